Source: an optimization exercise on an open RTL-to-GDS flow (aim: small area). Production flows keep margins and buffers that such runs may drop. At most, simulation tests tie the RTL to the original design; equivalence was not proved. Order is by start time. A run may have started before the one above it ended, and the first run may already hold edits. The series may have gaps, and a smaller design here may also do less where the tests do not look. The RTL of run 2 was laid out without a check of its function. Power figures rest on the tool's default switching activity, not on a simulated workload.

$ cat flow/run.sh
#!/bin/bash
# synth_recipe.tcl (not shown) runs the flow's synth.tcl, then flattens the netlist and writes it again
# the make line also repeats each setting of config.mk as NAME=value (left out here)
make -C /OpenROAD-flow-scripts/flow DESIGN_CONFIG=/design/flow/config.mk WORK_HOME=/design/flow/orfs CLKGATE_MAP_FILE= SYNTH_SCRIPT=/design/flow/synth_recipe.tcl finish
$ cat flow/design.v
module systolic_ctrl #(
  parameter int unsigned WIDTH       = 16,
  parameter int unsigned MAX_LENGTH  = 64,
  parameter int unsigned NUM_UNITS   = 64,
  parameter int unsigned WDOG_CYCLES = 1024
) (
  input  logic                                     clk,
  input  logic                                     reset,
  input  logic                                     job_valid,
  output logic                                     job_ready,
  input  logic [$clog2(NUM_UNITS+1)-1:0]           job_rows,
  input  logic [$clog2(MAX_LENGTH)-1:0]            job_length,
  output logic                                     elem_valid,
  output logic [$clog2(MAX_LENGTH)-1:0]            elem_idx,
  output logic                                     arr_start,
  output logic [NUM_UNITS-1:0]                     arr_active_units,
  output logic [$clog2(MAX_LENGTH)-1:0]            arr_length,
  input  logic [NUM_UNITS-1:0]                     arr_done,
  input  logic [NUM_UNITS*WIDTH-1:0]               arr_result,
  output logic                                     res_valid,
  input  logic                                     res_ready,
  output logic [WIDTH-1:0]                         res_data,
  output logic [$clog2(NUM_UNITS)-1:0]             res_index,
  output logic                                     res_last,
  output logic                                     busy,
  output logic                                     err
);
  localparam int unsigned LW = $clog2(MAX_LENGTH);
  localparam int unsigned RW = $clog2(NUM_UNITS + 1);
  localparam int unsigned IW = $clog2(NUM_UNITS);
  typedef enum logic [2:0] {StIdle, StStart, StFeed, StWait, StDrain} state_e;
  state_e                     state_q, state_d;
  logic [RW-1:0]              rows_q, rows_d, rows_clamp;
  logic [LW-1:0]              len_q, len_d;
  logic [LW-1:0]              elem_q, elem_d;
  logic [IW-1:0]              res_q, res_d;
  logic [NUM_UNITS-1:0]       mask_q, mask_d;
  logic [NUM_UNITS*WIDTH-1:0] snap_q, snap_d;
  logic                       active, draining, all_done, last_res;
  localparam int unsigned DW = $clog2(WDOG_CYCLES + 1);
  logic [DW-1:0]              wdog_q, wdog_d;
  logic                       err_q, err_d;
  assign rows_clamp = (job_rows > RW'(NUM_UNITS)) ? RW'(NUM_UNITS) : job_rows;
  assign all_done   = (arr_done & mask_q) == mask_q;
  assign last_res   = RW'(res_q) == (rows_q - RW'(1));
  assign active     = state_q != StIdle;
  assign draining   = state_q == StDrain;
  always_ff @(posedge clk or posedge reset) begin
    if (reset) begin
      state_q <= StIdle;
      rows_q  <= '0;
      len_q   <= '0;
      elem_q  <= '0;
      res_q   <= '0;
      mask_q  <= '0;
      snap_q  <= '0;
      wdog_q  <= '0;
      err_q   <= 1'b0;
    end else begin
      state_q <= state_d;
      rows_q  <= rows_d;
      len_q   <= len_d;
      elem_q  <= elem_d;
      res_q   <= res_d;
      mask_q  <= mask_d;
      snap_q  <= snap_d;
      wdog_q  <= wdog_d;
      err_q   <= err_d;
    end
  end
  always_comb begin
    state_d        = state_q;
    rows_d         = rows_q;
    len_d          = len_q;
    elem_d         = elem_q;
    res_d          = res_q;
    mask_d         = mask_q;
    snap_d         = snap_q;
    wdog_d         = wdog_q;
    err_d          = err_q;
    job_ready  = 1'b0;
    arr_start  = 1'b0;
    elem_valid = 1'b0;
    res_valid  = 1'b0;
    unique case (state_q)
      StIdle: begin
        job_ready = 1'b1;
        if (job_valid) begin
          rows_d = rows_clamp;
          len_d  = job_length;
          elem_d = '0;
          res_d  = '0;
          for (int i = 0; i < int'(NUM_UNITS); i++) begin
            mask_d[i] = i < int'(rows_clamp);
          end
          err_d = 1'b0;
          if (rows_clamp != '0 && job_length != '0) begin
            state_d = StStart;
          end
        end
      end
      StStart: begin
        arr_start = 1'b1;
        state_d       = StFeed;
      end
      StFeed: begin
        elem_valid = 1'b1;
        if (elem_q == (len_q - LW'(1))) begin
          state_d = StWait;
          wdog_d  = '0;
        end else begin
          elem_d = elem_q + LW'(1);
        end
      end
      StWait: begin
        if (all_done) begin
          snap_d  = arr_result;
          res_d   = '0;
          state_d = StDrain;
        end else if (wdog_q == DW'(WDOG_CYCLES - 1)) begin
          err_d   = 1'b1;
          state_d = StIdle;
        end else begin
          wdog_d = wdog_q + DW'(1);
        end
      end
      StDrain: begin
        res_valid = 1'b1;
        if (res_ready) begin
          if (last_res) begin
            state_d = StIdle;
          end else begin
            res_d = res_q + IW'(1);
          end
        end
      end
      default: state_d = StIdle;
    endcase
  end
  assign busy             = active;
  assign arr_active_units = active ? mask_q : '0;
  assign arr_length       = active ? len_q : '0;
  assign elem_idx         = (state_q == StFeed) ? elem_q : '0;
  assign res_index        = draining ? res_q : '0;
  assign res_data         = draining ? snap_q[int'(res_q) * WIDTH +: WIDTH] : '0;
  assign res_last         = draining && last_res;
  assign err              = err_q;
endmodule
$ cat flow/config.mk
export PLATFORM = sky130hd
export DESIGN_NAME = systolic_ctrl
export DESIGN_NICKNAME = systolic_ctrl
export VERILOG_FILES = /design/flow/design.v
export SDC_FILE = /design/flow/constraint.sdc
export NUM_CORES = 4
export LEC_CHECK = 0
export CAP_MARGIN = 20
export CORE_AREA = 6 6 434 434
export DIE_AREA = 0 0 440 440
export SLEW_MARGIN = 20
$ cat flow/constraint.sdc
create_clock -name core_clock -period 6.0 [get_ports {clk}]
set_input_delay 1.2000 -clock core_clock [delete_from_list [all_inputs] [get_ports {clk}]]
set_output_delay 1.2000 -clock core_clock [all_outputs]
set_load 0.01 [all_outputs]
==> results of run 1 <==
-- final timing paths --
kind,to,slack [ns],cells past startpoint
setup / recovery,res_data[14],0.25,9
hold / removal,snap_q[998],0.48,1
setup reg to reg,snap_q[484],2.54,8
hold reg to reg,snap_q[998],0.48,1
max in group asynchronous,snap_q[390],3.52,3
min in group asynchronous,snap_q[577],1.45,3
-- placed cells by master, fill, tap and decap left out, drive strengths merged, types with 17 or more instances in the layout --
master / count
clkdlybuf4s50: 1209
dfrtp: 1127
mux2: 1025
mux4: 320
clkbuf: 188
o21ai: 102
nand2: 101
buf: 86
diode: 71
nor2: 58
and2: 58
nand2b: 50
inv: 36
mux2i: 33
a21oi: 30
clkinv: 28
o2111ai: 17
o22ai: 17
-- registers in the layout (all words and copies together) (netlist names) --
signal / cells
err_q: 1
state_q: 3
len_q: 6
mask_q: 63
snap_q: 1024
wdog_q: 11
res_q: 6
rows_q: 7
elem_q: 6
-- timing repair --
action	CTS	global route
hold buffers	0	0
setup endpoints to repair	14	0
setup buffers	3	0
gates resized for setup	2	0
-- metrics by stage --
| step | instances | util |
|---|---|---|
| 2_1_floorplan | 3337 | - |
| 4_1_cts | 6997 | 0.391 |
| 3_3_place_gp | 6768 | 0.368 |
| 3_5_place_dp | 6768 | 0.368 |
| 5_1_grt | 7047 | 0.392 |
| 6_report | 7068 | 0.392 |
-- cells by family after synthesis --
| kind of cell | after synthesis | share of synthesized area |
|---|---|---|
| AO/OA/AOI/OAI | 194 | 0.0221 |
| adder cells (fa/ha/maj) | 5 | 0.00121 |
| AND/OR/NAND/NOR | 349 | 0.0354 |
| buffers and inverters | 264 | 0.0242 |
| flip-flops | 1127 | 0.545 |
| multiplexers | 1378 | 0.369 |
| XOR/XNOR | 20 | 0.00339 |
-- report_power, final --
group,leakage (nW),switching (mW),internal (mW)
Clock,2.05,3.44,4.53
Sequential,15.6,0.329,7.92
Combinational,14.3,1.49,1.65
-- area by class of cell --
cell class	instances	area share
antenna	71	0.00250
clock buffer	188	0.0524
clock inverter	38	0.00664
inverter	33	0.00187
multi-input combinational	1946	0.314
sequential	1127	0.397
tap	2370	0.0417
timing repair buffer	1295	0.184
-- routing by layer --
layer | up-vias | wire [µm] | GRT usage
li1 | 14900 | - | -
met1 | 19000 | 90900 | 0.286
met2 | 1383 | 118000 | 0.402
met3 | 417 | 15800 | 0.0592
met4 | 62 | 9190 | 0.0924
met5 | - | 412 | 0
-- critical path, delay by kind of cell (launching register included) --
kind	cells	cell delay, ns
muxes	3	1.52
buffers and inverters	5	1.51
DFF	1	0.41
AOI/OAI and AO/OA	1	0.28
==> metrics.yaml, run 1 <==
timing:
  holdWs_ns: 0.481
  fin_skew_ns: 0.0380
  fin_tns_setup_ns: 0
  finalWorstSetupSlack_ns: 0.253
  setup_violations: 0
  final_max_slew_viol_count: 0
  fin_crit_ns: 5.75
  rsz0062_at_grt: "false"
  period_share: 0.958
  finalHoldViolCount: 0
  maxSlewHeadroom: 0.266
  fmax_mhz: 174
  worst_pin_slew_ns: 1.10
setup_path:
  crit_type: "flip-flop to output pin"
  worstSetupEndpointType: "output pin"
  critical_path.cell_chain: "buf_12 -> buf_12 -> buf_4 -> mux4_2 -> mux4_2 -> mux2i_1 -> buf_4 -> o22ai_1 -> clkdlybuf4s50_1"
  crit_start: "res_q[0]"
  crit_fanout: 30
  worstPathArrival_ns: 4.55
  startpoint_type: "flip-flop"
  cp_slowest_cell: "mux4_2"
  worstPathRequired_ns: 4.80
  cpPeakStageDelay_ns: 0.62
  r2r_start: "mask_q[8]"
clock_tree:
  clock_latency_ns: 0.80
  cts_tree: "done"
  h-tree-depth: 4
  clk_pin_slew_ns: 0.06
  root_buffer: "clkbuf_16"
  cts_buffers: 132
  clock-sinks: 1127
  cts.path.max_buffers: 3
status:
  status: "timing/DRC/antenna clean"
global_routing:
  grt_pass1_vias: 37600
  antenna_found_initial: 162
  grt_max_degree: 178
  grt_pass1_wl_um: 316000
  grt_use_total: 0.235
  grt-ovfl-total: 0
layout:
  design_area_um2: 71100
  layout.nets: 5645
  syn2layout_area_growth_pct: 37.3
  multi_input_area_um2: 22300
  ff_latch_area_um2: 28200
  fill_cells: 17200
  drive_gt1_frac: 0.330
drt:
  totalWireLength_um: 235000
  via_count: 35800
  drc: 0
  drtIter0Drc: 2672
  antenna_left: 0
  drt_first_pass_iters: 6
  wl_per_cell_um: 33.2
  via_per_inst: 5.06
synth:
  ys_top_cells_by_count: "1,127 x dfrtp_1, 916 x mux2_2, 320 x mux4_2, 130 x buf_2, 109 x mux2_1"
  yosysTopAreaCell: "dfrtp_1"
  netlist-cell-type-count: 57
  synth_edf_count: 0
  synth_area_um2: 51700
  synth_seq_cells: 1127
  syn_avg_cell_area_um2: 15.5
  synthTopCellsByArea: "dfrtp_1 54%, mux2_2 20%, mux4_2 14%, mux2_1 2.4%, buf_2 1.3%"
  seq_area_frac_synth: 0.545
  ys_warn_count: 1
  syn_inst: 3337
  yosysTopAreaCellShare: 0.545
  synth_most_common_cell: "dfrtp_1"
  synthArstFlopShare: 1.00
  ys.flop_type: "dfrtp_1"
  synth_nets: 4447
floorplanning:
  rows: 156
  die-area_um2: 194000
  initial_core_util: 0.285
  die_h_um: 440
  fp.dieW_um: 440
  ioPinCount: 1210
  coreArea_um2: 181000
place:
  io_buffers: 1209
  place_ws_ns: 0.641
  dpl_cell_area_um2: 66600
  hpwl_um: 188000
  gp_congestion: 0.968
job:
  drv_cap: 0
power_and_ir_drop:
  peakVddDrop_mv: 0.213
  total_power_mw: 19.3
  leakage_nw: 31.9
  p_per_area_nw_per_um2: 272
min_path:
  min_from: "snap_q[998]"
  holdCritPathClass: "flip-flop to flip-flop"
==> run 2, diff against run 1 <==
==> flow/design.v (replaced) <==
module systolic_ctrl #(
  parameter int unsigned WIDTH       = 16,
  parameter int unsigned MAX_LENGTH  = 64,
  parameter int unsigned NUM_UNITS   = 64,
  parameter int unsigned WDOG_CYCLES = 1024
) (
  input  logic                                     clk,
  input  logic                                     reset,
  input  logic                                     job_valid,
  output logic                                     job_ready,
  input  logic [$clog2(NUM_UNITS+1)-1:0]           job_rows,
  input  logic [$clog2(MAX_LENGTH)-1:0]            job_length,
  output logic                                     elem_valid,
  output logic [$clog2(MAX_LENGTH)-1:0]            elem_idx,
  output logic                                     arr_start,
  output logic [NUM_UNITS-1:0]                     arr_active_units,
  output logic [$clog2(MAX_LENGTH)-1:0]            arr_length,
  input  logic [NUM_UNITS-1:0]                     arr_done,
  input  logic [NUM_UNITS*WIDTH-1:0]               arr_result,
  output logic                                     res_valid,
  input  logic                                     res_ready,
  output logic [WIDTH-1:0]                         res_data,
  output logic [$clog2(NUM_UNITS)-1:0]             res_index,
  output logic                                     res_last,
  output logic                                     busy,
  output logic                                     err
);
  localparam int unsigned CW = 10;   
  typedef enum logic [2:0] {
    StIdle  = 3'b000,
    StStart = 3'b001,
    StFeed  = 3'b011,
    StWait  = 3'b010,
    StDrain = 3'b110
  } state_e;
  state_e          state_q, state_d;
  logic            err_q, err_d;
  logic [5:0]      last_q;      
  logic [5:0]      len_q;
  logic [CW-1:0]   cnt_q, cnt_d;
  logic [CW-1:0]   cnt_inc;
  logic [NUM_UNITS*WIDTH-1:0] snap_q;
  logic idle, st_start, st_feed, st_wait, st_drain;
  logic all_done, feed_last, res_last_w, wdog_end, nonempty;
  logic [NUM_UNITS-1:0] mask;
  assign idle     = state_q == StIdle;
  assign st_start = state_q == StStart;
  assign st_feed  = state_q == StFeed;
  assign st_wait  = state_q == StWait;
  assign st_drain = state_q == StDrain;
  assign cnt_inc = cnt_q + CW'(1);
  always_comb begin
    for (int i = 0; i < NUM_UNITS; i++) begin
      mask[i] = !idle && (6'(i) <= last_q);
    end
  end
  assign all_done   = &(arr_done | ~mask);
  assign feed_last  = cnt_inc[5:0] == len_q;
  assign res_last_w = cnt_q[5:0] == last_q;
  assign wdog_end   = &cnt_q;
  assign nonempty   = (job_rows != '0) && (job_length != '0);
  always_ff @(posedge clk or posedge reset) begin
    if (reset) begin
      state_q <= StIdle;
      err_q   <= 1'b0;
    end else begin
      state_q <= state_d;
      err_q   <= err_d;
    end
  end
  always_ff @(posedge clk) begin
    if (idle) begin
      len_q  <= job_length;
      last_q <= job_rows[6] ? 6'h3f : job_rows[5:0] - 6'd1;
    end
    cnt_q <= cnt_d;
  end
  always_ff @(posedge clk) begin
    snap_q <= (arr_result & {(NUM_UNITS*WIDTH){!st_drain}}) |
              (snap_q & {(NUM_UNITS*WIDTH){st_drain}});
  end
  always_comb begin
    state_d = state_q;
    err_d   = err_q;
    cnt_d   = cnt_q;
    unique case (state_q)
      StIdle: begin
        cnt_d = '0;
        if (job_valid) begin
          err_d = 1'b0;
          if (nonempty) state_d = StStart;
        end
      end
      StStart: begin
        cnt_d   = '0;
        state_d = StFeed;
      end
      StFeed: begin
        if (feed_last) begin
          cnt_d   = '0;
          state_d = StWait;
        end else begin
          cnt_d = cnt_inc;
        end
      end
      StWait: begin
        if (all_done) begin
          cnt_d   = '0;
          state_d = StDrain;
        end else if (wdog_end) begin
          err_d   = 1'b1;
          state_d = StIdle;
        end else begin
          cnt_d = cnt_inc;
        end
      end
      StDrain: begin
        if (res_ready) begin
          cnt_d = cnt_inc;
          if (res_last_w) state_d = StIdle;
        end
      end
      default: begin
        state_d = StIdle;
      end
    endcase
  end
  assign job_ready        = idle;
  assign busy             = !idle;
  assign arr_start        = st_start;
  assign elem_valid       = st_feed;
  assign res_valid        = st_drain;
  assign arr_active_units = mask;
  assign arr_length       = idle ? 6'd0 : len_q;
  assign elem_idx         = cnt_q[5:0];
  assign res_index        = cnt_q[5:0];
  assign res_last         = res_last_w;
  logic [NUM_UNITS-1:0] sel;
  always_comb begin
    for (int u = 0; u < NUM_UNITS; u++) sel[u] = cnt_q[5:0] == 6'(u);
    res_data = '0;
    for (int u = 0; u < NUM_UNITS; u++)
      res_data = res_data | (snap_q[u*WIDTH +: WIDTH] & {WIDTH{sel[u]}});
  end
  assign err              = err_q;
endmodule
==> flow/flow/run.sh (new file) <==
#!/bin/bash
# Standard layout; keep the tool output in a log beside the work folder.
bash standard.sh > standard.log 2>&1
==> flow/standard.sh (new file) <==
#!/bin/bash
# synth_recipe.tcl (not shown) runs the flow's synth.tcl, then flattens the netlist and writes it again
# the make line also repeats each setting of config.mk as NAME=value (left out here)
make -C /OpenROAD-flow-scripts/flow DESIGN_CONFIG=/design/flow/config.mk WORK_HOME=/design/flow/orfs CLKGATE_MAP_FILE= SYNTH_SCRIPT=/design/flow/synth_recipe.tcl "${@:-finish}"
removed: flow/run.sh
==> metrics.yaml, run 2 <==
global_routing:
  grt_pass1_vias: 30900  # -18%
  grt_max_degree: 172  # -3.4%
  grt-ovfl-total: 0  # unchanged
  antenna_found_initial: 181  # +12%
  grt_use_total: 0.284  # +0.0482
  grt_pass1_wl_um: 351000  # +11%
timing:
  maxSlewHeadroom: 0.247  # -0.0188
  finalHoldViolCount: 0  # unchanged
  setup_violations: 1  # +1
  fin_skew_ns: 0.0511  # +0.0131 ns
  final_max_slew_viol_count: 0  # unchanged
  fmax_mhz: 165  # -4.9%
  finalWorstSetupSlack_ns: -0.0460  # -0.299 ns
  fin_tns_setup_ns: -0.0460  # -0.0460 ns
  worst_pin_slew_ns: 1.13  # +0.0255 ns
  fin_crit_ns: 6.05  # +0.299 ns
  period_share: 1.01  # +0.0498
drt:
  drc: 0  # unchanged
  totalWireLength_um: 289000  # +23%
  via_count: 32400  # -9.4%
  antenna_left: 0  # unchanged
  wl_per_cell_um: 47.2  # +42%
  drt_first_pass_iters: 7  # +1
  via_per_inst: 5.31  # +4.8%
  drtIter0Drc: 5224  # +96%
clock_tree:
  cts_tree: "done"
  clock-sinks: 1050  # -6.8%
  ctsHoldBuffers: 0  # unchanged
  clk_pin_slew_ns: 0.06  # about the same
  cts.path.max_buffers: 3  # unchanged
  clock_latency_ns: 0.79  # about the same
  h-tree-depth: 3  # -1
  root_buffer: "clkbuf_16"
  cts_buffers: 119  # -9.8%
floorplanning:
  rows: 156  # unchanged
  coreArea_um2: 181000  # unchanged
  initial_core_util: 0.218  # -0.0673
  ioPinCount: 1210  # unchanged
  die-area_um2: 194000  # unchanged
  fp.dieW_um: 440  # unchanged
  die_h_um: 440  # unchanged
synth:
  netlist-cell-type-count: 74  # +30%
  synthArstFlopShare: 0.00381  # -0.996
  ys.flop_type: "edfxtp_1"
  syn_inst: 2217  # -34%
  synth_compound_area_frac: 0.132  # +0.110
  synth_area_um2: 39600  # -24%
  ys_warn_count: 1  # unchanged
  synth_comb_area_leader: "compound AO/OA/AOI/OAI gates"
  synth_seq_cells: 1050  # -6.8%
  yosysTopAreaCell: "edfxtp_1"
  synthTopCellsByArea: "edfxtp_1 79%, a221oi_1 4.7%, a22o_1 4.6%, a22oi_1 1.8%, nand4_1 1.0%"
  syn_avg_cell_area_um2: 17.8  # +15%
  seq_area_frac_synth: 0.797  # +0.252
  synthMuxAreaShare: 0.000253  # -0.368
  synthAdderAreaFrac: 0.00183  # +0.000626
  yosys.area_share.simple: 0.0471  # +0.0117
  ys_top_cells_by_count: "1,046 x edfxtp_1, 210 x a221oi_1, 209 x a22o_1, 95 x a22oi_1, 82 x nor2_1"
  synth_nets: 3327  # -25%
  synth_most_common_cell: "edfxtp_1"
  synth_xor_area_frac: 0.00509  # +0.00171
  yosysTopAreaCellShare: 0.794  # +0.249
  synth_edf_count: 1046  # +1,046
place:
  gp_congestion: 0.993  # +2.6%
  hpwl_um: 232000  # +23%
  io_buffers: 1209  # unchanged
  place_ws_ns: 0.386  # -0.255 ns
power_and_ir_drop:
  peakVddDrop_mv: 0.240  # +13%
  leakage_nw: 21.0  # -34%
  p_per_area_nw_per_um2: 337  # +24%
layout:
  layout_common_cells: "1,200 x clkdlybuf4s50_1, 1,046 x edfxtp_1, 209 x a22o_1"
  final_common_cell: "clkdlybuf4s50_1"
  drive_gt1_frac: 0.118  # -0.212
  syn2layout_area_growth_pct: 51.6
  finish.utilization: 0.331  # -0.0613
  layout.nets: 4687  # -17%
setup_path:
  crit_type: "flip-flop to output pin"
  startpoint_type: "flip-flop"
  crit_fanout: 13  # -57%
  worstPathRequired_ns: 4.80  # about the same
  worstPathArrival_ns: 4.85  # +0.30 ns
  worstSetupEndpointType: "output pin"
status:
  so.violations: "setup timing"
  status: "finished with violations"
min_path:
  holdCritPathClass: "flip-flop to flip-flop"
job:
  drv_cap: 0  # unchanged
[run 2: cell types whose count changed after synthesis, moves of 94 or more]
| cell | previous run | this run |
|---|---|---|
| dfrtp_1 | 1127 | 4 |
| buf_2 | 130 | 16 |
| a221oi_1 | 1 | 210 |
| edfxtp_1 | 0 | 1046 |
| mux2_2 | 916 | 0 |
| mux2_1 | 109 | 0 |
| a22o_1 | 2 | 209 |
| mux4_2 | 320 | 0 |
| a22oi_1 | 1 | 95 |
[run 2: stage by stage]
step,hold slack [ns],power [mW],cell area [µm²],std cells
3_3_place_gp,0.519,12.7,55700,5821
5_1_grt,0.560,20.7,59900,6080
4_1_cts,0.531,20.3,59800,6041
3_5_place_dp,0.509,12.7,55700,5821
6_report,0.529,20.2,60000,6111
2_1_floorplan,0.516,9.71,39600,2217
[run 2: per-layer routing]
metal | track usage | vias up | part of all wire
met2 | 0.458 | 2776 | 0.46
met5 | 0 | - | 0.0016
met4 | 0.105 | 72 | 0.045
li1 | - | 12300 | -
met1 | 0.358 | 16600 | 0.39
met3 | 0.0887 | 704 | 0.10
[run 2: worst paths after layout]
check,startpoint,end,slack (ns),depth (start not counted)
worst min-delay path,err_q,err_q,0.53,2
worst max-delay path,cnt_q[2],res_data[5],-0.05,10
min in group asynchronous,reset,state_q[0],0.61,2
max in group asynchronous,reset,state_q[1],5.23,2
worst min register to register,err_q,err_q,0.53,2
worst max register to register,state_q[0],cnt_q[1],1.31,9
[run 2: cells by family after synthesis]
group / count (synthesis)
flops: 1050
compound gates: 642
simple gates: 346
buf+inv: 149
xor+xnor: 23
fa+ha+maj: 6
mux: 1
[run 2: worst max-delay path, stage by stage, from the launching register on]
cell and delay, ns:
edfxtp_1 0.60, buf_4 0.28, nand3_1 0.28, nor2_4 0.14
buf_4 0.25, a22o_1 0.27, a221oi_2 0.35, nand4_1 0.61
buf_4 0.36, or4_1 0.64, buf_4 0.23
[run 2: report_power, final]
part	leakage (nW)	internal [mW]	switching, mW	total [mW]
registers	11.1	8.47	0.364	8.83
clock network	1.91	4.23	3.31	7.54
logic	7.94	1.58	2.25	3.83
total	21.0	14.3	5.92	20.2
[run 2: final cells by class]
type	instances	area (µm²)
antenna	70	175
clock buffer	137	3050
clock inverter	78	923
fill	17600	121000
inverter	24	90.1
multi-input combinational	1018	7860
sequential	1050	31500
tap	2370	2970
timing repair buffer	1364	13400
[run 2: timing repair]
item | in CTS | in global routing
setup endpoints to repair | 12 | 5
pin swaps | 3 | 2
gates resized for setup | 9 | 5
setup buffers | 5 | 0
==> run 3, diff against run 2 <==
--- a/flow/design.v
+++ b/flow/design.v
@@ -35,7 +35,7 @@
   } state_e;
   state_e          state_q, state_d;
   logic            err_q, err_d;
-  logic [5:0]      last_q;      
+  logic [5:0]      rows_q;      
   logic [5:0]      len_q;
   logic [CW-1:0]   cnt_q, cnt_d;
   logic [CW-1:0]   cnt_inc;
@@ -51,12 +51,12 @@
   assign cnt_inc = cnt_q + CW'(1);
   always_comb begin
     for (int i = 0; i < NUM_UNITS; i++) begin
-      mask[i] = !idle && (6'(i) <= last_q);
+      mask[i] = !idle && ((rows_q == 6'd0) || (6'(i) < rows_q));
     end
   end
   assign all_done   = &(arr_done | ~mask);
   assign feed_last  = cnt_inc[5:0] == len_q;
-  assign res_last_w = cnt_q[5:0] == last_q;
+  assign res_last_w = cnt_inc[5:0] == rows_q;
   assign wdog_end   = &cnt_q;
   assign nonempty   = (job_rows != '0) && (job_length != '0);
   always_ff @(posedge clk or posedge reset) begin
@@ -71,7 +71,7 @@
   always_ff @(posedge clk) begin
     if (idle) begin
       len_q  <= job_length;
-      last_q <= job_rows[6] ? 6'h3f : job_rows[5:0] - 6'd1;
+      rows_q <= job_rows[6] ? 6'd0 : job_rows[5:0];
     end
     cnt_q <= cnt_d;
   end
==> flow/flow/run.sh (replaced) <==
#!/bin/bash
# Standard ORFS layout (standard.sh, unchanged synthesis), with the port buffers
# made from the smallest buffer cell instead of the resizer's default choice.
bash standard.sh 'BUFFER_PORTS_ARGS=-buffer_cell sky130_fd_sc_hd__buf_1' finish > standard.log 2>&1
--- a/flow/config.mk
+++ b/flow/config.mk
@@ -6,6 +6,6 @@
 export NUM_CORES = 4
 export LEC_CHECK = 0
 export CAP_MARGIN = 20
-export CORE_AREA = 6 6 434 434
-export DIE_AREA = 0 0 440 440
+export CORE_AREA = 6 6 314 314
+export DIE_AREA = 0 0 320 320
 export SLEW_MARGIN = 20
==> metrics.yaml, run 3 <==
synth:
  seq_area_frac_synth: 0.797  # about the same
  yosysTopAreaCell: "edfxtp_1"
  ys_top_cells_by_count: "1,046 x edfxtp_1, 239 x a22o_1, 238 x a221oi_1, 98 x nor2_1, 89 x clkbuf_1"
  synthArstFlopShare: 0.00381  # unchanged
  netlist-cell-type-count: 67  # -9.5%
  synth_area_um2: 39500  # about the same
  synth_seq_cells: 1050  # unchanged
  synth_most_common_cell: "edfxtp_1"
  syn_inst: 2212  # -0.23%
  synth_nets: 3321  # -0.18%
  synth_edf_count: 1046  # unchanged
  syn_avg_cell_area_um2: 17.9  # +0.16%
  synthTopCellsByArea: "edfxtp_1 79%, a22o_1 5.3%, a221oi_1 5.3%, nand4_1 1.1%, nor2_1 0.93%"
  ys.flop_type: "edfxtp_1"
  ys_warn_count: 1  # unchanged
  yosysTopAreaCellShare: 0.795  # about the same
floorplanning:
  rows: 112  # -28%
  initial_core_util: 0.422  # +0.204
  die_h_um: 320  # -27%
  fp.dieW_um: 320  # -27%
status:
  lastStage: "I/O pin placement"
  status: "stopped before the end"
  error_line: "[ERROR PPL-0024] Number of IO pins (1210) exceeds maximum number of available positions (1154). Increase the die perimeter from 1280.00um to 1645.60um."
-- run 3: cell count changes after synthesis, moves of 8 or more --
| cell | previous run | this run |
|---|---|---|
| a31oi_1 | 11 | 19 |
| a22oi_1 | 95 | 42 |
| a22o_1 | 209 | 239 |
| nor3_1 | 28 | 15 |
| a21oi_1 | 55 | 69 |
| clkbuf_1 | 81 | 89 |
| a221oi_1 | 210 | 238 |
| nor4_1 | 16 | 7 |
| nand3_1 | 34 | 22 |
| nor2_1 | 82 | 98 |
-- run 3: logic make-up after synthesis --
kind of cell | count (synthesis) | share of synthesized area
simple gates | 325 | 0.0434
compound gates | 668 | 0.138
xor+xnor | 21 | 0.00465
flops | 1050 | 0.797
fa+ha+maj | 4 | 0.00127
buf+inv | 144 | 0.0159
==> run 4, diff against run 3 <==
--- a/flow/config.mk
+++ b/flow/config.mk
@@ -6,6 +6,6 @@
 export NUM_CORES = 4
 export LEC_CHECK = 0
 export CAP_MARGIN = 20
-export CORE_AREA = 6 6 314 314
-export DIE_AREA = 0 0 320 320
+export CORE_AREA = 6 6 434 434
+export DIE_AREA = 0 0 440 440
 export SLEW_MARGIN = 20
==> metrics.yaml, run 4 <==
status:
  status: "timing/DRC/antenna clean"
timing:
  worst_pin_slew_ns: 1.12
  fin_crit_ns: 5.90
  fin_tns_setup_ns: 0
  period_share: 0.983
  rsz0062_at_grt: "false"
  setup_violations: 0
  maxSlewHeadroom: 0.252
  finalHoldViolCount: 0
  fin_skew_ns: 0.0627
  fmax_mhz: 170
  final_max_slew_viol_count: 0
synth:
  synth_area_um2: 39500  # unchanged
  ys_warn_count: 1  # unchanged
  synthTopCellsByArea: "edfxtp_1 79%, a22o_1 5.3%, a221oi_1 5.3%, nand4_1 1.1%, nor2_1 0.93%"
  yosysTopAreaCell: "edfxtp_1"
  synthArstFlopShare: 0.00381  # unchanged
  seq_area_frac_synth: 0.797  # unchanged
  syn_avg_cell_area_um2: 17.9  # unchanged
  synth_edf_count: 1046  # unchanged
  yosysTopAreaCellShare: 0.795  # unchanged
  netlist-cell-type-count: 67  # unchanged
  syn_inst: 2212  # unchanged
  ys.flop_type: "edfxtp_1"
  synth_nets: 3321  # unchanged
  synth_most_common_cell: "edfxtp_1"
  ys_top_cells_by_count: "1,046 x edfxtp_1, 239 x a22o_1, 238 x a221oi_1, 98 x nor2_1, 89 x clkbuf_1"
  synth_seq_cells: 1050  # unchanged
power_and_ir_drop:
  leakage_nw: 17.7
  peakVddDrop_mv: 0.269
  p_per_area_nw_per_um2: 365
global_routing:
  grt_pass1_vias: 31600
  busiest_layer: "met2"
  antenna_found_initial: 166
  met1_usage: 0.367
  grt_pass1_wl_um: 356000
  grt_use_met3: 0.0996
  grt_use_total: 0.287
  grt-ovfl-total: 0
  grt_max_degree: 162
  use_met2: 0.435
drt:
  antenna_left: 0
  drtIter0Drc: 5530
  via_count: 33300
  drt_first_pass_iters: 14
  wl_per_cell_um: 47.8
  drc: 0
  totalWireLength_um: 293000
  via_per_inst: 5.44
layout:
  final_common_cell: "buf_1"
  layout_common_cells: "1,208 x buf_1, 1,046 x edfxtp_1, 239 x a22o_1"
  drive_gt1_frac: 0.120
  layout.nets: 4692
  syn2layout_area_growth_pct: 32.9
  finish.utilization: 0.290
floorplanning:
  coreArea_um2: 181000
  rows: 156  # +39%
  initial_core_util: 0.218  # -0.204
  die-area_um2: 194000
  fp.dieW_um: 440  # +38%
  ioPinCount: 1210
  die_h_um: 440  # +38%
place:
  hpwl_um: 238000
  io_buffers: 1209
  gp_congestion: 1.02
clock_tree:
  cts_tree: "done"
  clock-sinks: 1050
  h-tree-depth: 3
  cts.path.max_buffers: 3
  root_buffer: "clkbuf_16"
  cts_buffers: 121
  clk_pin_slew_ns: 0.06
  clock_latency_ns: 0.79
setup_path:
  worstSetupEndpointType: "output pin"
  worstPathArrival_ns: 4.70
  crit_type: "flip-flop to output pin"
  worstPathRequired_ns: 4.80
  startpoint_type: "flip-flop"
  crit_fanout: 9
job:
  drv_cap: 0
min_path:
  holdCritPathClass: "input port to asynchronous set/reset pin"
run 4: metal layers:
layer | routed length (µm) | vias up
li1 | - | 12300
met1 | 114000 | 17100
met2 | 128000 | 3016
met3 | 32700 | 828
met4 | 17300 | 78
met5 | 565 | -
run 4: worst paths after layout:
kind / from / endpoint / slack [ns] / cells past startpoint
worst min register to register: err_q / err_q / 0.60 / 2
worst min-delay path: reset / state_q[0] / 0.34 / 2
min in group core_clock: arr_result[416] / flip-flop / 0.55 / 1
max in group asynchronous: reset / state_q[1] / 5.51 / 2
worst max-delay path: cnt_q[1] / res_data[0] / 0.10 / 11
worst max register to register: rows_q[5] / cnt_q[1] / 1.44 / 9
run 4: power breakdown:
part / internal, mW / leakage, nW / switching [mW]
Sequential: 8.47 / 11.1 / 0.408
Clock: 4.26 / 1.93 / 3.31
Combinational: 0.772 / 4.69 / 1.98
Total: 13.5 / 17.7 / 5.70
run 4: worst max-delay path, stage by stage, from the launching register on:
cell	delay [ns]
edfxtp_1	0.51
inv_1	0.11
ha_1	0.28
nand2_1	0.32
nor2_4	0.13
buf_4	0.21
buf_4	0.23
a221oi_1	0.71
buf_4	0.22
nand4_1	0.27
or4_1	0.67
buf_1	0.20
run 4: layout make-up:
cell class | instances | area, µm²
Antenna cell | 66 | 165
Clock buffer | 138 | 3090
Clock inverter | 90 | 932
Fill cell | 18400 | 129000
Inverter | 19 | 75.1
Multi-Input combinational cell | 1018 | 7940
Sequential cell | 1050 | 31500
Tap cell | 2370 | 2970
Timing Repair Buffer | 1373 | 5860
run 4: kinds of logic (layout without fill, tap and decap cells):
family,Yosys count,in the layout,share of synthesized area
fa+ha+maj,4,4,0.00127
xor+xnor,21,21,0.00465
flops,1050,1050,0.797
other cells,0,66,0
compound gates,668,668,0.138
simple gates,325,325,0.0434
buf+inv,144,1620,0.0159
run 4: timing repair:
item                       CTS  global route
gates resized for setup     10             3
setup buffers                7             7
hold buffers                 0             0
setup endpoints to repair    7             2
pin swaps                    2             2
run 4: stage by stage:
stage	cell area [µm²]	std cells	power (mW)	setup WS (ns)	hold WS, ns
after global placement	48200	5816	11.7	0.447	0.577
after CTS	52300	6051	19.2	0.0134	0.292
after floorplan	39500	2212	9.57	-10.65	0.517
final	52500	6124	19.2	0.104	0.339
after global routing	52500	6095	19.6	0.00869	0.341
after detailed placement	48200	5816	11.6	0.527	0.557
==> run 5, diff against run 4 <==
--- a/flow/design.v
+++ b/flow/design.v
@@ -35,6 +35,7 @@
   } state_e;
   state_e          state_q, state_d;
   logic            err_q, err_d;
+  logic            load_q;      
   logic [5:0]      rows_q;      
   logic [5:0]      len_q;
   logic [CW-1:0]   cnt_q, cnt_d;
@@ -63,9 +64,11 @@
     if (reset) begin
       state_q <= StIdle;
       err_q   <= 1'b0;
+      load_q  <= 1'b1;
     end else begin
       state_q <= state_d;
       err_q   <= err_d;
+      load_q  <= state_d != StDrain;
     end
   end
   always_ff @(posedge clk) begin
@@ -76,7 +79,7 @@
     cnt_q <= cnt_d;
   end
   always_ff @(posedge clk) begin
-    snap_q <= (arr_result & {(NUM_UNITS*WIDTH){!st_drain}}) |
+    snap_q <= (arr_result & {(NUM_UNITS*WIDTH){load_q}}) |
               (snap_q & {(NUM_UNITS*WIDTH){st_drain}});
   end
   always_comb begin
==> flow/flow/run.sh (replaced) <==
#!/bin/bash
# Standard ORFS layout (standard.sh, unchanged synthesis), with
#  - port buffers made from the smallest buffer cell,
#  - a clock tree of clkbuf_8 leaves (clkbuf_16 root) with larger sink clusters and
#    no dummy balancing loads.
CTS="-sink_clustering_enable -repair_clock_nets -dont_use_dummy_load"
CTS="$CTS -buf_list sky130_fd_sc_hd__clkbuf_8 -root_buf sky130_fd_sc_hd__clkbuf_16"
CTS="$CTS -sink_clustering_size 18 -sink_clustering_max_diameter 60"
bash standard.sh \
  'BUFFER_PORTS_ARGS=-buffer_cell sky130_fd_sc_hd__buf_1' \
  "CTS_ARGS=$CTS" \
  finish > standard.log 2>&1
==> metrics.yaml, run 5 <==
status:
  status: "finished with violations"
  so.violations: "setup timing"
timing:
  final_max_slew_viol_count: 0  # unchanged
  finalHoldViolCount: 0  # unchanged
  setup_violations: 1  # +1
  holdWs_ns: 0.480  # +0.142 ns
  rsz0062_at_grt: "false"
  worst_pin_slew_ns: 1.45  # +0.328 ns
  fin_crit_ns: 6.01  # +0.113 ns
  finalWorstSetupSlack_ns: -0.00858  # -0.113 ns
  fmax_mhz: 166  # -1.9%
  fin_tns_setup_ns: -0.00858  # -0.00858 ns
  maxSlewHeadroom: 0.0331  # -0.219
  period_share: 1.00  # +0.0188
  fin_skew_ns: 0.106  # +0.0428 ns
power_and_ir_drop:
  p_switching_mw: 6.30  # +10%
  p_per_area_nw_per_um2: 344  # -6.0%
  p_clk_frac: 0.249  # -0.145
  leakage_nw: 17.7  # -0.33%
  combPwrFrac: 0.281  # +0.138
  swShare: 0.375  # +0.0780
  power_frac_seq: 0.470  # +0.008
  peakVddDrop_mv: 0.202  # -25%
  intPower_mw: 10.5  # -22%
synth:
  yosysTopAreaCellShare: 0.524  # -0.271
  synth_seq_cells: 1051  # +0.095%
  yosysTopAreaCell: "dfxtp_1"
  ys_top_cells_by_count: "1,282 x a22o_1, 1,024 x dfxtp_1, 314 x clkbuf_1, 257 x a221oi_1, 114 x nor2_1"
  synth_edf_count: 22  # -98%
  ys.flop_type: "dfxtp_1"
  seq_area_frac_synth: 0.544  # -0.253
  syn_inst: 3462  # +57%
  ys_warn_count: 1  # unchanged
  netlist-cell-type-count: 68  # +1.5%
  syn_avg_cell_area_um2: 11.3  # -37%
  synth_nets: 4571  # +38%
  synthTopCellsByArea: "dfxtp_1 52%, a22o_1 29%, a221oi_1 5.8%, clkbuf_1 3.0%, edfxtp_1 1.7%"
  synth_area_um2: 39100  # -0.98%
  synthArstFlopShare: 0.00476  # +0.000948
  synth_most_common_cell: "a22o_1"
global_routing:
  grt_max_degree: 238  # +47%
  grt_use_total: 0.314  # +0.0269
  grt-ovfl-total: 0  # unchanged
  grt_pass1_vias: 38400  # +21%
  antenna_found_initial: 309  # +86%
  grt_pass1_wl_um: 402000  # +13%
drt:
  drtIter0Drc: 5959  # +7.8%
  wl_per_cell_um: 45.6  # -4.7%
  antenna_left: 0  # unchanged
  via_per_inst: 5.80  # +6.7%
  drc: 0  # unchanged
  via_count: 41300  # +24%
  totalWireLength_um: 324000  # +11%
  drt_first_pass_iters: 8  # -6
layout:
  reg.largest.list: "snap_q (1024), cnt_q (10)"
  largest_reg_flops: 1024
  regMostFlops: "snap_q"
  drive_gt1_frac: 0.0751  # -0.0451
  syn2layout_area_growth_pct: 24.9
  final_common_cell: "a22o_1"
  layout_common_cells: "1,282 x a22o_1, 1,207 x buf_1, 1,024 x dfxtp_1"
  layout.nets: 5694  # +21%
setup_path:
  worstPathArrival_ns: 4.81  # +0.11 ns
  worstPathRequired_ns: 4.80  # about the same
  worstSetupEndpointType: "output pin"
  startpoint_type: "flip-flop"
  crit_type: "flip-flop to output pin"
  crit_fanout: 16  # +7
clock_tree:
  cts_buffers: 100  # -17%
  root_buffer: "clkbuf_16"
  cts_tree: "done"
  cts_setup_buffers: 0  # -7
  clock-sinks: 1051  # +0.095%
  h-tree-depth: 3  # unchanged
  cts.path.max_buffers: 3  # unchanged
  clk_pin_slew_ns: 0.06  # about the same
  clock_latency_ns: 0.72  # -0.07 ns
floorplanning:
  die_h_um: 440  # unchanged
  ioPinCount: 1210  # unchanged
  rows: 156  # unchanged
  die-area_um2: 194000  # unchanged
  initial_core_util: 0.216  # -0.00213
  fp.dieW_um: 440  # unchanged
  coreArea_um2: 181000  # unchanged
min_path:
  holdCritPathClass: "flip-flop to flip-flop"
place:
  gp_congestion: 1.03  # +1.3%
  io_buffers: 1209  # unchanged
  hpwl_um: 266000  # +12%
job:
  drv_cap: 0  # unchanged
-- run 5: cell types whose count changed after synthesis, moves of 16 or more --
cell / delta
a22o_1: +1043
dfxtp_1: +1024
edfxtp_1: -1024
clkbuf_1: +225
a22oi_1: -41
a221oi_1: +19
a21oi_1: -18
o21ai_0: +17
nor2_1: +16
-- run 5: metal layers --
metal | global-route usage | wire (µm)
met1 | 0.348 | 118000
met2 | 0.467 | 137000
met3 | 0.154 | 40400
met4 | 0.228 | 28400
met5 | 0 | 966
-- run 5: worst paths after layout --
kind,startpoint,to,slack [ns],depth (start not counted)
worst max-delay path,cnt_q[4],res_data[4],-0.009,8
max in group asynchronous,reset,load_q,5.19,2
worst min-delay path,snap_q[463],snap_q[463],0.48,1
min in group asynchronous,reset,state_q[2],0.55,2
worst min register to register,snap_q[463],snap_q[463],0.48,1
worst max register to register,rows_q[3],cnt_q[7],1.05,8
-- run 5: power groups by stage --
| stage | Clock, mW | Combinational [mW] | Sequential [mW] |
|---|---|---|---|
| floorplan | 0 | 1.71 | 7.74 |
| detailed placement | 0 | 4.63 | 8.00 |
| global placement | 0 | 4.61 | 8.02 |
| CTS | 4.21 | 4.65 | 7.85 |
| finish | 4.18 | 4.73 | 7.89 |
| global route | 4.46 | 4.74 | 7.89 |
-- run 5: cell families after synthesis --
group	after synthesis	share of synthesized area
buf+inv	370	0.0374
xor+xnor	21	0.00505
flops	1051	0.544
simple gates	331	0.0437
compound gates	1685	0.369
fa+ha+maj	4	0.00128
-- run 5: layout make-up --
class / count / area [µm²]
fill: 19100 / 132000
timing repair buffer: 1366 / 5890
inverter: 25 / 93.8
antenna: 164 / 410
sequential: 1051 / 21300
clock buffer: 100 / 1480
multi-input combinational: 2041 / 16800
tap: 2370 / 2970
-- run 5: metrics by stage --
step / cell area (µm²) / setup slack, ns / cells / total power [mW] / util
6_report: 48900 / -0.00858 / 7117 / 16.8 / 0.270
4_1_cts: 48500 / 0.0315 / 6951 / 16.7 / 0.267
2_1_floorplan: 39100 / 2.36 / 3462 / 9.45 / -
3_3_place_gp: 47000 / 0.570 / 6850 / 12.6 / 0.259
5_1_grt: 48700 / 0.00750 / 7034 / 17.1 / 0.268
3_5_place_dp: 47000 / 0.561 / 6851 / 12.6 / 0.259
-- run 5: worst max-delay path, stage by stage (launching register included) --
cell,delay [ns]
edfxtp_1,0.48
inv_1,0.13
nand2_1,0.59
nor2_4,0.44
a22o_1,0.47
a221oi_1,0.46
nand4_1,0.52
or4_1,0.85
buf_1,0.20
-- run 5: what timing repair did --
action                                  4_1_cts  5_1_grt
endpoints found under the setup margin        1        1
hold buffers                                  0        0
pin swaps                                     0        0
resized for setup                             2        1
hold endpoints to repair                      0        0
==> run 6, diff against run 5 <==
--- a/flow/design.v
+++ b/flow/design.v
@@ -35,7 +35,6 @@
   } state_e;
   state_e          state_q, state_d;
   logic            err_q, err_d;
-  logic            load_q;      
   logic [5:0]      rows_q;      
   logic [5:0]      len_q;
   logic [CW-1:0]   cnt_q, cnt_d;
@@ -64,11 +63,9 @@
     if (reset) begin
       state_q <= StIdle;
       err_q   <= 1'b0;
-      load_q  <= 1'b1;
     end else begin
       state_q <= state_d;
       err_q   <= err_d;
-      load_q  <= state_d != StDrain;
     end
   end
   always_ff @(posedge clk) begin
@@ -79,7 +76,7 @@
     cnt_q <= cnt_d;
   end
   always_ff @(posedge clk) begin
-    snap_q <= (arr_result & {(NUM_UNITS*WIDTH){load_q}}) |
+    snap_q <= (arr_result & {(NUM_UNITS*WIDTH){!st_drain}}) |
               (snap_q & {(NUM_UNITS*WIDTH){st_drain}});
   end
   always_comb begin
==> metrics.yaml, run 6 <==
clock_tree:
  root_buffer: "clkbuf_16"
  h-tree-depth: 3  # unchanged
  clk_pin_slew_ns: 0.09  # +0.03 ns
  cts_buffers: 107  # +7.0%
  cts.path.max_buffers: 3  # unchanged
  clock-sinks: 1050  # -0.095%
  cts_tree: "done"
  clock_latency_ns: 0.70  # -0.02 ns
layout:
  fill_cells: 18600  # -2.9%
  layout.nets: 4671  # -18%
  drive_gt1_frac: 0.100  # +0.0252
  final_common_cell: "buf_1"
  multi_input_area_um2: 7940  # -53%
  design_area_um2: 50100  # +2.4%
  ff_latch_area_um2: 31500  # +48%
  layout_common_cells: "1,208 x buf_1, 1,046 x edfxtp_1, 239 x a22o_1"
  syn2layout_area_growth_pct: 26.6
synth:
  ys_top_cells_by_count: "1,046 x edfxtp_1, 239 x a22o_1, 238 x a221oi_1, 98 x nor2_1, 89 x clkbuf_1"
  synthTopCellsByArea: "edfxtp_1 79%, a22o_1 5.3%, a221oi_1 5.3%, nand4_1 1.1%, nor2_1 0.93%"
  syn_avg_cell_area_um2: 17.9  # +58%
  synth_area_um2: 39500  # +0.99%
  synth_nets: 3321  # -27%
  yosysTopAreaCellShare: 0.795  # +0.271
  ys_warn_count: 1  # unchanged
  seq_area_frac_synth: 0.797  # +0.253
  synth_most_common_cell: "edfxtp_1"
  syn_inst: 2212  # -36%
  synth_edf_count: 1046  # +4700%
  synth_seq_cells: 1050  # -0.095%
  netlist-cell-type-count: 67  # -1.5%
  synthArstFlopShare: 0.00381  # -0.000948
  ys.flop_type: "edfxtp_1"
  yosysTopAreaCell: "edfxtp_1"
setup_path:
  worstPathRequired_ns: 4.80  # about the same
  crit_type: "flip-flop to output pin"
  worstSetupEndpointType: "output pin"
  crit_fanout: 9  # -7
  startpoint_type: "flip-flop"
  reg2reg_depth: 9  # +1
  crit_start: "cnt_q[1]"
  worstPathArrival_ns: 4.67  # -0.14 ns
  r2r_start: "rows_q[5]"
timing:
  setup_violations: 0  # -1
  fin_tns_setup_ns: 0  # +0.00858 ns
  worst_pin_slew_ns: 1.15  # -0.303 ns
  finalHoldViolCount: 0  # unchanged
  fmax_mhz: 170  # +2.3%
  maxSlewHeadroom: 0.230  # +0.197
  period_share: 0.979  # -0.0228
  holdWs_ns: 0.442  # -0.0386 ns
  fin_skew_ns: 0.0758  # -0.0297 ns
  fin_crit_ns: 5.87  # -0.137 ns
  rsz0062_at_grt: "false"
  final_max_slew_viol_count: 0  # unchanged
drt:
  drc: 0  # unchanged
  via_count: 33000  # -20%
  antenna_left: 0  # unchanged
  totalWireLength_um: 292000  # -9.9%
  drtIter0Drc: 5392  # -9.5%
  via_per_inst: 5.49  # -5.3%
  wl_per_cell_um: 48.7  # +6.8%
  drt_first_pass_iters: 9  # +1
power_and_ir_drop:
  peakVddDrop_mv: 0.179  # -12%
  leakage_nw: 16.6  # -6.2%
  total_power_mw: 15.9  # -5.4%
  p_per_area_nw_per_um2: 318  # -7.6%
place:
  hpwl_um: 238000  # -11%
  io_buffers: 1209  # unchanged
  gp_congestion: 1.02  # -1.3%
  dpl_cell_area_um2: 48200  # +2.6%
floorplanning:
  coreArea_um2: 181000  # unchanged
  die_h_um: 440  # unchanged
  die-area_um2: 194000  # unchanged
  rows: 156  # unchanged
  initial_core_util: 0.218  # +0.00213
  fp.dieW_um: 440  # unchanged
  ioPinCount: 1210  # unchanged
global_routing:
  grt_max_degree: 162  # -32%
  antenna_found_initial: 174  # -44%
  grt_pass1_vias: 31300  # -18%
  grt_use_total: 0.286  # -0.0276
  grt-ovfl-total: 0  # unchanged
  grt_pass1_wl_um: 355000  # -12%
job:
  drv_cap: 0  # unchanged
min_path:
  holdCritPathClass: "input port to asynchronous set/reset pin"
status:
  status: "timing/DRC/antenna clean"
[run 6: critical path: stages, from the launching register on]
cell	delay, ns
edfxtp_1	0.53
buf_4	0.19
ha_1	0.25
nand3_1	0.35
nor2_4	0.22
buf_4	0.27
a22o_1	0.26
a221oi_1	0.30
buf_4	0.20
nand4_1	0.41
or4_4	0.77
buf_12	0.17
[run 6: area by class of cell]
class,instances,area share
tap,2370,0.0592
timing repair buffer,1366,0.116
antenna,71,0.00355
sequential,1050,0.630
clock buffer,107,0.0314
inverter,19,0.00150
multi-input combinational,1018,0.159
[run 6: final timing paths]
path	endpoint	slack [ns]
setup / recovery	res_data[6]	0.13
min in group core_clock	flip-flop	0.60
setup reg to reg	cnt_q[5]	1.35
hold reg to reg	err_q	0.60
max in group asynchronous	err_q	5.41
hold / removal	state_q[1]	0.44
[run 6: per-stage QoR]
stage | worst slack (ns) | utilization | instances
after global routing | 0.0134 | 0.276 | 5970
after floorplan | -10.65 | - | 2212
final | 0.128 | 0.276 | 6001
after detailed placement | 0.527 | 0.266 | 5816
after global placement | 0.447 | 0.266 | 5816
after CTS | 0.0401 | 0.275 | 5929
[run 6: per-layer routing]
layer / GRT usage / vias to the layer above / routed length (µm)
met5: 0 / - / 568
met4: 0.141 / 86 / 17200
met3: 0.102 / 835 / 33100
met2: 0.433 / 2990 / 128000
met1: 0.364 / 16900 / 113000
li1: - / 12100 / -
[run 6: kinds of logic after synthesis]
group,Yosys count,share of synthesized area
buf+inv,144,0.0159
compound gates,668,0.138
xor+xnor,21,0.00465
flops,1050,0.797
simple gates,325,0.0434
fa+ha+maj,4,0.00127
[run 6: power breakdown]
group          internal, mW  total [mW]  switching (mW)
Combinational         0.770        2.77            2.00
Clock                  1.72        4.26            2.54
Sequential             8.46        8.87           0.407
Total                  11.0        15.9            4.94
[run 6: timing repair]
item,CTS,global route
hold buffers,0,0
setup buffers,6,1
pin swaps,1,2
resized for setup,5,9
endpoints found under the setup margin,5,2
==> run 7, diff against run 6 <==
--- a/flow/design.v
+++ b/flow/design.v
@@ -35,6 +35,7 @@
   } state_e;
   state_e          state_q, state_d;
   logic            err_q, err_d;
+  logic            load_q;      
   logic [5:0]      rows_q;      
   logic [5:0]      len_q;
   logic [CW-1:0]   cnt_q, cnt_d;
@@ -63,9 +64,11 @@
     if (reset) begin
       state_q <= StIdle;
       err_q   <= 1'b0;
+      load_q  <= 1'b1;
     end else begin
       state_q <= state_d;
       err_q   <= err_d;
+      load_q  <= state_d != StDrain;
     end
   end
   always_ff @(posedge clk) begin
@@ -76,7 +79,7 @@
     cnt_q <= cnt_d;
   end
   always_ff @(posedge clk) begin
-    snap_q <= (arr_result & {(NUM_UNITS*WIDTH){!st_drain}}) |
+    snap_q <= (arr_result & {(NUM_UNITS*WIDTH){load_q}}) |
               (snap_q & {(NUM_UNITS*WIDTH){st_drain}});
   end
   always_comb begin
--- a/flow/flow/run.sh
+++ b/flow/flow/run.sh
@@ -5,7 +5,7 @@
 #    no dummy balancing loads.
 CTS="-sink_clustering_enable -repair_clock_nets -dont_use_dummy_load"
 CTS="$CTS -buf_list sky130_fd_sc_hd__clkbuf_8 -root_buf sky130_fd_sc_hd__clkbuf_16"
-CTS="$CTS -sink_clustering_size 18 -sink_clustering_max_diameter 60"
+CTS="$CTS -sink_clustering_size 16 -sink_clustering_max_diameter 50"
 bash standard.sh \
   'BUFFER_PORTS_ARGS=-buffer_cell sky130_fd_sc_hd__buf_1' \
   "CTS_ARGS=$CTS" \
--- a/flow/config.mk
+++ b/flow/config.mk
@@ -8,4 +8,5 @@
 export CAP_MARGIN = 20
 export CORE_AREA = 6 6 434 434
 export DIE_AREA = 0 0 440 440
-export SLEW_MARGIN = 20
+export SETUP_SLACK_MARGIN = 0.25
+export SLEW_MARGIN = 35
==> metrics.yaml, run 7 <==
power_and_ir_drop:
  leakage_nw: 17.9  # +8.2%
  p_clk_frac: 0.263  # -0.005
  p_switching_mw: 6.37  # +29%
  power_frac_seq: 0.459  # -0.099
  swShare: 0.370  # +0.0594
  p_per_area_nw_per_um2: 348  # +9.5%
  intPower_mw: 10.8  # -1.2%
  combPwrFrac: 0.278  # +0.104
  peakVddDrop_mv: 0.208  # +17%
clock_tree:
  clock_latency_ns: 0.75  # +0.05 ns
  h-tree-depth: 3  # unchanged
  ctsHoldBuffers: 0  # unchanged
  cts_buffers: 120  # +12%
  root_buffer: "clkbuf_16"
  clock-sinks: 1051  # +0.095%
  cts_tree: "done"
  clk_pin_slew_ns: 0.06  # -0.03 ns
  cts.path.max_buffers: 3  # unchanged
floorplanning:
  fp.dieW_um: 440  # unchanged
  ioPinCount: 1210  # unchanged
  die_h_um: 440  # unchanged
  die-area_um2: 194000  # unchanged
  initial_core_util: 0.216  # -0.00213
  coreArea_um2: 181000  # unchanged
  rows: 156  # unchanged
layout:
  layout.nets: 5728  # +23%
  largest_reg_flops: 1024
  drive_gt1_frac: 0.0843  # -0.0160
  reg.largest.list: "snap_q (1024), cnt_q (10)"
  regMostFlops: "snap_q"
  syn2layout_area_growth_pct: 26.3
  final_common_cell: "a22o_1"
  layout_common_cells: "1,282 x a22o_1, 1,207 x buf_1, 1,024 x dfxtp_1"
synth:
  ys.flop_type: "dfxtp_1"
  yosysTopAreaCellShare: 0.524  # -0.271
  synth_area_um2: 39100  # -0.98%
  synth_edf_count: 22  # -98%
  seq_area_frac_synth: 0.544  # -0.253
  yosysTopAreaCell: "dfxtp_1"
  synth_most_common_cell: "a22o_1"
  syn_avg_cell_area_um2: 11.3  # -37%
  synthArstFlopShare: 0.00476  # +0.000948
  synth_nets: 4571  # +38%
  synthTopCellsByArea: "dfxtp_1 52%, a22o_1 29%, a221oi_1 5.8%, clkbuf_1 3.0%, edfxtp_1 1.7%"
  syn_inst: 3462  # +57%
  ys_warn_count: 1  # unchanged
  ys_top_cells_by_count: "1,282 x a22o_1, 1,024 x dfxtp_1, 314 x clkbuf_1, 257 x a221oi_1, 114 x nor2_1"
  netlist-cell-type-count: 68  # +1.5%
  synth_seq_cells: 1051  # +0.095%
drt:
  via_count: 41500  # +26%
  highest_layer: "met5"
  totalWireLength_um: 325000  # +11%
  drt-met1-wl_um: 118000  # +4.1%
  via_per_inst: 5.80  # +5.6%
  drc: 0  # unchanged
  route.met3.wl_um: 39400  # +19%
  antenna_left: 0  # unchanged
  route.met2.wl_um: 137000  # +7.2%
  drtIter0Drc: 5832  # +8.2%
  wl_per_cell_um: 45.4  # -6.7%
  drt_first_pass_iters: 7  # -2
min_path:
  holdCritPathClass: "flip-flop to flip-flop"
  hold_depth: 1
setup_path:
  critical_path.cell_chain: "ha_1 -> nand3_2 -> nor2_4 -> buf_4 -> a22o_1 -> a221oi_1 -> nand4_1 -> or4_1 -> buf_1"
  cp_slowest_cell: "a221oi_1"
  worstSetupEndpointType: "output pin"
  startpoint_type: "flip-flop"
  worstPathArrival_ns: 4.62  # -0.05 ns
  crit_fanout: 10  # +1
  crit_type: "flip-flop to output pin"
  cpPeakStageDelay_ns: 0.78  # about the same
  reg2reg_depth: 8  # -1
  worstPathRequired_ns: 4.80  # about the same
timing:
  fin_crit_ns: 5.82  # -0.0497 ns
  worst_pin_slew_ns: 1.05  # -0.0957 ns
  fmax_mhz: 172  # +0.85%
  rsz0062_at_grt: "true"
  fin_tns_setup_ns: 0  # unchanged
  finalHoldViolCount: 0  # unchanged
  fin_skew_ns: 0.103  # +0.0270 ns
  setup_violations: 0  # unchanged
  maxSlewHeadroom: 0.298  # +0.0679
  period_share: 0.970  # -0.00829
  holdWs_ns: 0.478  # +0.0366 ns
  final_max_slew_viol_count: 0  # unchanged
job:
  drv_cap: 0  # unchanged
global_routing:
  grt_use_total: 0.315  # +0.0284
  antenna_found_initial: 301  # +73%
  grt_pass1_wl_um: 403000  # +14%
  grt_max_degree: 215  # +33%
  grt_pass1_vias: 38900  # +24%
  grt-ovfl-total: 0  # unchanged
place:
  io_buffers: 1209  # unchanged
  hpwl_um: 267000  # +12%
  gp_congestion: 1.03  # +1.3%
status:
  status: "timing/DRC/antenna clean"
==> run 7: cells by family after synthesis <==
logic type | synth area share
AO/OA/AOI/OAI | 0.369
flip-flops | 0.544
buffers and inverters | 0.0374
AND/OR/NAND/NOR | 0.0437
XOR/XNOR | 0.00505
adder cells (fa/ha/maj) | 0.00128
==> run 7: per-layer routing <==
layer  up-vias  track usage
li1      16500            -
met1     20500        0.350
met2      3307        0.466
met3      1018        0.148
met4       150        0.240
met5         -            0
==> run 7: critical path: cells and delay by family (launching register included) <==
kind	cells	cell delay, ns
buf+inv	2	0.45
simple gates	4	1.69
flops	1	0.50
compound gates	2	0.97
fa+ha+maj	1	0.32
==> run 7: area by class of cell <==
cell class | instances | area (µm²)
tap | 2370 | 2970
sequential | 1051 | 21300
timing repair buffer | 1380 | 6100
multi-input combinational | 2041 | 16800
clock buffer | 120 | 1750
inverter | 25 | 93.8
antenna | 164 | 410
fill | 19100 | 132000
==> run 7: path summary, 6_finish.rpt <==
kind,slack [ns],start,endpoint
setup / recovery,0.18,cnt_q[1],res_data[1]
hold / removal,0.48,snap_q[830],snap_q[830]
setup reg to reg,1.56,rows_q[5],cnt_q[2]
hold reg to reg,0.48,snap_q[830],snap_q[830]
max in group asynchronous,5.21,reset,load_q
min in group asynchronous,0.54,reset,state_q[2]
==> run 7: repair_timing <==
| action | in CTS | in global routing |
|---|---|---|
| endpoints found under the setup margin | 12 | 3 |
| setup buffers | 0 | 0 |
| gates resized for setup | 6 | 4 |
| pin swaps | 2 | 1 |
==> run 7: power groups by stage <==
stage	Clock (mW)	Sequential, mW	Combinational (mW)
6_report	4.52	7.90	4.77
5_1_grt	4.82	7.89	4.82
4_1_cts	4.57	7.86	4.71
2_1_floorplan	0	7.74	1.71
3_3_place_gp	0	8.02	4.61
3_5_place_dp	0	8.01	4.67
==> run 7: metrics by stage <==
stage / area [µm²] / power (mW) / utilization / std cells / worst slack, ns
2_1_floorplan: 39100 / 9.45 / - / 3462 / 2.36
3_3_place_gp: 47000 / 12.6 / 0.259 / 6850 / 0.570
3_5_place_dp: 47200 / 12.7 / 0.260 / 6866 / 0.690
4_1_cts: 49000 / 17.1 / 0.270 / 6986 / 0.178
5_1_grt: 49200 / 17.5 / 0.272 / 7064 / 0.234
6_report: 49500 / 17.2 / 0.273 / 7151 / 0.178
==> run 8, diff against run 7 <==
--- a/flow/config.mk
+++ b/flow/config.mk
@@ -8,5 +8,6 @@
 export CAP_MARGIN = 20
 export CORE_AREA = 6 6 434 434
 export DIE_AREA = 0 0 440 440
+export PLACE_DENSITY = 0.9
 export SETUP_SLACK_MARGIN = 0.25
 export SLEW_MARGIN = 35
==> metrics.yaml, run 8 <==
timing:
  final_max_slew_viol_count: 0  # unchanged
  setup_violations: 0  # unchanged
  fin_skew_ns: 0.117  # +0.0140 ns
  maxSlewHeadroom: 0.294  # -0.00337
  holdWs_ns: 0.474  # -0.00458 ns
  finalHoldViolCount: 0  # unchanged
  fmax_mhz: 172  # +0.19%
  worst_pin_slew_ns: 1.06  # +0.00504 ns
  fin_tns_setup_ns: 0  # unchanged
  rsz0062_at_grt: "true"
  fin_crit_ns: 5.81  # -0.0108 ns
  period_share: 0.969  # -0.00179
global_routing:
  grt_pass1_vias: 39600  # +1.8%
  grt_pass1_wl_um: 435000  # +7.9%
  grt-ovfl-total: 0  # unchanged
  grt_use_total: 0.342  # +0.0271
  antenna_found_initial: 331  # +10%
  grt_max_degree: 224  # +4.2%
layout:
  largest_reg_flops: 1024  # unchanged
  drive_gt1_frac: 0.0821  # -0.00215
  reg.largest.list: "snap_q (1024), cnt_q (10)"
  syn2layout_area_growth_pct: 26.2  # about the same
  regMostFlops: "snap_q"
  layout_common_cells: "1,282 x a22o_1, 1,201 x buf_1, 1,024 x dfxtp_1"
  layout.nets: 5703  # -0.44%
  final_common_cell: "a22o_1"
drt:
  drt_first_pass_iters: 14  # +7
  via_count: 43600  # +5.2%
  drtIter0Drc: 6921  # +19%
  drc: 0  # unchanged
  via_per_inst: 6.12  # +5.5%
  antenna_left: 0  # unchanged
  totalWireLength_um: 349000  # +7.4%
  wl_per_cell_um: 48.9  # +7.7%
clock_tree:
  cts.path.max_buffers: 3  # unchanged
  clock_latency_ns: 0.76  # about the same
  clk_pin_slew_ns: 0.06  # about the same
  root_buffer: "clkbuf_16"
  cts_buffers: 115  # -4.2%
  h-tree-depth: 3  # unchanged
  cts_tree: "done"
  ctsHoldBuffers: 0  # unchanged
  clock-sinks: 1051  # unchanged
min_path:
  holdCritPathClass: "flip-flop to flip-flop"
  min_from: "snap_q[719]"
  hold_end: "snap_q[719]"
  hold_depth: 1  # unchanged
synth:
  synthArstFlopShare: 0.00476  # unchanged
  syn_inst: 3462  # unchanged
  netlist-cell-type-count: 68  # unchanged
  yosysTopAreaCellShare: 0.524  # unchanged
  syn_avg_cell_area_um2: 11.3  # unchanged
  ys_top_cells_by_count: "1,282 x a22o_1, 1,024 x dfxtp_1, 314 x clkbuf_1, 257 x a221oi_1, 114 x nor2_1"
  synthTopCellsByArea: "dfxtp_1 52%, a22o_1 29%, a221oi_1 5.8%, clkbuf_1 3.0%, edfxtp_1 1.7%"
  synth_most_common_cell: "a22o_1"
  ys_warn_count: 1  # unchanged
  synth_nets: 4571  # unchanged
  ys.flop_type: "dfxtp_1"
  synth_edf_count: 22  # unchanged
  yosysTopAreaCell: "dfxtp_1"
  seq_area_frac_synth: 0.544  # unchanged
  synth_area_um2: 39100  # unchanged
  synth_seq_cells: 1051  # unchanged
floorplanning:
  initial_core_util: 0.216  # unchanged
  die-area_um2: 194000  # unchanged
  fp.dieW_um: 440  # unchanged
  die_h_um: 440  # unchanged
  rows: 156  # unchanged
  coreArea_um2: 181000  # unchanged
  ioPinCount: 1210  # unchanged
setup_path:
  worstPathArrival_ns: 4.61  # about the same
  r2r_start: "rows_q[1]"
  worstSetupEndpointType: "output pin"
  timing.rr.end: "cnt_q[4]"
  crit_fanout: 16  # +6
  startpoint_type: "flip-flop"
  reg2reg_depth: 8  # unchanged
  reg2reg_slack_ns: 1.69  # +0.13 ns
  worstPathRequired_ns: 4.80  # about the same
  crit_type: "flip-flop to output pin"
power_and_ir_drop:
  peakVddDrop_mv: 0.191  # -8.4%
  p_per_area_nw_per_um2: 356  # +2.4%
  leakage_nw: 17.9  # -0.30%
place:
  io_buffers: 1209  # unchanged
  hpwl_um: 286000  # +6.9%
  gp_congestion: 1.15  # +12%
status:
  status: "timing/DRC/antenna clean"
job:
  drv_cap: 0  # unchanged
[run 8: per-stage QoR]
stage / setup slack [ns] / util / total power, mW / cells / area [µm²]
after global placement: 0.299 / 0.258 / 13.0 / 6828 / 46800
after detailed placement: 0.680 / 0.259 / 13.0 / 6838 / 47000
after CTS: 0.0873 / 0.269 / 17.3 / 6953 / 48800
after global routing: 0.165 / 0.271 / 17.9 / 7015 / 49100
final: 0.188 / 0.272 / 17.6 / 7130 / 49400
after floorplan: 2.36 / - / 9.45 / 3462 / 39100
[run 8: timing repair]
item,in CTS,in global routing
endpoints found under the setup margin,7,6
resized for setup,6,9
pin swaps,0,3
setup buffers,0,4
[run 8: kinds of logic (layout without fill, tap and decap cells)]
group,after synthesis,in the layout,share of synthesized area
and+or+nand+nor,331,331,0.0437
adders and majority gates,4,4,0.00128
xor gates and xnor gates,21,21,0.00505
AOI/OAI and AO/OA,1685,1685,0.369
buffers and inverters,370,1500,0.0374
DFF,1051,1051,0.544
other,0,168,0
[run 8: worst max path at each step]
stage               cells after the start  slack, ns     start      endpoint
floorplan                              10       2.36  cnt_q[0]  res_data[14]
global placement                        8       0.30  cnt_q[5]   res_data[5]
detailed placement                      8       0.68  cnt_q[5]   res_data[5]
CTS                                     9       0.09  cnt_q[3]   res_data[7]
global route                           10       0.17  cnt_q[1]   res_data[7]
finish                                 10       0.19  cnt_q[1]   res_data[8]
[run 8: area by class of cell]
class | count | area (µm²)
diodes | 168 | 420
clock buffers | 115 | 1680
fillers | 19100 | 132000
inverters | 25 | 93.8
multi-input cells | 2041 | 16900
flip-flops and latches | 1051 | 21300
well taps | 2370 | 2970
repair buffers | 1360 | 6100
[run 8: power breakdown]
part	internal (mW)	leakage (nW)	switching [mW]
registers	7.42	8.92	0.620
logic	1.72	8.09	3.39
clock network	1.84	0.874	2.61
total	11.0	17.9	6.61
[run 8: layer usage]
| layer | vias up | global-route usage | wire length (µm) |
|---|---|---|---|
| li1 | 16500 | - | - |
| met1 | 21500 | 0.373 | 121000 |
| met2 | 4103 | 0.482 | 141000 |
| met3 | 1381 | 0.191 | 49200 |
| met4 | 188 | 0.279 | 35700 |
| met5 | - | 0.00302 | 1180 |
[run 8: worst max-delay path: stages (launching register included)]
cell and delay [ns]:
edfxtp_1 0.48, inv_1 0.12, ha_1 0.29, nand2_1 0.35, nor2_4 0.26, a22o_1 0.29
a221oi_1 0.66, buf_4 0.24, nand4_1 0.18, or4_1 0.80, buf_12 0.25
==> run 9, diff against run 8 <==
--- a/flow/config.mk
+++ b/flow/config.mk
@@ -8,6 +8,6 @@
 export CAP_MARGIN = 20
 export CORE_AREA = 6 6 434 434
 export DIE_AREA = 0 0 440 440
-export PLACE_DENSITY = 0.9
+export PLACE_DENSITY = 0.75
 export SETUP_SLACK_MARGIN = 0.25
 export SLEW_MARGIN = 35
==> metrics.yaml, run 9 <==
layout:
  drive_gt1_frac: 0.0843  # +0.00216
  finish.utilization: 0.272  # -0.000518
  reg.largest.list: "snap_q (1024), cnt_q (10)"
  stdcell_count: 7106  # -0.34%
  largest_reg_flops: 1024  # unchanged
  syn2layout_area_growth_pct: 26.0
  design_area_um2: 49300  # -0.19%
  final_common_cell: "a22o_1"
  regMostFlops: "snap_q"
  layout.nets: 5704  # +0.018%
  layout_common_cells: "1,282 x a22o_1, 1,206 x buf_1, 1,024 x dfxtp_1"
min_path:
  holdCritPathClass: "input port to asynchronous set/reset pin"
clock_tree:
  h-tree-depth: 3  # unchanged
  ctsHoldBuffers: 0  # unchanged
  cts_setup_buffers: 0  # unchanged
  clock_latency_ns: 0.75  # about the same
  root_buffer: "clkbuf_16"
  cts.path.max_buffers: 3  # unchanged
  clock-sinks: 1051  # unchanged
  clk_pin_slew_ns: 0.08  # +0.02 ns
  cts_buffers: 108  # -6.1%
  cts_tree: "done"
synth:
  synth_seq_cells: 1051  # unchanged
  synthTopCellsByArea: "dfxtp_1 52%, a22o_1 29%, a221oi_1 5.8%, clkbuf_1 3.0%, edfxtp_1 1.7%"
  synthArstFlopShare: 0.00476  # unchanged
  synth_nets: 4571  # unchanged
  seq_area_frac_synth: 0.544  # unchanged
  syn_avg_cell_area_um2: 11.3  # unchanged
  syn_inst: 3462  # unchanged
  ys_top_cells_by_count: "1,282 x a22o_1, 1,024 x dfxtp_1, 314 x clkbuf_1, 257 x a221oi_1, 114 x nor2_1"
  synth_most_common_cell: "a22o_1"
  synth_edf_count: 22  # unchanged
  ys_warn_count: 1  # unchanged
  yosysTopAreaCellShare: 0.524  # unchanged
  ys.flop_type: "dfxtp_1"
  yosysTopAreaCell: "dfxtp_1"
  synth_area_um2: 39100  # unchanged
  netlist-cell-type-count: 68  # unchanged
setup_path:
  cp_common_cell: "buf_4"
  startpoint_type: "flip-flop"
  r2r_start: "rows_q[2]"
  worstSetupEndpointType: "output pin"
  path_buf_inv: 4  # +1
  worstPathRequired_ns: 4.80  # about the same
  cp_top_family: "simple AND/OR/NAND/NOR gates"
  crit_end: "res_data[2]"
  cpPeakStageDelay_ns: 0.86  # +0.06 ns
  crit_fanout: 15  # -1
  critical_path.cell_chain: "buf_4 -> inv_1 -> ha_1 -> nand2_1 -> nor2_2 -> buf_4 -> a22o_1 -> a221oi_1 -> nand4_1 -> or4_1 -> buf_12"
  reg2reg_depth: 10  # +2
  crit_type: "flip-flop to output pin"
  worstPathArrival_ns: 4.65  # +0.04 ns
  reg2reg_slack_ns: 1.42  # -0.27 ns
  crit_start: "cnt_q[0]"
  timing.rr.end: "cnt_q[0]"
  crit_cells: 11  # +1
  cp_slowest_cell: "or4_1"
global_routing:
  antenna_found_initial: 314  # -5.1%
  grt-ovfl-total: 0  # unchanged
  grt_pass1_vias: 39400  # -0.62%
  grt_max_degree: 190  # -15%
  grt_pass1_wl_um: 422000  # -3.1%
  grt_use_total: 0.329  # -0.0125
place:
  dp.cells: 6852  # +0.20%
  dpl_cell_area_um2: 47100  # about the same
  gp_congestion: 1.11  # -3.8%
  hpwl_um: 278000  # -2.7%
  io_buffers: 1209  # unchanged
timing:
  setup_violations: 0  # unchanged
  finalHoldViolCount: 0  # unchanged
  fmax_mhz: 171  # -0.71%
  rsz0062_at_grt: "true"
  worst_pin_slew_ns: 1.09  # +0.0366 ns
  fin_skew_ns: 0.0882  # -0.0286 ns
  period_share: 0.976  # +0.00696
  maxSlewHeadroom: 0.270  # -0.0245
  final_max_slew_viol_count: 0  # unchanged
  fin_crit_ns: 5.85  # +0.0418 ns
drt:
  drt_first_pass_iters: 6  # -8
  totalWireLength_um: 339000  # -3.0%
  via_per_inst: 5.99  # -2.1%
  via_count: 42600  # -2.5%
  wl_per_cell_um: 47.7  # -2.6%
  drtIter0Drc: 6037  # -13%
  drc: 0  # unchanged
  antenna_left: 0  # unchanged
job:
  drv_cap: 0  # unchanged
power_and_ir_drop:
  power_frac_seq: 0.463  # +0.006
  total_power_mw: 17.2  # -2.1%
  p_switching_mw: 6.49  # -1.8%
  peakVddDrop_mv: 0.269  # +41%
  leakage_nw: 17.9  # about the same
  intPower_mw: 10.7  # -2.2%
  combPwrFrac: 0.287  # -0.003
  p_clk_frac: 0.250  # -0.003
  swShare: 0.377  # +0.00108
  p_per_area_nw_per_um2: 349  # -1.9%
floorplanning:
  coreArea_um2: 181000  # unchanged
  initial_core_util: 0.216  # unchanged
  die-area_um2: 194000  # unchanged
  rows: 156  # unchanged
  die_h_um: 440  # unchanged
  ioPinCount: 1210  # unchanged
  fp.dieW_um: 440  # unchanged
status:
  status: "timing/DRC/antenna clean"
[run 9: cell counts after synthesis]
No cell type changed its count.
[run 9: through the flow]
step,setup TNS (ns),hold WS [ns],setup slack [ns]
finish,0,0.395,0.147
global route,0,0.414,0.247
CTS,0,0.368,0.154
detailed placement,0,0.455,0.515
global placement,-0.0728,0.456,-0.0728
floorplan,0,0.439,2.36
[run 9: how the worst min path moves through the flow]
| stage | end | from | slack [ns] | cells after the start |
|---|---|---|---|---|
| 6_report | err_q | reset | 0.40 | 2 |
| 3_5_place_dp | snap_q[194] | snap_q[194] | 0.45 | 1 |
| 4_1_cts | err_q | reset | 0.37 | 2 |
| 3_3_place_gp | snap_q[570] | snap_q[570] | 0.46 | 1 |
| 5_1_grt | err_q | reset | 0.41 | 2 |
| 2_1_floorplan | snap_q[143] | snap_q[143] | 0.44 | 1 |
[run 9: cells by family after synthesis]
group,count (synthesis),share of synthesized area
buf+inv,370,0.0374
fa+ha+maj,4,0.00128
simple gates,331,0.0437
xor+xnor,21,0.00505
compound gates,1685,0.369
flops,1051,0.544
[run 9: layer usage]
layer	track usage	up-vias	wire length, µm
li1	-	16500	-
met2	0.473	3772	138000
met4	0.253	180	32800
met5	0	-	1200
met3	0.165	1186	44900
met1	0.371	21000	122000
[run 9: worst register-to-register path, stage by stage (launching register included)]
cell	delay (ns)
edfxtp_1	0.73
buf_4	0.36
nor4_1	0.15
a21oi_1	0.63
o21a_1	0.27
o22ai_1	0.12
a2111oi_0	0.83
a31oi_1	0.37
nand4b_1	0.38
a31oi_2	0.20
buf_4	0.25
[run 9: repair_timing]
item | in CTS | in global routing
endpoints found under the setup margin | 11 | 10
pin swaps | 4 | 3
resized for setup | 20 | 11
cloned | 0 | 0
hold endpoints to repair | 0 | 0
[run 9: cell type report]
class / instances / area [µm²]
Tap cell: 2370 / 2970
Clock buffer: 108 / 1590
Inverter: 25 / 93.8
Antenna cell: 143 / 358
Timing Repair Buffer: 1368 / 6060
Fill cell: 19200 / 132000
Multi-Input combinational cell: 2041 / 17000
Sequential cell: 1051 / 21300
[run 9: power groups by stage]
stage / combinational (mW) / clock, mW / sequential (mW)
3_5_place_dp: 4.69 / 0 / 8.07
6_report: 4.95 / 4.30 / 7.97
5_1_grt: 4.92 / 4.58 / 7.95
2_1_floorplan: 1.71 / 0 / 7.74
3_3_place_gp: 4.65 / 0 / 8.09
4_1_cts: 4.79 / 4.31 / 7.92
==> run 10, diff against run 9 <==
==> flow/flow/run.sh (replaced) <==
#!/bin/bash
# Standard ORFS layout (standard.sh, unchanged synthesis), with
#  - port buffers made from the smallest buffer cell,
#  - pins allowed one routing track apart, so that a smaller die holds all 1210 ports,
#  - a clock tree of clkbuf_8 leaves (clkbuf_16 root) with larger sink clusters and
#    no dummy balancing loads.
CTS="-sink_clustering_enable -repair_clock_nets -dont_use_dummy_load"
CTS="$CTS -buf_list sky130_fd_sc_hd__clkbuf_8 -root_buf sky130_fd_sc_hd__clkbuf_16"
CTS="$CTS -sink_clustering_size 16 -sink_clustering_max_diameter 50"
bash standard.sh \
  'BUFFER_PORTS_ARGS=-buffer_cell sky130_fd_sc_hd__buf_1' \
  'PLACE_PINS_ARGS=-min_distance 1 -min_distance_in_tracks' \
  "CTS_ARGS=$CTS" \
  finish > standard.log 2>&1
--- a/flow/config.mk
+++ b/flow/config.mk
@@ -6,8 +6,7 @@
 export NUM_CORES = 4
 export LEC_CHECK = 0
 export CAP_MARGIN = 20
-export CORE_AREA = 6 6 434 434
-export DIE_AREA = 0 0 440 440
-export PLACE_DENSITY = 0.75
+export CORE_AREA = 6 6 314 314
+export DIE_AREA = 0 0 320 320
 export SETUP_SLACK_MARGIN = 0.25
 export SLEW_MARGIN = 35
==> metrics.yaml, run 10 <==
status:
  status: "timing/DRC/antenna clean"
place:
  hpwl_um: 190000  # -32%
  dpl_cell_area_um2: 44900  # -4.6%
  place_ws_ns: 0.919  # +0.404 ns
  dp.cells: 5677  # -17%
  gp_congestion: 1.04  # -6.0%
  io_buffers: 1209  # unchanged
power_and_ir_drop:
  peakVddDrop_mv: 0.185  # -31%
  total_power_mw: 16.1  # -6.7%
  leakage_nw: 17.5  # -2.2%
  p_per_area_nw_per_um2: 344  # -1.6%
clock_tree:
  h-tree-depth: 3  # unchanged
  clk_pin_slew_ns: 0.10  # +0.02 ns
  root_buffer: "clkbuf_16"
  ctsHoldBuffers: 0  # unchanged
  cts_buffers: 108  # unchanged
  cts_setup_buffers: 0  # unchanged
  cts_tree: "done"
  clock-sinks: 1051  # unchanged
  cts.path.max_buffers: 3  # unchanged
  clock_latency_ns: 0.71  # -0.04 ns
timing:
  fmax_mhz: 171  # +0.26%
  fin_skew_ns: 0.0634  # -0.0248 ns
  fin_crit_ns: 5.84  # -0.0154 ns
  worst_pin_slew_ns: 1.12  # +0.0289 ns
  finalWorstSetupSlack_ns: 0.162  # +0.0154 ns
  final_max_slew_viol_count: 0  # unchanged
  holdWs_ns: 0.411  # +0.0158 ns
  setup_violations: 0  # unchanged
  rsz0062_at_grt: "false"
  maxSlewHeadroom: 0.252  # -0.0175
  period_share: 0.973  # -0.00256
  fin_tns_setup_ns: 0  # unchanged
  finalHoldViolCount: 0  # unchanged
setup_path:
  crit_start: "cnt_q[0]"
  r2r_start: "rows_q[3]"
  crit_fanout: 16  # +1
  worstPathArrival_ns: 4.64  # about the same
  startpoint_type: "flip-flop"
  worstPathRequired_ns: 4.80  # about the same
  worstSetupEndpointType: "output pin"
  crit_type: "flip-flop to output pin"
synth:
  netlist-cell-type-count: 68  # unchanged
  yosysTopAreaCell: "dfxtp_1"
  syn_avg_cell_area_um2: 11.3  # unchanged
  synth_area_um2: 39100  # unchanged
  seq_area_frac_synth: 0.544  # unchanged
  synthArstFlopShare: 0.00476  # unchanged
  synth_nets: 4571  # unchanged
  ys_top_cells_by_count: "1,282 x a22o_1, 1,024 x dfxtp_1, 314 x clkbuf_1, 257 x a221oi_1, 114 x nor2_1"
  synth_edf_count: 22  # unchanged
  ys.flop_type: "dfxtp_1"
  syn_inst: 3462  # unchanged
  synthTopCellsByArea: "dfxtp_1 52%, a22o_1 29%, a221oi_1 5.8%, clkbuf_1 3.0%, edfxtp_1 1.7%"
  synth_seq_cells: 1051  # unchanged
  synth_most_common_cell: "a22o_1"
  ys_warn_count: 1  # unchanged
  yosysTopAreaCellShare: 0.524  # unchanged
drt:
  drtIter0Drc: 6757  # +12%
  antenna_left: 0  # unchanged
  totalWireLength_um: 244000  # -28%
  drc: 0  # unchanged
  via_count: 40200  # -5.6%
  drt_first_pass_iters: 6  # unchanged
  via_per_inst: 6.89  # +15%
  wl_per_cell_um: 41.8  # -12%
min_path:
  holdCritPathClass: "input port to asynchronous set/reset pin"
floorplanning:
  initial_core_util: 0.418  # +0.202
  die-area_um2: 102000  # -47%
  rows: 112  # -28%
  fp.dieW_um: 320  # -27%
  die_h_um: 320  # -27%
  coreArea_um2: 93600  # -48%
  ioPinCount: 1210  # unchanged
layout:
  syn2layout_area_growth_pct: 19.4
  stdcell_count: 5832  # -18%
  drive_gt1_frac: 0.0654  # -0.0188
  design_area_um2: 46700  # -5.2%
  final_common_cell: "a22o_1"
  finish.utilization: 0.499  # +0.227
  layout.nets: 5649  # -0.96%
  largest_reg_flops: 1024  # unchanged
  regMostFlops: "snap_q"
  reg.largest.list: "snap_q (1024), cnt_q (10)"
  layout_common_cells: "1,282 x a22o_1, 1,209 x buf_1, 1,024 x dfxtp_1"
global_routing:
  grt-ovfl-total: 0  # unchanged
  grt_pass1_vias: 37900  # -3.9%
  grt_max_degree: 227  # +19%
  grt_pass1_wl_um: 317000  # -25%
  antenna_found_initial: 54  # -83%
  grt_use_total: 0.442  # +0.113
job:
  drv_cap: 0  # unchanged
==> run 10: cell types whose count changed in the layout (fill, tap and decap cells not counted), sizes merged <==
cell and delta:
clkinv +1, inv -1, buf -56, clkbuf +1, diode -103
==> run 10: report_power, final <==
part	leakage, nW	internal (mW)	switching (mW)
combinational	7.74	1.28	2.70
clock	0.823	1.74	2.44
sequential	8.92	7.42	0.486
total	17.5	10.4	5.62
==> run 10: area by class of cell <==
| cell class | instances | area [µm²] |
|---|---|---|
| repair buffers | 1313 | 5470 |
| well taps | 1254 | 1570 |
| inverters | 25 | 93.8 |
| flip-flops and latches | 1051 | 21300 |
| diodes | 40 | 100 |
| multi-input cells | 2041 | 16600 |
| fillers | 8749 | 46900 |
| clock buffers | 108 | 1590 |
==> run 10: per-layer routing <==
| layer | up-vias | track usage | routed length (µm) |
|---|---|---|---|
| met1 | 19500 | 0.553 | 91200 |
| li1 | 16200 | - | - |
| met5 | - | 0.0123 | 144 |
| met4 | 22 | 0.330 | 23600 |
| met2 | 3571 | 0.629 | 99200 |
| met3 | 881 | 0.148 | 29600 |
==> run 10: worst max-delay path, cell delays in order, from the launching register on <==
cell,delay (ns)
edfxtp_1,0.59
inv_1,0.11
ha_1,0.27
nand2_1,0.24
nor2_2,0.05
buf_4,0.27
a22o_1,0.23
a221oi_1,0.77
nand4_1,0.58
or4_1,0.67
buf_1,0.19
==> run 10: path summary, 6_finish.rpt <==
kind,to,slack [ns],depth (start not counted)
max,res_data[1],0.16,10
min,state_q[1],0.41,2
max reg2reg,cnt_q[0],1.58,9
min reg2reg,snap_q[862],0.47,1
max in group asynchronous,load_q,5.35,2
min in group core_clock,snap_q[862],0.47,1
==> run 10: cell families after synthesis <==
group	share of synthesized area
buffers and inverters	0.0374
AO/OA/AOI/OAI	0.369
flip-flops	0.544
XOR/XNOR	0.00505
AND/OR/NAND/NOR	0.0437
adder cells (fa/ha/maj)	0.00128
==> run 10: repair_timing <==
item                       CTS  global route
hold endpoints to repair     0             0
setup endpoints to repair    1             3
resized for setup            1             3
pin swaps                    0             0
==> run 11, diff against run 10 <==
--- a/flow/flow/run.sh
+++ b/flow/flow/run.sh
@@ -6,7 +6,7 @@
 #    no dummy balancing loads.
 CTS="-sink_clustering_enable -repair_clock_nets -dont_use_dummy_load"
 CTS="$CTS -buf_list sky130_fd_sc_hd__clkbuf_8 -root_buf sky130_fd_sc_hd__clkbuf_16"
-CTS="$CTS -sink_clustering_size 16 -sink_clustering_max_diameter 50"
+CTS="$CTS -sink_clustering_size 18 -sink_clustering_max_diameter 60"
 bash standard.sh \
   'BUFFER_PORTS_ARGS=-buffer_cell sky130_fd_sc_hd__buf_1' \
   'PLACE_PINS_ARGS=-min_distance 1 -min_distance_in_tracks' \
==> metrics.yaml, run 11 <==
status:
  status: "timing/DRC/antenna clean"
timing:
  fin_crit_ns: 5.77  # -0.0676 ns
  fmax_mhz: 173  # +1.2%
  period_share: 0.962  # -0.0113
  setup_violations: 0  # unchanged
  finalWorstSetupSlack_ns: 0.230  # +0.0676 ns
  fin_skew_ns: 0.0587  # -0.00472 ns
  final_max_slew_viol_count: 0  # unchanged
  fin_tns_setup_ns: 0  # unchanged
  finalHoldViolCount: 0  # unchanged
  worst_pin_slew_ns: 1.15  # +0.0312 ns
  holdWs_ns: 0.423  # +0.0124 ns
  rsz0062_at_grt: "false"
  maxSlewHeadroom: 0.231  # -0.0208
drt:
  drc: 0  # unchanged
  totalWireLength_um: 243000  # about the same
  drtIter0Drc: 6500  # -3.8%
  via_per_inst: 6.89  # about the same
  wl_per_cell_um: 41.9  # +0.33%
  via_count: 40000  # -0.33%
  antenna_left: 0  # unchanged
  drt_first_pass_iters: 6  # unchanged
setup_path:
  r2r_start: "rows_q[3]"
  startpoint_type: "flip-flop"
  cp_slowest_cell: "a221oi_2"
  critical_path.cell_chain: "nand2_1 -> buf_4 -> nor2_2 -> buf_4 -> a22o_1 -> a221oi_2 -> nand4_1 -> or4_1 -> buf_1"
  worstPathArrival_ns: 4.57  # -0.07 ns
  crit_fanout: 13  # -3
  worstSetupEndpointType: "output pin"
  reg2reg_depth: 9  # unchanged
  reg2reg_slack_ns: 1.55  # -0.03 ns
  cpPeakStageDelay_ns: 0.73  # -0.04 ns
  cp_common_cell: "buf_4"
  worstPathRequired_ns: 4.80  # about the same
  timing.rr.end: "cnt_q[3]"
  crit_type: "flip-flop to output pin"
layout:
  final_common_cell: "a22o_1"
  fill_cells: 8804  # +0.63%
  layout_common_cells: "1,282 x a22o_1, 1,209 x buf_1, 1,024 x dfxtp_1"
  layout.nets: 5622  # -0.48%
  largest_reg_flops: 1024  # unchanged
  design_area_um2: 46400  # -0.69%
  syn2layout_area_growth_pct: 18.6
  drive_gt1_frac: 0.0601  # -0.00537
  reg.largest.list: "snap_q (1024), cnt_q (10)"
  regMostFlops: "snap_q"
power_and_ir_drop:
  p_per_area_nw_per_um2: 336  # -2.3%
  total_power_mw: 15.6  # -2.9%
  leakage_nw: 17.3  # -0.96%
  peakVddDrop_mv: 0.180  # -2.7%
place:
  dpl_cell_area_um2: 44900  # unchanged
  io_buffers: 1209  # unchanged
  gp_congestion: 1.04  # unchanged
  place_ws_ns: 0.919  # unchanged
  hpwl_um: 190000  # unchanged
clock_tree:
  cts.path.max_buffers: 3  # unchanged
  h-tree-depth: 3  # unchanged
  root_buffer: "clkbuf_16"
  ctsHoldBuffers: 0  # unchanged
  clock_latency_ns: 0.68  # -0.03 ns
  clock-sinks: 1051  # unchanged
  cts_setup_buffers: 0  # unchanged
  clk_pin_slew_ns: 0.11  # about the same
  cts_tree: "done"
  cts_buffers: 84  # -22%
global_routing:
  grt_max_degree: 227  # unchanged
  grt_use_total: 0.441  # -0.000952
  grt-ovfl-total: 0  # unchanged
  grt_pass1_wl_um: 317000  # about the same
  grt_pass1_vias: 37500  # -0.86%
  antenna_found_initial: 50  # -7.4%
job:
  drv_cap: 0  # unchanged
synth:
  yosysTopAreaCellShare: 0.524  # unchanged
  ys.flop_type: "dfxtp_1"
  syn_inst: 3462  # unchanged
  synth_nets: 4571  # unchanged
  ys_top_cells_by_count: "1,282 x a22o_1, 1,024 x dfxtp_1, 314 x clkbuf_1, 257 x a221oi_1, 114 x nor2_1"
  synthTopCellsByArea: "dfxtp_1 52%, a22o_1 29%, a221oi_1 5.8%, clkbuf_1 3.0%, edfxtp_1 1.7%"
  synth_edf_count: 22  # unchanged
  syn_avg_cell_area_um2: 11.3  # unchanged
  yosysTopAreaCell: "dfxtp_1"
  ys_warn_count: 1  # unchanged
  synthArstFlopShare: 0.00476  # unchanged
  synth_area_um2: 39100  # unchanged
  netlist-cell-type-count: 68  # unchanged
  synth_most_common_cell: "a22o_1"
  seq_area_frac_synth: 0.544  # unchanged
  synth_seq_cells: 1051  # unchanged
floorplanning:
  fp.dieW_um: 320  # unchanged
  die_h_um: 320  # unchanged
  initial_core_util: 0.418  # unchanged
  ioPinCount: 1210  # unchanged
  coreArea_um2: 93600  # unchanged
  rows: 112  # unchanged
  die-area_um2: 102000  # unchanged
min_path:
  holdCritPathClass: "input port to asynchronous set/reset pin"
==> run 11: cell counts after synthesis <==
No cell type changed its count.
==> run 11: cell families (layout without fill, tap and decap cells) <==
kind of cell,after synthesis,count (layout),share of synthesized area
XOR/XNOR,21,21,0.00505
AND/OR/NAND/NOR,331,331,0.0437
adder cells (fa/ha/maj),4,4,0.00128
buffers and inverters,370,1419,0.0374
AO/OA/AOI/OAI,1685,1685,0.369
other,0,43,0
flip-flops,1051,1051,0.544
==> run 11: layout make-up <==
type	count	area, µm²	share of cell area
Multi-Input combinational cell	2041	16600	0.358
Timing Repair Buffer	1310	5470	0.118
Clock buffer	84	1260	0.0271
Antenna cell	43	108	0.00232
Tap cell	1254	1570	0.0338
Inverter	25	93.8	0.00202
Sequential cell	1051	21300	0.459
==> run 11: timing repair <==
item | CTS | global route
gates resized for setup | 1 | 3
setup endpoints to repair | 1 | 3
cloned | 0 | 0
endpoints found under the hold margin | 0 | 0
==> run 11: stage by stage <==
step | instances | utilization
floorplan | 3462 | -
global placement | 5673 | 0.479
detailed placement | 5677 | 0.480
CTS | 5761 | 0.494
global route | 5796 | 0.496
finish | 5808 | 0.496
==> run 11: worst max-delay path, delay by kind of cell, from the launching register on <==
family                 cells  cell delay (ns)
AO/OA/AOI/OAI              2             0.99
buffers and inverters      3             0.75
flip-flops                 1             0.53
AND/OR/NAND/NOR            4             1.61
==> run 11: layer usage <==
layer | vias to the layer above | track usage | part of all wire
met4 | 20 | 0.300 | 0.091
met5 | - | 0.0156 | 0.00067
met2 | 3510 | 0.643 | 0.41
met1 | 19500 | 0.556 | 0.38
met3 | 834 | 0.139 | 0.12
li1 | 16100 | - | -
==> run 11: how the worst max path moves through the flow <==
stage,from,endpoint,depth (start not counted)
after global routing,cnt_q[0],res_data[2],10
after global placement,cnt_q[5],res_data[5],9
final,cnt_q[5],res_data[5],9
after CTS,cnt_q[0],res_data[6],9
after floorplan,cnt_q[0],res_data[14],10
after detailed placement,cnt_q[5],res_data[0],9
==> run 11: power by group <==
group	leakage, nW	internal, mW	total, mW	switching, mW
registers	8.92	7.42	7.90	0.488
logic	7.74	1.28	3.94	2.67
clock network	0.650	1.40	3.74	2.34
==> run 12, diff against run 11 <==
--- a/flow/design.v
+++ b/flow/design.v
@@ -36,6 +36,8 @@
   state_e          state_q, state_d;
   logic            err_q, err_d;
   logic            load_q;      
+  logic            snap_inv_q;  
+  logic            shift_q;     
   logic [5:0]      rows_q;      
   logic [5:0]      len_q;
   logic [CW-1:0]   cnt_q, cnt_d;
@@ -65,10 +67,12 @@
       state_q <= StIdle;
       err_q   <= 1'b0;
       load_q  <= 1'b1;
+      shift_q <= 1'b0;
     end else begin
       state_q <= state_d;
       err_q   <= err_d;
       load_q  <= state_d != StDrain;
+      shift_q <= state_d == StDrain;
     end
   end
   always_ff @(posedge clk) begin
@@ -78,9 +82,16 @@
     end
     cnt_q <= cnt_d;
   end
+  logic snap_hold, snap_shift;
+  logic [NUM_UNITS*WIDTH-1:0] snap_next;
+  assign snap_hold  = st_drain && !res_ready;
+  assign snap_shift = shift_q && res_ready;
+  assign snap_next  = {{WIDTH{1'b0}}, snap_q[NUM_UNITS*WIDTH-1:WIDTH]};
   always_ff @(posedge clk) begin
-    snap_q <= (arr_result & {(NUM_UNITS*WIDTH){load_q}}) |
-              (snap_q & {(NUM_UNITS*WIDTH){st_drain}});
+    snap_q <= ~((arr_result & {(NUM_UNITS*WIDTH){load_q}}) |
+                (snap_q & {(NUM_UNITS*WIDTH){snap_hold}}) |
+                (snap_next & {(NUM_UNITS*WIDTH){snap_shift}}));
+    snap_inv_q <= st_drain ? !snap_inv_q : 1'b1;
   end
   always_comb begin
     state_d = state_q;
@@ -138,12 +149,6 @@
   assign elem_idx         = cnt_q[5:0];
   assign res_index        = cnt_q[5:0];
   assign res_last         = res_last_w;
-  logic [NUM_UNITS-1:0] sel;
-  always_comb begin
-    for (int u = 0; u < NUM_UNITS; u++) sel[u] = cnt_q[5:0] == 6'(u);
-    res_data = '0;
-    for (int u = 0; u < NUM_UNITS; u++)
-      res_data = res_data | (snap_q[u*WIDTH +: WIDTH] & {WIDTH{sel[u]}});
-  end
+  assign res_data = snap_q[WIDTH-1:0] ^ {WIDTH{snap_inv_q}};
   assign err              = err_q;
 endmodule
==> metrics.yaml, run 12 <==
clock_tree:
  clock-sinks: 1053  # +0.19%
  clk_pin_slew_ns: 0.11  # about the same
  root_buffer: "clkbuf_16"
  h-tree-depth: 3  # unchanged
  cts_setup_buffers: 0  # unchanged
  ctsResizeCount: 0  # -1
  ctsHoldBuffers: 0  # unchanged
  cts.path.max_buffers: 3  # unchanged
  cts_buffers: 83  # -1.2%
  cts_tree: "done"
  clock_latency_ns: 0.65  # -0.03 ns
synth:
  seq_area_frac_synth: 0.605  # +0.0609
  synth_comb_area_leader: "compound AO/OA/AOI/OAI gates"
  ys_warn_count: 1  # unchanged
  synth_xor_area_frac: 0.00894  # +0.00389
  syn_avg_cell_area_um2: 12.5  # +10%
  synth_most_common_cell: "dfxtp_1"
  ys.flop_type: "dfxtp_1"
  netlist-cell-type-count: 71  # +4.4%
  yosysTopAreaCell: "dfxtp_1"
  syn_inst: 2831  # -18%
  yosysTopAreaCellShare: 0.582  # +0.0580
  synth_area_um2: 35300  # -9.9%
  synthArstFlopShare: 0.00570  # +0.000941
  synthAdderAreaFrac: 0.000355  # -0.000924
  synthTopCellsByArea: "dfxtp_1 58%, a222oi_1 29%, clkbuf_1 3.7%, edfxtp_1 1.9%, a21oi_1 0.79%"
  synthMuxAreaShare: 0  # unchanged
  synth_compound_area_frac: 0.315  # -0.0539
  synth_seq_cells: 1053  # +0.19%
  yosys.area_share.simple: 0.0253  # -0.0184
  ys_top_cells_by_count: "1,025 x dfxtp_1, 1,008 x a222oi_1, 349 x clkbuf_1, 63 x nor2_1, 56 x a21oi_1"
  synth_edf_count: 22  # unchanged
  synth_nets: 3937  # -14%
layout:
  fill_cells: 9277  # +5.4%
  reg.largest.list: "snap_q (1024), cnt_q (10)"
  stdcell_count: 5196  # -11%
  regMostFlops: "snap_q"
  drive_gt1_frac: 0.0363  # -0.0237
  layout.nets: 4878  # -13%
  finish.utilization: 0.449  # -0.0472
  syn2layout_area_growth_pct: 19.1
  largest_reg_flops: 1024  # unchanged
  final_common_cell: "buf_1"
  layout_common_cells: "1,209 x buf_1, 1,024 x dfxtp_1, 1,008 x a222oi_1"
job:
  drv_cap: 0  # unchanged
setup_path:
  reg2reg_depth: 9  # unchanged
  crit_start: "rows_q[4]"
  reg2reg_slack_ns: 1.51  # -0.04 ns
  crit_fanout: 10  # -3
  timing.rr.end: "cnt_q[6]"
  worstSetupEndpointType: "flip-flop"
  crit_end: "cnt_q[6]"
  worstPathRequired_ns: 6.24  # +1.44 ns
  startpoint_type: "flip-flop"
  r2r_start: "rows_q[4]"
  crit_type: "flip-flop to flip-flop"
  worstPathArrival_ns: 4.74  # +0.17 ns
power_and_ir_drop:
  total_power_mw: 12.1  # -23%
  p_per_area_nw_per_um2: 287  # -14%
  peakVddDrop_mv: 0.204  # +13%
  leakage_nw: 13.8  # -20%
min_path:
  holdCritPathClass: "flip-flop to flip-flop"
  min_from: "snap_q[49]"
floorplanning:
  fp.dieW_um: 320  # unchanged
  ioPinCount: 1210  # unchanged
  coreArea_um2: 93600  # unchanged
  initial_core_util: 0.377  # -0.0413
  rows: 112  # unchanged
  die_h_um: 320  # unchanged
  die-area_um2: 102000  # unchanged
timing:
  fin_crit_ns: 4.49  # -1.28 ns
  period_share: 0.749  # -0.213
  rsz0062_at_grt: "false"
  setup_violations: 0  # unchanged
  fin_skew_ns: 0.0700  # +0.0113 ns
  maxSlewHeadroom: 0.275  # +0.0435
  worst_pin_slew_ns: 1.09  # -0.0652 ns
  finalHoldViolCount: 0  # unchanged
  holdWs_ns: 0.377  # -0.0467 ns
  final_max_slew_viol_count: 0  # unchanged
  fin_tns_setup_ns: 0  # unchanged
  fmax_mhz: 223  # +28%
drt:
  drt_first_pass_iters: 19  # +13
  wl_per_cell_um: 30.6  # -27%
  drc: 0  # unchanged
  drtIter0Drc: 8459  # +30%
  via_per_inst: 6.52  # -5.4%
  antenna_left: 0  # unchanged
  via_count: 33900  # -15%
  totalWireLength_um: 159000  # -35%
place:
  gp_congestion: 0.966  # -7.3%
  dp.cells: 4940  # -13%
  hpwl_um: 116000  # -39%
  io_buffers: 1209  # unchanged
global_routing:
  antenna_found_initial: 184  # +270%
  grt_max_degree: 223  # -1.8%
  grt_pass1_wl_um: 218000  # -31%
  grt_use_total: 0.281  # -0.160
  grt_pass1_vias: 32100  # -15%
  grt-ovfl-total: 0  # unchanged
status:
  status: "timing/DRC/antenna clean"
[run 12: cell types whose count changed after synthesis, sizes merged, moves of 35 or more]
| cell | change |
|---|---|
| nor2 | -50 |
| a22o | -1280 |
| clkbuf | +35 |
| a221oi | -256 |
| nand4 | -67 |
| a222oi | +1008 |
[run 12: report_power, final]
part           internal (mW)  switching (mW)  total [mW]  leakage (nW)
registers               7.40           0.285        7.68          8.94
logic                  0.481           0.265       0.746          4.24
clock network           1.38            2.25        3.63         0.644
[run 12: worst max-delay path: stages, from the launching register on]
cell and delay (ns):
edfxtp_1 0.61, or2_0 0.57, a211oi_1 0.52, o22ai_1 0.15
nor4_1 0.32, a31oi_1 0.22, a2111oi_1 0.82, buf_4 0.25
a211oi_1 0.12, a21oi_2 0.53
[run 12: kinds of logic (layout without fill, tap and decap cells)]
family          Yosys count  in the layout
flops                  1053           1053
xor+xnor                 36             36
fa+ha+maj                 1              1
other cells               0            172
buf+inv                 399           1338
compound gates         1162           1162
simple gates            180            180
[run 12: cell type report]
cell class,count,area [µm²],share of cell area
Timing Repair Buffer,1246,5040,0.120
Multi-Input combinational cell,1379,12300,0.294
Inverter,9,33.8,0.000804
Tap cell,1254,1570,0.0374
Sequential cell,1053,21300,0.508
Antenna cell,172,430,0.0102
Clock buffer,83,1240,0.0296
[run 12: through the flow]
step | area, µm² | setup slack (ns)
2_1_floorplan | 35300 | 2.35
3_3_place_gp | 40200 | 1.25
3_5_place_dp | 40300 | 1.58
4_1_cts | 41500 | 1.53
5_1_grt | 41900 | 1.37
6_report | 42000 | 1.51
[run 12: how the worst min path moves through the flow]
stage / slack (ns) / cells past startpoint / to
after floorplan: 0.42 / 1 / snap_q[1008]
after global placement: 0.43 / 1 / snap_q[163]
after detailed placement: 0.43 / 1 / snap_q[350]
after CTS: 0.38 / 1 / snap_q[33]
after global routing: 0.39 / 1 / snap_q[143]
final: 0.38 / 1 / snap_q[33]
[run 12: routing by layer]
metal  share of wire  vias to the layer above  track usage  wire (µm)
met1            0.35                    16600        0.314      55900
met3            0.11                      554        0.123      17800
met4           0.088                       78        0.238      13900
met2            0.44                     1963        0.411      70600
li1                -                    14700            -          -
met5          0.0032                        -            0        506

-- port drivers added, routing unchanged --
How much do the figures lean on ideal ports? The routed layouts below were timed once more, with nothing changed but the port constraints. Step 1 assumes that a clkbuf_16 drives the clock port and a buf_2 every other input. Step 2 also shifts input and output timing later by t, the mid clock arrival at the registers, as if the neighbouring blocks saw the same clock. Three values: ideal, step 1, step 2; two values: the first two.
run | t, ns | setup WS [ns] | latest minus earliest clock arrival (ns) | pins driven straight from the clock port
run 1 | 0.853 | 0.253 / 0.173 / 1.026 | 0.043 / 0.043 | 1
run 2 | 0.873 | -0.046 / -0.129 / 0.743 | 0.093 / 0.093 | 1
run 4 | 0.848 | 0.104 / 0.028 / 0.876 | 0.079 / 0.080 | 1
run 5 | 0.748 | -0.009 / -0.087 / 0.661 | 0.106 / 0.105 | 1
run 6 | 0.770 | 0.128 / 0.050 / 0.821 | 0.143 / 0.143 | 1
run 7 | 0.768 | 0.178 / 0.104 / 0.872 | 0.104 / 0.103 | 1
run 8 | 0.768 | 0.188 / 0.118 / 0.886 | 0.120 / 0.120 | 1
run 9 | 0.763 | 0.147 / 0.073 / 0.836 | 0.115 / 0.114 | 1
run 10 | 0.734 | 0.162 / 0.087 / 0.821 | 0.106 / 0.106 | 1
run 11 | 0.714 | 0.230 / 0.152 / 0.866 | 0.095 / 0.094 | 1
run 12 | 0.678 | 1.509 / 1.487 / 1.509 | 0.081 / 0.081 | 1
